What follows belongs to an exercise in optimizing a design on an open flow for small area; a production flow would make more cautious choices.
Only simulation tests tie the RTL to the original design; equivalence was not proved.
The runs stand in the order in which they began. Some may have run side by side, so a run need not build on the results above it, and the first need not be the original design.
The series may have gaps, and a smaller design here may also do less where the tests do not look.
Power figures rest on the tool's default switching activity, not on a simulated workload. No driver is modelled on the clock port, so clocking that relies on it looks cheaper here than on a real chip.

==> design.v <==
package isa_pkg;
    localparam int WORD_W   = 64;
    localparam int IMM_W    = 32;
    localparam int SEL_W    = 3;
    localparam int OP_W     = 6;
    localparam int NUM_REGS = 1 << SEL_W;
    localparam int PAD_W = WORD_W - IMM_W - 1 - 3 * SEL_W - OP_W;
    typedef logic [WORD_W-1:0] word_t;
    typedef logic [IMM_W-1:0]  imm_t;
    typedef logic [SEL_W-1:0]  reg_sel_t;
    typedef logic [OP_W-1:0]   opcode_t;
    typedef struct packed {
        imm_t             imm;
        logic [PAD_W-1:0] unused;
        logic             hilo;
        reg_sel_t         dst;
        reg_sel_t         src_b;
        reg_sel_t         src_a;
        opcode_t          op;
    } instr_t;
    typedef enum logic [2:0] {
        FETCH_REQ,
        FETCH_REL,
        EXECUTE,
        STORE_REQ,
        STORE_REL,
        ADVANCE,
        HALTED
    } seq_state_t;
    localparam opcode_t OP_LDI   = 6'd0;
    localparam opcode_t OP_ADD   = 6'd1;
    localparam opcode_t OP_SUB   = 6'd2;
    localparam opcode_t OP_AND   = 6'd3;
    localparam opcode_t OP_OR    = 6'd4;
    localparam opcode_t OP_XOR   = 6'd5;
    localparam opcode_t OP_SHL   = 6'd6;
    localparam opcode_t OP_STORE = 6'd7;
    localparam opcode_t OP_FEQ   = 6'd8;
    localparam opcode_t OP_FLT   = 6'd9;
    localparam opcode_t OP_FAND  = 6'd10;
    localparam opcode_t OP_JMP   = 6'd11;
    localparam opcode_t OP_JF    = 6'd12;
    localparam opcode_t OP_HALT  = 6'd13;
endpackage
package bus_pkg;
    localparam int ADDR_W = 64;
    localparam int DATA_W = 64;
    typedef logic [ADDR_W-1:0] addr_t;
    typedef logic [DATA_W-1:0] data_t;
    typedef struct packed {
        addr_t addr;
        data_t wdata;
        logic  write;
    } mem_req_t;
endpackage
`timescale 1ns/1ps
module cpu_top
(
    input  logic     clock,
    input  logic     rst,
    input  logic     ack,
    input  isa_pkg::word_t    rdata,
    output logic     req,
    output bus_pkg::mem_req_t mem_req,
    output logic     halted
);
    localparam logic [3:0] S_INIT   = 4'd0;    
    localparam logic [3:0] S_LX     = 4'd1;    
    localparam logic [3:0] S_FETCH  = 4'd2;    
    localparam logic [3:0] S_EXW    = 4'd3;    
    localparam logic [3:0] S_EX1    = 4'd4;    
    localparam logic [3:0] S_EX2    = 4'd5;    
    localparam logic [3:0] S_LXB    = 4'd6;    
    localparam logic [3:0] S_STREQ  = 4'd7;    
    localparam logic [3:0] S_LXW    = 4'd8;    
    localparam logic [3:0] S_HALTED = 4'd9;
    logic [3:0]  state;
    logic [5:0]  k;
    logic        last;
    logic [5:0]  op;
    logic [2:0]  sa;
    logic [2:0]  sb;
    logic [2:0]  dst;
    logic        hilo;
    logic        imm_bit;
    logic        st_init, st_lx, st_ex1, st_ex2, st_lxb, st_streq;
    logic [63:0] regs [0:7];
    logic [7:0]  ro;
    logic [63:0] pcr;
    logic [63:0] xr;
    logic [63:0] yr;
    logic [7:0]  flags;
    logic [5:0]  s;       
    logic        c;       
    logic        pc_c;    
    logic        a_bit, b_bit, fa, fb;
    logic [2:0]  b_sel;
    logic        op_ldi, op_add, op_sub, op_and, op_or, op_xor, op_shl;
    logic        op_store, op_feq, op_flt, op_fand, op_jmp, op_jf, op_halt;
    logic        sub, bb, cin, sum, c_next, alu_bit, ge, w_bit, jump;
    logic        reg_op, wen_any, pc_in, pcin, x_in, flag_v;
    logic [7:0]  wen;
    assign op   = rdata[5:0];
    assign sa   = rdata[8:6];
    assign sb   = rdata[11:9];
    assign dst  = rdata[14:12];
    assign hilo = rdata[15];
    assign imm_bit = rdata[32 + k[4:0]];
    assign last     = &k;
    assign st_init  = (state == S_INIT);
    assign st_lx    = (state == S_LX);
    assign st_ex1   = (state == S_EX1);
    assign st_ex2   = (state == S_EX2);
    assign st_lxb   = (state == S_LXB);
    assign st_streq = (state == S_STREQ);
    assign op_ldi   = (op == isa_pkg::OP_LDI);
    assign op_add   = (op == isa_pkg::OP_ADD);
    assign op_sub   = (op == isa_pkg::OP_SUB);
    assign op_and   = (op == isa_pkg::OP_AND);
    assign op_or    = (op == isa_pkg::OP_OR);
    assign op_xor   = (op == isa_pkg::OP_XOR);
    assign op_shl   = (op == isa_pkg::OP_SHL);
    assign op_store = (op == isa_pkg::OP_STORE);
    assign op_feq   = (op == isa_pkg::OP_FEQ);
    assign op_flt   = (op == isa_pkg::OP_FLT);
    assign op_fand  = (op == isa_pkg::OP_FAND);
    assign op_jmp   = (op == isa_pkg::OP_JMP);
    assign op_jf    = (op == isa_pkg::OP_JF);
    assign op_halt  = (op == isa_pkg::OP_HALT);
    always_comb
    begin
        for (int j = 0; j < 8; j++)
        begin
            ro[j] = regs[j][0];
        end
    end
    assign b_sel = st_lxb ? s[2:0] : sb;
    assign a_bit = ro[sa];
    assign b_bit = ro[b_sel];
    assign fa    = flags[sa];
    assign fb    = flags[sb];
    assign sub    = op_sub | op_feq | op_flt;
    assign bb     = b_bit ^ sub;
    assign cin    = (k == 6'd0) ? sub : c;
    assign sum    = a_bit ^ bb ^ cin;
    assign c_next = (~op_feq & a_bit & bb) | (cin & (a_bit ^ bb));
    always_comb
    begin
        alu_bit = 1'b0;
        if (op_ldi)
        begin
            if (hilo)
            begin
                alu_bit = k[5] ? imm_bit : a_bit;
            end
            else
            begin
                alu_bit = ~k[5] & imm_bit;
            end
        end
        else if (op_add | op_sub)
        begin
            alu_bit = sum;
        end
        else if (op_and)
        begin
            alu_bit = a_bit & b_bit;
        end
        else if (op_or)
        begin
            alu_bit = a_bit | b_bit;
        end
        else if (op_xor)
        begin
            alu_bit = a_bit ^ b_bit;
        end
    end
    assign ge     = (k >= s);
    assign reg_op = op_ldi | op_add | op_sub | op_and | op_or | op_xor;
    assign wen_any = st_ex1 & reg_op | st_ex2;
    assign w_bit  = st_init ? 1'b0 : (st_ex2 ? (ge & yr[0]) : alu_bit);
    always_comb
    begin
        for (int j = 0; j < 8; j++)
        begin
            wen[j] = st_init | (wen_any & (dst == 3'(j)));
        end
    end
    always_ff @(posedge clock)
    begin
        for (int j = 0; j < 8; j++)
        begin
            regs[j] <= {wen[j] ? w_bit : regs[j][0], regs[j][63:1]};
        end
    end
    assign jump  = op_jmp | (op_jf & fa);
    assign pcin  = (k == 6'd0) ? 1'b1 : pc_c;
    always_comb
    begin
        pc_in = pcr[0];
        if (st_init)
        begin
            pc_in = 1'b0;
        end
        else if (st_ex1)
        begin
            pc_in = jump ? (~k[5] & imm_bit) : (pcr[0] ^ pcin);
        end
    end
    always_ff @(posedge clock)
    begin
        pcr  <= {pc_in, pcr[63:1]};
        pc_c <= pcr[0] & pcin;
        c    <= c_next;
    end
    assign x_in = st_lxb ? b_bit : pcr[0];
    always_ff @(posedge clock)
    begin
        if (st_lx | st_lxb)
        begin
            xr <= {x_in, xr[63:1]};
        end
        if (st_ex1 | (st_ex2 & ge))
        begin
            yr <= {a_bit, yr[63:1]};
        end
    end
    always_ff @(posedge clock)
    begin
        if (st_ex1)
        begin
            if (op_store)
            begin
                s[2:0] <= sb;
            end
            else if (k < 6'd6)
            begin
                s <= {b_bit, s[5:1]};
            end
        end
    end
    always_comb
    begin
        flag_v = fa & fb;
        if (op_feq)
        begin
            flag_v = c_next;
        end
        else if (op_flt)
        begin
            flag_v = ~c_next;
        end
    end
    always_ff @(posedge clock)
    begin
        if (rst)
        begin
            flags <= '0;
        end
        else if (st_ex1 & last & (op_feq | op_flt | op_fand))
        begin
            flags[dst] <= flag_v;
        end
    end
    always_ff @(posedge clock)
    begin
        if (rst)
        begin
            state <= S_INIT;
            k     <= '0;
            req   <= 1'b0;
        end
        else
        begin
            k <= k + 6'd1;
            case (state)
                S_INIT:
                begin
                    if (last)
                    begin
                        state <= S_LX;
                    end
                end
                S_LX:
                begin
                    if (last)
                    begin
                        state <= S_FETCH;
                    end
                end
                S_FETCH:
                begin
                    if (req && ack)
                    begin
                        state <= S_EXW;
                    end
                    else if (!ack)
                    begin
                        req <= 1'b1;
                    end
                end
                S_EXW:
                begin
                    if (op_halt)
                    begin
                        req   <= 1'b0;
                        state <= S_HALTED;
                    end
                    else if (last)
                    begin
                        state <= S_EX1;
                    end
                end
                S_EX1:
                begin
                    if (last)
                    begin
                        if (op_shl)
                        begin
                            state <= S_EX2;
                        end
                        else
                        begin
                            req   <= 1'b0;
                            state <= op_store ? S_LXB : S_LX;
                        end
                    end
                end
                S_EX2:
                begin
                    if (last)
                    begin
                        req   <= 1'b0;
                        state <= S_LX;
                    end
                end
                S_LXB:
                begin
                    if (last)
                    begin
                        state <= S_STREQ;
                    end
                end
                S_STREQ:
                begin
                    if (req && ack)
                    begin
                        req   <= 1'b0;
                        state <= S_LXW;
                    end
                    else if (!ack)
                    begin
                        req <= 1'b1;
                    end
                end
                S_LXW:
                begin
                    if (last)
                    begin
                        state <= S_LX;
                    end
                end
                default:
                begin
                    req <= 1'b0;
                end
            endcase
        end
    end
    assign mem_req.addr  = xr;
    assign mem_req.wdata = yr;
    assign mem_req.write = st_streq;
    assign halted        = (state == S_HALTED);
endmodule
==> run.sh <==
#!/bin/bash
# synth_recipe.tcl (not shown) runs the flow's synth.tcl, then flattens the netlist and writes it again
# the make line also repeats each setting of config.mk as NAME=value (left out here)
make -C /OpenROAD-flow-scripts/flow DESIGN_CONFIG=/design/flow/config.mk WORK_HOME=/design/flow/orfs CLKGATE_MAP_FILE= SYNTH_SCRIPT=/design/flow/synth_recipe.tcl finish
==> config.mk <==
export PLATFORM = sky130hd
export DESIGN_NAME = cpu_top
export DESIGN_NICKNAME = cpu_top
export VERILOG_FILES = /design/flow/design.v
export SDC_FILE = /design/flow/constraint.sdc
export NUM_CORES = 4
export LEC_CHECK = 0
export CAP_MARGIN = 20
export CORE_MARGIN = 2
export CORE_UTILIZATION = 40
export SLEW_MARGIN = 20
==> constraint.sdc <==
create_clock -name core_clock -period 10.0 [get_ports {clock}]
set_input_delay 2.0000 -clock core_clock [delete_from_list [all_inputs] [get_ports {clock}]]
set_output_delay 2.0000 -clock core_clock [all_outputs]
set_load 0.01 [all_outputs]
==> results.py, run 1 <==
metrics = {
    "clock_network": {
        "cts_setup_buffers": 0,
        "ctsResizeCount": 0,
        "htreeDepth": 3,
        "path_clk_slew_ps": 60,
        "cts_sinks": 731,
        "clockBufferDepth": 3,
        "clock_latency_ps": 590,
        "cts_tree": "done",
        "postCtsHoldBufs": 0,
        "clock-root-buffer": "clkbuf_16",
        "cts_buffers": 69,
    },
    "worst_setup_path": {
        "worstPathCellList": "clkdlybuf4s50_1 > nor3_1 > nand3b_1 > a21oi_1 > xnor2_1 > xnor2_1 > ha_1 > mux2i_1 > mux2_2 > o21ai_0 > a32o_2 > a221oi_4 > a31oi_1",
        "critPathCaptureType": "register",
        "slowest_stage": "nor3_1",
        "worst-r2r-setup-slack_ps": 5960,
        "crit_path_max_incr_delay_ps": 760,
        "timing.rr.start": "state[1]$_SDFFE_PP0P_",
        "worstSetupStartpointType": "primary input",
        "r2r_end": "regs[0][63]$_DFF_P_",
        "arrival_ps": 5510,
        "worstPathRequired_ps": 10460,
        "r2r_cells": 14,
        "cp_max_fo": 8,
        "critical_path_class": "primary input to register",
        "cpMostUsedCell": "xnor2_1",
    },
    "cells_and_area": {
        "area_growth_pct": 27.5,
        "antenna_cells": 0,
        "stdcell_count": 1951,
        "nets": 1382,
        "drive_gt1_share_pct": 11.0,
    },
    "logic_synthesis": {
        "synth_edf_count": 134,
        "netlist.top_cell.by_area": "dfxtp_1",
        "syn_avg_cell_area_um2": 17.3,
        "synthArstFlopShare_pct": 0,
        "ys.flop_type": "dfxtp_1",
        "synth_common_cells": "dfxtp_1 (597), edfxtp_1 (134), nand2_1 (30), a21oi_1 (28), mux2i_1 (23)",
        "syn-cell-area_um2": 18300,
        "yosysWarnings": 2,
        "synth_seq_cells": 731,
        "synthDistinctLibCells": 61,
        "synth_top_area_share_pct": 65.4,
        "synth_nets": 1142,
        "synth_seq_area_share_pct": 87.5,
        "yosysMostFrequentCell": "dfxtp_1",
        "ys_top_cells_by_area": "dfxtp_1 (65%), edfxtp_1 (22%), ha_1 (1.3%)",
        "syn_inst": 1056,
    },
    "hold_path": {
        "hp-class": "register to register",
        "min_path_cells": 0,
        "whs_endpoint": "regs[3][54]$_DFF_P_",
        "holdCritStartpoint": "regs[3][55]$_DFF_P_",
    },
    "run": {
        "drv_cap": 0,
    },
    "grt": {
        "overflow": 0,
        "grt_first_pass_wirelength_um": 44200,
        "grt_usage_pct": 11.9,
        "grt_max_degree": 65,
        "grt_pass1_vias": 8135,
        "antenna_found_initial": 0,
    },
    "floorplanning": {
        "rows": 78,
        "core_area_um2": 45200,
        "start_util_pct": 40.4,
        "ioPinCount": 198,
        "dieArea_um2": 47400,
        "die_w_um": 218,
        "die_height_um": 218,
    },
    "timing": {
        "finClkSkew_ps": 15.3,
        "slew_viol_final": 0,
        "fin_crit_ps": 5050,
        "min_period_over_period_pct": 50.5,
        "slew_headroom_pct": 31.4,
        "tns_ps": 0,
        "rsz0062_at_grt": "no",
        "timing_hold_violations_final": 0,
        "fmax_mhz": 198,
        "setup-violations-final": 0,
        "tightestPinTransition_ps": 1030,
    },
    "placement": {
        "dp_hpwl_um": 17000,
        "gp_congestion": 0.790,
        "portBuffers": 181,
        "place_inst": 1825,
    },
    "route": {
        "drc": 0,
        "wire_per_inst_um": 14.2,
        "num_vias": 8324,
        "drt-total-wl_um": 27700,
        "viasPerCell": 4.27,
        "drt-initial-drc-count": 457,
        "firstDrtPassIters": 4,
        "ant_nets": 0,
    },
    "power_and_ir_drop": {
        "vdd_drop_max_mv": 0.166,
        "power.density_nw_per_um2": 249,
        "p_leak_nw": 8.72,
    },
    "outcome": {
        "outcome": "no timing/DRC/antenna violations",
    },
}
per-layer routing:
layer,routed length (um),GRT usage [%],vias up
li1,-,-,4109
met5,0,0,-
met1,13900,17.6,3926
met2,11000,15.9,237
met3,2090,4.02,52
met4,660,4.75,0
flip-flops by register name, indices dropped and copies added (netlist names):
name and cells:
k 6, c 1, flags 8, yr 64
xr 64, pcr 64, req 1, state 4
s 6, regs 512, pc_c 1
critical path: cells and delay by family:
kind | cells | cell delay, ps
AO/OA/AOI/OAI | 5 | 1210
XOR/XNOR | 2 | 340
adder cells (fa/ha/maj) | 1 | 270
buffers and inverters | 1 | 440
multiplexers | 2 | 340
AND/OR/NAND/NOR | 2 | 900
report_power, final:
group / total, mW / switching, mW / internal [mW]
clock: 2.73 / 1.08 / 1.65
sequential: 2.99 / 0.00448 / 2.99
combinational: 0.0672 / 0.0300 / 0.0372
total: 5.79 / 1.12 / 4.67
cells by family after synthesis:
kind of cell / Yosys count / share of synthesized area [%]
adder cells (fa/ha/maj): 19 / 1.30
flip-flops: 731 / 87.5
AO/OA/AOI/OAI: 97 / 3.63
buffers and inverters: 37 / 0.849
AND/OR/NAND/NOR: 130 / 3.84
multiplexers: 36 / 2.62
XOR/XNOR: 6 / 0.288
placed cells by master, fill, tap and decap left out, drive strengths merged, types with 4 or more instances in the layout:
cell type / n
a211oi: 5
edfxtp: 134
nor2: 21
nand2: 30
a21oi: 28
dfxtp: 597
nand3: 13
clkinv: 12
or2: 4
a31o: 7
a22oi: 9
mux2: 5
bufinv: 7
mux4: 7
nor4: 5
nand2b: 18
and2: 4
xnor2: 4
o21ai: 23
nor2b: 9
clkdlybuf4s50: 181
nor3: 8
a31oi: 4
ha: 19
o22ai: 4
buf: 4
clkinvlp: 4
mux2i: 24
clkbuf: 95
inv: 29
worst max path at each step:
stage | end | slack [ps] | startpoint
after floorplan | yr[0]$_DFFE_PP_ | 3540 | k[0]$_SDFF_PP0_
after global placement | regs[0][63]$_DFF_P_ | 4390 | rdata[5]
after detailed placement | regs[0][63]$_DFF_P_ | 4340 | rdata[5]
after CTS | regs[0][63]$_DFF_P_ | 4980 | rdata[5]
after global routing | regs[6][63]$_DFF_P_ | 4600 | rdata[5]
final | regs[0][63]$_DFF_P_ | 4950 | rdata[5]
metrics by stage:
step | hold slack [ps] | power (mW) | worst slack (ps) | area [um2] | util (%)
3_3_place_gp | 310 | 3.12 | 4390 | 20800 | 46.0
2_1_floorplan | 310 | 3.09 | 3540 | 18300 | -
5_1_grt | 322 | 6.00 | 4600 | 23300 | 51.5
6_report | 316 | 5.79 | 4950 | 23300 | 51.5
4_1_cts | 316 | 5.87 | 4980 | 23300 | 51.5
3_5_place_dp | 312 | 3.12 | 4340 | 20800 | 46.0
final cells by class:
type	instances	area (um2)
clock inverter	31	420
fill	3710	21900
clock buffer	95	2060
multi-input combinational	288	2160
timing repair buffer	185	1840
sequential	731	16000
inverter	21	78.8
tap	600	751
==> run 2, diff against run 1 <==
--- a/config.mk
+++ b/config.mk
@@ -9,3 +9,4 @@
 export CORE_MARGIN = 2
 export CORE_UTILIZATION = 40
+export CTS_BUF_LIST = sky130_fd_sc_hd__clkbuf_2 sky130_fd_sc_hd__clkbuf_4 sky130_fd_sc_hd__clkbuf_8
 export SLEW_MARGIN = 20
==> results.py, run 2 <==
metrics = {
    "outcome": {
        "outcome": "no timing/DRC/antenna violations",
    },
    "route": {
        "drc": 0,
        "num_vias": 8581,
        "drt-total-wl_um": 28100,
        "wire_per_inst_um": 14.0,
        "ant_nets": 0,
        "drt-initial-drc-count": 476,
        "firstDrtPassIters": 4,
        "viasPerCell": 4.27,
    },
    "logic_synthesis": {
        "synth_seq_cells": 731,
        "yosysWarnings": 2,
        "synth_top_area_share_pct": 65.4,
        "ys.flop_type": "dfxtp_1",
        "syn-cell-area_um2": 18300,
        "synthArstFlopShare_pct": 0,
        "syn_avg_cell_area_um2": 17.3,
        "synth_edf_count": 134,
        "synth_common_cells": "dfxtp_1 (597), edfxtp_1 (134), nand2_1 (30), a21oi_1 (28), mux2i_1 (23)",
        "ys_top_cells_by_area": "dfxtp_1 (65%), edfxtp_1 (22%), ha_1 (1.3%)",
        "synthDistinctLibCells": 61,
        "synth_nets": 1142,
        "synth_seq_area_share_pct": 87.5,
        "yosysMostFrequentCell": "dfxtp_1",
        "syn_inst": 1056,
        "netlist.top_cell.by_area": "dfxtp_1",
    },
    "cells_and_area": {
        "nets": 1416,
        "area_growth_pct": 26.2,
        "multiInputGateArea_um2": 2160,
        "antenna_cells": 0,
        "largest_register_ffs": 512,
        "largest-register": "regs",
        "mostFrequentLayoutCell": "dfxtp_1",
        "drive_gt1_share_pct": 15.4,
        "most-common-layout-cells": "dfxtp_1 (597), clkdlybuf4s50_1 (181), edfxtp_1 (134), clkbuf_8 (125), clkbuf_4 (41)",
        "fillCellCount": 3736,
        "seq_area_um2": 16000,
    },
    "grt": {
        "antenna_found_initial": 0,
        "grt_pass1_vias": 8446,
        "overflow": 0,
        "grt_usage_pct": 12.1,
        "grt_max_degree": 65,
        "grt_first_pass_wirelength_um": 45100,
    },
    "timing": {
        "timing_hold_violations_final": 0,
        "rsz0062_at_grt": "no",
        "slew_headroom_pct": 31.3,
        "tightestPinTransition_ps": 1030,
        "setup-violations-final": 0,
        "fin_crit_ps": 4960,
        "hold_slack_ps": 307,
        "slew_viol_final": 0,
        "fmax_mhz": 202,
        "finClkSkew_ps": 20.9,
        "tns_ps": 0,
        "min_period_over_period_pct": 49.6,
    },
    "clock_network": {
        "cts_sinks": 731,
        "cts_tree": "done",
        "clockBufferDepth": 3,
        "path_clk_slew_ps": 60,
        "cts_setup_buffers": 0,
        "clock-root-buffer": "clkbuf_8",
        "htreeDepth": 3,
        "cts_buffers": 103,
        "clock_latency_ps": 670,
        "ctsResizeCount": 0,
        "postCtsHoldBufs": 0,
    },
    "worst_setup_path": {
        "r2r_end": "regs[0][63]$_DFF_P_",
        "worst-r2r-setup-slack_ps": 5950,
        "arrival_ps": 5490,
        "worstSetupStartpointType": "primary input",
        "critPathLaunch": "rdata[5]",
        "worstPathRequired_ps": 10530,
        "critPathCaptureType": "register",
        "slowest_stage": "nor3_1",
        "cp_max_fo": 8,
        "worstPathCellList": "clkdlybuf4s50_1 > nor3_1 > nand3b_1 > a21oi_1 > xnor2_1 > xnor2_1 > ha_1 > mux2i_1 > mux2_2 > o21ai_0 > a32o_2 > a221oi_4 > a31oi_1",
        "cpMostUsedCell": "xnor2_1",
        "r2r_cells": 14,
        "crit_path_max_incr_delay_ps": 720,
        "timing.rr.start": "state[1]$_SDFFE_PP0P_",
        "critical_path_class": "primary input to register",
    },
    "floorplanning": {
        "rows": 78,
        "die_w_um": 218,
        "core_area_um2": 45200,
        "dieArea_um2": 47400,
        "ioPinCount": 198,
        "die_height_um": 218,
        "start_util_pct": 40.4,
    },
    "power_and_ir_drop": {
        "p_int_mw": 4.39,
        "p_seq_share_pct": 54.8,
        "switching_share_pct": 19.6,
        "vdd_drop_max_mv": 0.125,
        "power.density_nw_per_um2": 237,
        "combPwrFrac_pct": 1.2,
        "p_clk_share_pct": 44.0,
        "switching_power_mw": 1.07,
        "p_leak_nw": 8.71,
    },
    "placement": {
        "portBuffers": 181,
        "gp_congestion": 0.790,
        "dp_hpwl_um": 17000,
    },
    "hold_path": {
        "holdCritStartpoint": "regs[3][55]$_DFF_P_",
        "min_path_cells": 0,
        "hp-class": "register to register",
        "whs_endpoint": "regs[3][54]$_DFF_P_",
    },
    "run": {
        "drv_cap": 0,
    },
}
## run 2: cell counts after synthesis
No cell type changed its count.
## run 2: per-layer routing
metal	track usage, %	vias to the layer above	wire [um]
li1	-	4188	-
met1	17.7	4116	14500
met2	16.0	242	11200
met3	4.55	35	2050
met4	4.73	0	396
met5	0	-	0
## run 2: critical path: cells and delay by family
kind / cells / cell delay (ps)
xor+xnor: 2 / 340
simple gates: 2 / 860
mux: 2 / 340
fa+ha+maj: 1 / 270
compound gates: 5 / 1220
buf+inv: 1 / 440
## run 2: worst max path at each step
| stage | to | cells past startpoint |
|---|---|---|
| after floorplan | yr[0]$_DFFE_PP_ | 8 |
| final | regs[0][63]$_DFF_P_ | 13 |
| after global placement | regs[0][63]$_DFF_P_ | 13 |
| after global routing | regs[6][63]$_DFF_P_ | 13 |
| after detailed placement | regs[0][63]$_DFF_P_ | 13 |
| after CTS | regs[0][63]$_DFF_P_ | 13 |
## run 2: logic make-up (layout without fill, tap and decap cells)
family | Yosys count | count (layout) | synth area share [%]
compound gates | 97 | 97 | 3.63
xor+xnor | 6 | 6 | 0.288
simple gates | 130 | 130 | 3.84
mux | 36 | 36 | 2.62
fa+ha+maj | 19 | 19 | 1.30
buf+inv | 37 | 392 | 0.849
flops | 731 | 731 | 87.5
## run 2: layout make-up
class                   instances  share of cell area (%)
clock buffers                 166                    8.80
clock inverters                20                   0.966
flip-flops and latches        731                    69.3
repair buffers                185                    7.99
multi-input cells             288                    9.36
inverters                      21                   0.342
well taps                     600                    3.26
## run 2: per-stage QoR
stage / instances / cell area (um2) / total power [mW] / utilization, % / setup slack [ps]
finish: 2011 / 23100 / 5.47 / 51.0 / 5040
global route: 2011 / 23100 / 5.70 / 51.0 / 4720
CTS: 2011 / 23100 / 5.55 / 51.0 / 5080
detailed placement: 1825 / 20800 / 3.12 / 46.0 / 4340
global placement: 1825 / 20800 / 3.12 / 46.0 / 4390
floorplan: 1056 / 18300 / 3.09 / - / 3540
## run 2: power by group through the flow
stage	Clock [mW]	Combinational (mW)	Sequential (mW)
after floorplan	0	0.0373	3.05
after global placement	0	0.0665	3.06
after detailed placement	0	0.0671	3.06
after CTS	2.49	0.0674	2.99
after global routing	2.63	0.0743	2.99
final	2.41	0.0673	2.99
==> run 3, diff against run 2 <==
--- a/config.mk
+++ b/config.mk
@@ -9,4 +9,6 @@
 export CORE_MARGIN = 2
 export CORE_UTILIZATION = 40
-export CTS_BUF_LIST = sky130_fd_sc_hd__clkbuf_2 sky130_fd_sc_hd__clkbuf_4 sky130_fd_sc_hd__clkbuf_8
+export CTS_BUF_LIST = sky130_fd_sc_hd__clkbuf_8
+export CTS_CLUSTER_DIAMETER = 60
+export CTS_CLUSTER_SIZE = 20
 export SLEW_MARGIN = 20
==> results.py, run 3 <==
metrics = {
    "outcome": {
        "outcome": "finished with violations",
        "so.violations": "antenna violations",
    },
    "power_and_ir_drop": {
        "p_total_mw": 4.51,
        "vdd_drop_max_mv": 0.110,
        "power.density_nw_per_um2": 207,
        "combPwrFrac_pct": 1.5,
        "p_int_mw": 3.61,
        "switching_power_uw": 898,
        "p_leak_nw": 8.01,
        "p_seq_share_pct": 66.3,
        "p_clk_share_pct": 32.2,
        "switching_share_pct": 19.9,
    },
    "timing": {
        "finClkSkew_ps": 53.2,
        "rsz0062_at_grt": "no",
        "fmax_mhz": 200,
        "hold_slack_ps": 306,
        "slew_headroom_pct": 31.3,
        "fin_crit_ps": 4990,
        "timing_hold_violations_final": 0,
        "tightestPinTransition_ps": 1030,
        "slew_viol_final": 0,
        "setup-violations-final": 0,
        "min_period_over_period_pct": 49.9,
        "tns_ps": 0,
    },
    "route": {
        "firstDrtPassIters": 6,
        "drt-total-wl_um": 26900,
        "viasPerCell": 4.28,
        "num_vias": 8141,
        "ant_nets": 1,
        "wl_met2_um": 10500,
        "dr_wl_met3_um": 1780,
        "wire_per_inst_um": 14.1,
        "route.top_layer_used": "met4",
        "wl_met1_um": 14000,
        "drt-initial-drc-count": 489,
        "drc": 0,
    },
    "clock_network": {
        "path_clk_slew_ps": 110,
        "postCtsHoldBufs": 0,
        "clockBufferDepth": 3,
        "clock_latency_ps": 650,
        "htreeDepth": 2,
        "cts_tree": "done",
        "cts_buffers": 46,
        "ctsResizeCount": 0,
        "cts_sinks": 731,
        "clock-root-buffer": "clkbuf_8",
        "cts_setup_buffers": 0,
    },
    "cells_and_area": {
        "stdcell_count": 1902,
        "largest_register_ffs": 512,
        "drive_gt1_share_pct": 7.32,
        "area_growth_pct": 19.2,
        "nets": 1359,
        "most-common-layout-cells": "dfxtp_1 (597), clkdlybuf4s50_1 (181), edfxtp_1 (134), clkbuf_8 (47), nand2_1 (30)",
        "mostFrequentLayoutCell": "dfxtp_1",
        "fin_util_pct": 48.2,
        "fillCellCount": 3870,
        "largest-register": "regs",
    },
    "worst_setup_path": {
        "timing.rr.start": "state[1]$_SDFFE_PP0P_",
        "r2r_cells": 14,
        "cp-endpoint": "regs[0][63]$_DFF_P_",
        "cp_max_fo": 8,
        "cpMostUsedCell": "xnor2_1",
        "critical_path_class": "primary input to register",
        "worst-path-stages": 13,
        "critical_path_buf_inv_count": 1,
        "critPathLaunch": "rdata[5]",
        "slowest_stage": "nor3_1",
        "worstPathRequired_ps": 10530,
        "crit_path_max_incr_delay_ps": 750,
        "worstSetupStartpointType": "primary input",
        "cp_top_family": "compound AO/OA/AOI/OAI gates",
        "arrival_ps": 5520,
        "critPathCaptureType": "register",
        "worstPathCellList": "clkdlybuf4s50_1 > nor3_1 > nand3b_1 > a21oi_1 > xnor2_1 > xnor2_1 > ha_1 > mux2i_1 > mux2_2 > o21ai_0 > a32o_2 > a221oi_4 > a31oi_1",
        "worst-r2r-setup-slack_ps": 5930,
        "r2r_end": "regs[0][63]$_DFF_P_",
    },
    "grt": {
        "overflow": 0,
        "grt_first_pass_wirelength_um": 42700,
        "antenna_found_initial": 0,
        "grt_usage_pct": 11.4,
        "grt_pass1_vias": 7808,
        "grt_max_degree": 65,
    },
    "floorplanning": {
        "core_area_um2": 45200,
        "start_util_pct": 40.4,
        "die_height_um": 218,
        "rows": 78,
        "dieArea_um2": 47400,
        "ioPinCount": 198,
        "die_w_um": 218,
    },
    "hold_path": {
        "hp-class": "register to register",
        "min_path_cells": 0,
    },
    "logic_synthesis": {
        "ys.flop_type": "dfxtp_1",
        "synth_top_area_share_pct": 65.4,
        "netlist.top_cell.by_area": "dfxtp_1",
        "ys_top_cells_by_area": "dfxtp_1 (65%), edfxtp_1 (22%), ha_1 (1.3%)",
        "synth_common_cells": "dfxtp_1 (597), edfxtp_1 (134), nand2_1 (30), a21oi_1 (28), mux2i_1 (23)",
        "syn_avg_cell_area_um2": 17.3,
        "yosysWarnings": 2,
        "synthArstFlopShare_pct": 0,
        "synth_seq_area_share_pct": 87.5,
        "synth_edf_count": 134,
        "syn_inst": 1056,
        "synth_seq_cells": 731,
        "syn-cell-area_um2": 18300,
        "synth_nets": 1142,
        "yosysMostFrequentCell": "dfxtp_1",
        "synthDistinctLibCells": 61,
    },
    "placement": {
        "dp_hpwl_um": 17000,
        "portBuffers": 181,
        "place_inst": 1825,
        "gp_congestion": 0.790,
    },
    "run": {
        "drv_cap": 0,
    },
}
==> run 3: changes by cell type in the layout (fill, tap and decap cells not counted), sizes merged <==
cell / before / now
bufinv: 3 / 5
clkbuf: 166 / 47
clkinv: 14 / 5
clkinvlp: 0 / 1
diode: 0 / 5
inv: 24 / 35
==> run 3: metal layers <==
layer / up-vias / GRT usage (%)
li1: 4022 / -
met1: 3876 / 17.3
met2: 199 / 15.5
met3: 44 / 2.94
met4: 0 / 4.47
met5: - / 0
==> run 3: metrics by stage <==
step / setup slack, ps / cell area, um2
after floorplan: 3540 / 18300
after global placement: 4390 / 20800
after detailed placement: 4340 / 20800
after CTS: 5060 / 21800
after global routing: 4680 / 21800
final: 5010 / 21800
==> run 3: worst min-delay path by stage <==
stage | start | end | slack, ps
3_3_place_gp | regs[0][60]$_DFF_P_ | regs[0][59]$_DFF_P_ | 310
5_1_grt | regs[5][56]$_DFF_P_ | regs[5][55]$_DFF_P_ | 310
6_report | regs[1][41]$_DFF_P_ | regs[1][40]$_DFF_P_ | 310
4_1_cts | regs[1][41]$_DFF_P_ | regs[1][40]$_DFF_P_ | 290
3_5_place_dp | regs[0][51]$_DFF_P_ | regs[0][50]$_DFF_P_ | 310
2_1_floorplan | pcr[1]$_DFF_P_ | pcr[0]$_DFF_P_ | 310
==> run 3: power groups by stage <==
stage | combinational (mW) | sequential, mW | clock, mW
2_1_floorplan | 0.0373 | 3.05 | 0
3_3_place_gp | 0.0665 | 3.06 | 0
3_5_place_dp | 0.0671 | 3.06 | 0
4_1_cts | 0.0674 | 2.99 | 1.52
5_1_grt | 0.0742 | 2.99 | 1.63
6_report | 0.0674 | 2.99 | 1.45
==> run 3: cell families (layout without fill, tap and decap cells) <==
family | after synthesis | count (layout) | synth area share [%]
multiplexers | 36 | 36 | 2.62
AO/OA/AOI/OAI | 97 | 97 | 3.63
flip-flops | 731 | 731 | 87.5
AND/OR/NAND/NOR | 130 | 130 | 3.84
XOR/XNOR | 6 | 6 | 0.288
other | 0 | 5 | 0
buffers and inverters | 37 | 278 | 0.849
adder cells (fa/ha/maj) | 19 | 19 | 1.30
==> run 3: area by class of cell <==
class	instances	area (um2)	area share [%]
timing repair buffer	185	1840	8.46
tap	600	751	3.45
inverter	21	78.8	0.362
multi-input combinational	288	2160	9.92
clock buffer	47	647	2.97
clock inverter	25	299	1.37
sequential	731	16000	73.4
antenna	5	12.5	0.0575
==> run 4, diff against run 3 <==
==> flow/run.sh (new file) <==
#!/bin/bash
# Standard ORFS layout (standard.sh, unchanged synthesis, floorplan,
# power grid and routing) with two changes:
#  - ports are buffered with sky130_fd_sc_hd__buf_1 instead of the default pick
#  - the clock tree is built from clkbuf_8 only, without dummy loads
# make's full output goes to standard.log; ORFS writes its per-step logs
# under orfs/logs.
export BUFFER_PORTS_ARGS="-buffer_cell sky130_fd_sc_hd__buf_1"
export CTS_ARGS="-sink_clustering_enable -repair_clock_nets -buf_list sky130_fd_sc_hd__clkbuf_8 -sink_clustering_size 20 -sink_clustering_max_diameter 60 -dont_use_dummy_load"
bash standard.sh > standard.log 2>&1
==> standard.sh (new file) <==
#!/bin/bash
# synth_recipe.tcl (not shown) runs the flow's synth.tcl, then flattens the netlist and writes it again
# the make line also repeats each setting of config.mk as NAME=value (left out here)
make -C /OpenROAD-flow-scripts/flow DESIGN_CONFIG=/design/flow/config.mk WORK_HOME=/design/flow/orfs CLKGATE_MAP_FILE= SYNTH_SCRIPT=/design/flow/synth_recipe.tcl "${@:-finish}"
--- a/config.mk
+++ b/config.mk
@@ -9,6 +9,3 @@
 export CORE_MARGIN = 2
 export CORE_UTILIZATION = 40
-export CTS_BUF_LIST = sky130_fd_sc_hd__clkbuf_8
-export CTS_CLUSTER_DIAMETER = 60
-export CTS_CLUSTER_SIZE = 20
 export SLEW_MARGIN = 20
removed: run.sh
==> results.py, run 4 <==
metrics = {
    "cells_and_area": {
        "stdcell_count": 1871,
        "area_growth_pct": 11.1,
        "mostFrequentLayoutCell": "dfxtp_1",
        "nets": 1357,
        "fillCellCount": 3968,
        "seq_area_um2": 16000,
        "largest_register_ffs": 512,
        "drive_gt1_share_pct": 5.91,
        "largest-register": "regs",
        "fin_util_pct": 44.9,
        "most-common-layout-cells": "dfxtp_1 (597), buf_1 (181), edfxtp_1 (134), clkbuf_8 (45), nand2_1 (30)",
        "multiInputGateArea_um2": 2160,
    },
    "logic_synthesis": {
        "synth_nets": 1142,
        "syn_inst": 1056,
        "yosysWarnings": 2,
        "synthArstFlopShare_pct": 0,
        "synthDistinctLibCells": 61,
        "synth_seq_area_share_pct": 87.5,
        "synth_edf_count": 134,
        "syn_avg_cell_area_um2": 17.3,
        "ys_top_cells_by_area": "dfxtp_1 (65%), edfxtp_1 (22%), ha_1 (1.3%)",
        "yosysMostFrequentCell": "dfxtp_1",
        "ys.flop_type": "dfxtp_1",
        "netlist.top_cell.by_area": "dfxtp_1",
        "synth_seq_cells": 731,
        "syn-cell-area_um2": 18300,
        "synth_common_cells": "dfxtp_1 (597), edfxtp_1 (134), nand2_1 (30), a21oi_1 (28), mux2i_1 (23)",
        "synth_top_area_share_pct": 65.4,
    },
    "placement": {
        "dp_hpwl_um": 16400,
        "place_inst": 1824,
        "portBuffers": 181,
        "gp_congestion": 0.792,
    },
    "grt": {
        "antenna_found_initial": 1,
        "grt_pass1_vias": 7650,
        "grt_max_degree": 65,
        "grt_first_pass_wirelength_um": 40400,
        "grt_usage_pct": 10.7,
        "overflow": 0,
    },
    "power_and_ir_drop": {
        "power.density_nw_per_um2": 208,
        "vdd_drop_max_mv": 0.103,
        "p_leak_nw": 7.31,
        "p_total_mw": 4.23,
    },
    "timing": {
        "setup-violations-final": 0,
        "hold_slack_ps": 263,
        "tns_ps": 0,
        "finClkSkew_ps": 78.3,
        "slew_viol_final": 0,
        "fin_crit_ps": 4770,
        "timing_hold_violations_final": 0,
        "tightestPinTransition_ps": 1090,
        "fmax_mhz": 210,
        "min_period_over_period_pct": 47.7,
        "slew_headroom_pct": 27.5,
        "rsz0062_at_grt": "no",
    },
    "worst_setup_path": {
        "worstSetupStartpointType": "primary input",
        "worstPathRequired_ps": 10440,
        "critical_path_class": "primary input to register",
        "crit_path_max_incr_delay_ps": 760,
        "cp_max_fo": 8,
        "critPathCaptureType": "register",
        "critical_path_buf_inv_count": 1,
        "arrival_ps": 5220,
        "worstPathCellList": "buf_1 > nor3_1 > nand3b_1 > a21oi_1 > xnor2_1 > xnor2_1 > ha_1 > mux2i_1 > mux2_2 > o21ai_0 > a32o_2 > a221oi_4 > o21ai_1",
        "cp_top_family": "compound AO/OA/AOI/OAI gates",
        "cpMostUsedCell": "xnor2_1",
        "slowest_stage": "nor3_1",
    },
    "floorplanning": {
        "ioPinCount": 198,
        "rows": 78,
        "start_util_pct": 40.4,
        "dieArea_um2": 47400,
        "die_height_um": 218,
        "die_w_um": 218,
        "core_area_um2": 45200,
    },
    "hold_path": {
        "hp-class": "register to register",
    },
    "outcome": {
        "outcome": "no timing/DRC/antenna violations",
    },
    "run": {
        "drv_cap": 0,
    },
    "route": {
        "drt-total-wl_um": 25700,
        "ant_nets": 0,
        "wire_per_inst_um": 13.7,
        "drc": 0,
        "num_vias": 8022,
        "drt-initial-drc-count": 476,
        "viasPerCell": 4.29,
        "firstDrtPassIters": 4,
    },
    "clock_network": {
        "clock_latency_ps": 600,
        "cts_setup_buffers": 0,
        "htreeDepth": 2,
        "postCtsHoldBufs": 0,
        "cts_sinks": 731,
        "ctsResizeCount": 0,
        "path_clk_slew_ps": 100,
        "clock-root-buffer": "clkbuf_8",
        "clockBufferDepth": 3,
        "cts_tree": "done",
        "cts_buffers": 45,
    },
}
==> run 4: cell counts after synthesis <==
No cell type changed its count.
==> run 4: final cells by class <==
class	instances	area share, %
Timing Repair Buffer	184	3.46
Antenna cell	2	0.0247
Sequential cell	731	78.7
Tap cell	600	3.70
Inverter	21	0.389
Multi-Input combinational cell	288	10.6
Clock buffer	45	3.05
==> run 4: logic make-up (layout without fill, tap and decap cells) <==
kind of cell / count (synthesis) / in the layout / synth area share, %
adders and majority gates: 19 / 19 / 1.30
other: 0 / 2 / 0
DFF: 731 / 731 / 87.5
and+or+nand+nor: 130 / 130 / 3.84
AOI/OAI and AO/OA: 97 / 97 / 3.63
buffers and inverters: 37 / 250 / 0.849
muxes: 36 / 36 / 2.62
xor gates and xnor gates: 6 / 6 / 0.288
==> run 4: worst paths after layout <==
path | from | to | slack (ps) | cells past startpoint
hold reg to reg | regs[2][27]$_DFF_P_ | regs[2][26]$_DFF_P_ | 260 | 0
setup reg to reg | state[2]$_SDFFE_PP0P_ | regs[5][63]$_DFF_P_ | 5880 | 14
hold / removal | regs[2][27]$_DFF_P_ | regs[2][26]$_DFF_P_ | 260 | 0
setup / recovery | rdata[3] | regs[5][63]$_DFF_P_ | 5230 | 13
==> run 4: metal layers <==
| metal | global-route usage [%] | wire, um | vias up |
|---|---|---|---|
| met4 | 3.84 | 618 | 0 |
| li1 | - | - | 3979 |
| met2 | 14.4 | 9850 | 194 |
| met1 | 16.4 | 13600 | 3807 |
| met5 | 0 | 0 | - |
| met3 | 2.65 | 1620 | 42 |
==> run 4: power by group <==
part           switching (mW)  internal (mW)
clock                   0.775          0.406
sequential            0.00453           2.99
combinational          0.0302         0.0244
==> run 4: per-stage QoR <==
step	worst slack [ps]	cell area, um2
floorplan	3540	18300
global placement	4790	19700
detailed placement	4660	19700
CTS	5330	20300
global route	5010	20300
finish	5230	20300
==> run 5, diff against run 4 <==
--- a/flow/run.sh
+++ b/flow/run.sh
@@ -7,4 +7,4 @@
 # under orfs/logs.
 export BUFFER_PORTS_ARGS="-buffer_cell sky130_fd_sc_hd__buf_1"
-export CTS_ARGS="-sink_clustering_enable -repair_clock_nets -buf_list sky130_fd_sc_hd__clkbuf_8 -sink_clustering_size 20 -sink_clustering_max_diameter 60 -dont_use_dummy_load"
+export CTS_ARGS="-sink_clustering_enable -repair_clock_nets -buf_list sky130_fd_sc_hd__clkbuf_16 -sink_clustering_size 40 -sink_clustering_max_diameter 80 -dont_use_dummy_load"
 bash standard.sh > standard.log 2>&1
--- a/config.mk
+++ b/config.mk
@@ -8,4 +8,4 @@
 export CAP_MARGIN = 20
 export CORE_MARGIN = 2
-export CORE_UTILIZATION = 40
+export CORE_UTILIZATION = 60
 export SLEW_MARGIN = 20
==> results.py, run 5 <==
metrics = {
    "clock_network": {
        "htreeDepth": 1,
        "cts_buffers": 23,
        "cts_sinks": 731,
        "ctsResizeCount": 0,
        "clockBufferDepth": 3,
        "clock_latency_ps": 560,
        "clock-root-buffer": "clkbuf_16",
        "postCtsHoldBufs": 0,
        "cts_setup_buffers": 0,
        "cts_tree": "done",
        "path_clk_slew_ps": 100,
    },
    "hold_path": {
        "hp-class": "register to register",
        "holdCritStartpoint": "regs[0][56]$_DFF_P_",
    },
    "route": {
        "drt-total-wl_um": 24800,
        "ant_nets": 0,
        "num_vias": 7847,
        "drt-initial-drc-count": 442,
        "wl_met2_um": 10100,
        "route.top_layer_used": "met4",
        "viasPerCell": 4.79,
        "dr_wl_met3_um": 1490,
        "firstDrtPassIters": 4,
        "drc": 0,
        "wl_met1_um": 12800,
        "wire_per_inst_um": 15.2,
    },
    "timing": {
        "slew_viol_final": 0,
        "rsz0062_at_grt": "no",
        "fmax_mhz": 209,
        "tns_ps": 0,
        "tightestPinTransition_ps": 999,
        "slew_headroom_pct": 33.4,
        "finClkSkew_ps": 46.2,
        "min_period_over_period_pct": 47.9,
        "fin_crit_ps": 4790,
        "setup-violations-final": 0,
        "timing_hold_violations_final": 0,
    },
    "floorplanning": {
        "rows": 63,
        "core_area_um2": 29800,
        "start_util_pct": 61.3,
        "die_w_um": 178,
        "die_height_um": 178,
        "dieArea_um2": 31900,
        "ioPinCount": 198,
    },
    "worst_setup_path": {
        "worst-path-stages": 14,
        "slowest_stage": "a221oi_4",
        "critical_path_buf_inv_count": 1,
        "cp_max_fo": 8,
        "crit_path_max_incr_delay_ps": 450,
        "r2r_cells": 14,
        "arrival_ps": 5180,
        "worstPathRequired_ps": 10390,
        "cp_top_family": "compound AO/OA/AOI/OAI gates",
        "critPathLaunch": "rdata[9]",
        "worst-r2r-setup-slack_ps": 5870,
        "worstSetupStartpointType": "primary input",
        "timing.rr.start": "state[1]$_SDFFE_PP0P_",
        "critical_path_class": "primary input to register",
        "worstPathCellList": "buf_1 > mux2_1 > o21ai_0 > o22ai_1 > a2bb2oi_4 > xnor2_1 > xnor2_1 > ha_1 > mux2i_1 > mux2_2 > o21ai_0 > a32o_2 > a221oi_4 > o21ai_1",
        "critPathCaptureType": "register",
        "r2r_end": "regs[5][63]$_DFF_P_",
        "cp-endpoint": "regs[5][63]$_DFF_P_",
    },
    "cells_and_area": {
        "largest_register_ffs": 512,
        "nets": 1336,
        "stdcell_count": 1638,
        "seq_area_um2": 16000,
        "multiInputGateArea_um2": 2160,
        "most-common-layout-cells": "dfxtp_1 (597), buf_1 (181), edfxtp_1 (134), nand2_1 (30), a21oi_1 (28)",
        "area_growth_pct": 9.43,
        "drive_gt1_share_pct": 4.33,
        "fillCellCount": 2130,
        "mostFrequentLayoutCell": "dfxtp_1",
        "largest-register": "regs",
        "antenna_cells": 0,
    },
    "grt": {
        "overflow": 0,
        "antenna_found_initial": 0,
        "grt_max_degree": 65,
        "grt_pass1_vias": 7271,
        "grt_first_pass_wirelength_um": 38200,
        "grt_usage_pct": 15.2,
    },
    "placement": {
        "dp_hpwl_um": 16100,
        "portBuffers": 181,
        "place_inst": 1615,
        "gp_congestion": 0.796,
    },
    "power_and_ir_drop": {
        "p_clk_share_pct": 27.8,
        "p_seq_share_pct": 71.0,
        "p_leak_nw": 7.28,
        "vdd_drop_max_mv": 0.180,
        "power.density_nw_per_um2": 211,
        "switching_share_pct": 18.6,
        "p_int_mw": 3.43,
        "combPwrFrac_pct": 1.3,
        "switching_power_uw": 784,
    },
    "logic_synthesis": {
        "yosysWarnings": 2,
        "synthDistinctLibCells": 61,
        "yosysMostFrequentCell": "dfxtp_1",
        "syn-cell-area_um2": 18300,
        "synth_common_cells": "dfxtp_1 (597), edfxtp_1 (134), nand2_1 (30), a21oi_1 (28), mux2i_1 (23)",
        "syn_inst": 1056,
        "synth_nets": 1142,
        "synth_seq_area_share_pct": 87.5,
        "synthArstFlopShare_pct": 0,
        "synth_top_area_share_pct": 65.4,
        "synth_seq_cells": 731,
        "synth_edf_count": 134,
        "netlist.top_cell.by_area": "dfxtp_1",
        "syn_avg_cell_area_um2": 17.3,
        "ys_top_cells_by_area": "dfxtp_1 (65%), edfxtp_1 (22%), ha_1 (1.3%)",
        "ys.flop_type": "dfxtp_1",
    },
    "outcome": {
        "outcome": "no timing/DRC/antenna violations",
    },
    "run": {
        "drv_cap": 0,
    },
}
==> run 5: cell types whose count changed in the layout (fill, tap and decap cells not counted) <==
cell and change:
clkbuf_16 +23, clkbuf_8 -45, diode_2 -2, buf_4 +1
==> run 5: area by class of cell <==
type | count | share of cell area [%]
timing repair buffer | 185 | 3.55
tap | 390 | 2.44
multi-input combinational | 288 | 10.8
inverter | 21 | 0.394
sequential | 731 | 79.9
clock buffer | 23 | 2.88
==> run 5: worst register-to-register path, stage by stage (launching register included) <==
cell and delay [ps]:
dfxtp_1 540, nor4bb_2 370, buf_4 250, mux2_4 330, a211o_1 350, a2bb2oi_4 230
xnor2_1 180, xnor2_1 150, ha_1 270, mux2i_1 170, mux2_2 180, o21ai_0 80
a32o_2 270, a221oi_4 450, o21ai_1 140
==> run 5: how the worst min path moves through the flow <==
stage	depth (start not counted)	slack, ps	endpoint
5_1_grt	0	290	regs[0][55]$_DFF_P_
3_5_place_dp	0	310	regs[2][6]$_DFF_P_
2_1_floorplan	0	310	pcr[0]$_DFF_P_
6_report	0	300	regs[0][55]$_DFF_P_
4_1_cts	0	300	regs[0][55]$_DFF_P_
3_3_place_gp	0	310	regs[5][60]$_DFF_P_
==> run 5: power groups by stage <==
stage	logic, mW	clock network [mW]	registers, mW
global placement	0.0531	0	3.06
detailed placement	0.0540	0	3.06
floorplan	0.0373	0	3.05
CTS	0.0542	1.20	2.99
global route	0.0598	1.29	2.99
finish	0.0539	1.17	2.99
==> run 5: per-stage QoR <==
stage               setup WS [ps]  power, mW  area (um2)  utilization, %  hold WS, ps
floorplan                    3540       3.09       18300               -          310
global placement             4830       3.11       19400            65.1          310
detailed placement           4690       3.11       19400            65.1          312
CTS                          5230       4.25       20000            67.1          296
global route                 5000       4.35       20000            67.1          292
finish                       5210       4.21       20000            67.1          299
==> run 5: per-layer routing <==
metal	GRT usage, %	up-vias
li1	-	3943
met1	23.6	3708
met2	22.8	171
met3	2.54	25
met4	3.12	0
met5	0	-
==> run 5: logic make-up after synthesis <==
group / share of synthesized area, %
XOR/XNOR: 0.288
AND/OR/NAND/NOR: 3.84
adder cells (fa/ha/maj): 1.30
AO/OA/AOI/OAI: 3.63
buffers and inverters: 0.849
flip-flops: 87.5
multiplexers: 2.62
==> run 6, diff against run 5 <==
--- a/flow/run.sh
+++ b/flow/run.sh
@@ -7,4 +7,4 @@
 # under orfs/logs.
 export BUFFER_PORTS_ARGS="-buffer_cell sky130_fd_sc_hd__buf_1"
-export CTS_ARGS="-sink_clustering_enable -repair_clock_nets -buf_list sky130_fd_sc_hd__clkbuf_16 -sink_clustering_size 40 -sink_clustering_max_diameter 80 -dont_use_dummy_load"
+export CTS_ARGS="-sink_clustering_enable -repair_clock_nets -buf_list sky130_fd_sc_hd__clkbuf_4 -sink_clustering_size 10 -sink_clustering_max_diameter 40 -dont_use_dummy_load"
 bash standard.sh > standard.log 2>&1
==> results.py, run 6 <==
metrics = {
    "logic_synthesis": {
        "synth_comb_area_leader": "simple AND/OR/NAND/NOR gates",
        "synthXorXnorAreaFrac_pct": 0.288,
        "synth_nets": 1142,
        "syn-cell-area_um2": 18300,
        "yosysMostFrequentCell": "dfxtp_1",
        "synth_edf_count": 134,
        "synth-compound-area-share_pct": 3.63,
        "synth_common_cells": "dfxtp_1 (597), edfxtp_1 (134), nand2_1 (30), a21oi_1 (28), mux2i_1 (23)",
        "yosysWarnings": 2,
        "syn_avg_cell_area_um2": 17.3,
        "syn_inst": 1056,
        "synth_seq_cells": 731,
        "netlist.top_cell.by_area": "dfxtp_1",
        "synth_top_area_share_pct": 65.4,
        "synthArstFlopShare_pct": 0,
        "synthAdderAreaFrac_pct": 1.30,
        "synth_seq_area_share_pct": 87.5,
        "synth-simple-area-share_pct": 3.84,
        "ys_top_cells_by_area": "dfxtp_1 (65%), edfxtp_1 (22%), ha_1 (1.3%)",
        "synthMuxAreaShare_pct": 2.62,
        "synthDistinctLibCells": 61,
        "ys.flop_type": "dfxtp_1",
    },
    "timing": {
        "fin_crit_ps": 4610,
        "fmax_mhz": 217,
        "tns_ps": 0,
        "tightestPinTransition_ps": 1050,
        "finClkSkew_ps": 137,
        "setup-violations-final": 0,
        "rsz0062_at_grt": "no",
        "timing_hold_violations_final": 0,
        "min_period_over_period_pct": 46.1,
        "slew_viol_final": 0,
        "slew_headroom_pct": 29.9,
    },
    "route": {
        "num_vias": 8331,
        "drc": 0,
        "wire_per_inst_um": 14.9,
        "drt-initial-drc-count": 491,
        "drt-total-wl_um": 25400,
        "firstDrtPassIters": 5,
        "ant_nets": 0,
        "viasPerCell": 4.89,
    },
    "floorplanning": {
        "die_height_um": 178,
        "die_w_um": 178,
        "rows": 63,
        "core_area_um2": 29800,
        "ioPinCount": 198,
        "dieArea_um2": 31900,
        "start_util_pct": 61.3,
    },
    "worst_setup_path": {
        "worstSetupStartpointType": "primary input",
        "worst-r2r-setup-slack_ps": 5840,
        "cp_max_fo": 8,
        "r2r_end": "regs[5][63]$_DFF_P_",
        "r2r_cells": 14,
        "slowest_stage": "a221oi_4",
        "critPathLaunch": "rdata[9]",
        "arrival_ps": 5160,
        "cp_top_family": "compound AO/OA/AOI/OAI gates",
        "critical_path_buf_inv_count": 1,
        "worstPathCellList": "buf_1 > mux2_1 > o21ai_0 > o22ai_1 > a2bb2oi_4 > xnor2_1 > xnor2_1 > ha_1 > mux2i_1 > mux2_2 > o21ai_0 > a32o_2 > a221oi_4 > o21ai_1",
        "critical_path_class": "primary input to register",
        "worstPathRequired_ps": 10560,
        "timing.rr.start": "state[2]$_SDFFE_PP0P_",
        "crit_path_max_incr_delay_ps": 450,
        "critPathCaptureType": "register",
    },
    "placement": {
        "postPlaceCellArea_um2": 19400,
        "dp_hpwl_um": 16100,
        "gp_congestion": 0.796,
        "portBuffers": 181,
    },
    "cells_and_area": {
        "nets": 1400,
        "finalInstanceArea_um2": 20100,
        "drive_gt1_share_pct": 8.99,
        "area_growth_pct": 9.87,
        "most-common-layout-cells": "dfxtp_1 (597), buf_1 (181), edfxtp_1 (134), clkbuf_4 (87), nand2_1 (30)",
        "mostFrequentLayoutCell": "dfxtp_1",
        "largest_register_ffs": 512,
        "largest-register": "regs",
    },
    "grt": {
        "grt_max_degree": 65,
        "grt_pass1_vias": 7965,
        "grt_first_pass_wirelength_um": 40100,
        "antenna_found_initial": 1,
        "grt_usage_pct": 16.1,
        "overflow": 0,
    },
    "power_and_ir_drop": {
        "p_total_mw": 4.24,
        "vdd_drop_max_mv": 0.123,
        "p_leak_nw": 7.40,
        "power.density_nw_per_um2": 211,
    },
    "clock_network": {
        "clock_latency_ps": 730,
        "ctsResizeCount": 0,
        "cts_buffers": 87,
        "clockBufferDepth": 3,
        "path_clk_slew_ps": 100,
        "cts_sinks": 731,
        "cts_tree": "done",
        "htreeDepth": 3,
        "cts_setup_buffers": 0,
        "postCtsHoldBufs": 0,
        "clock-root-buffer": "clkbuf_4",
    },
    "hold_path": {
        "hp-class": "register to register",
        "whs_endpoint": "pcr[8]$_DFF_P_",
        "min_path_cells": 0,
        "holdCritStartpoint": "pcr[9]$_DFF_P_",
    },
    "outcome": {
        "outcome": "no timing/DRC/antenna violations",
    },
    "run": {
        "drv_cap": 0,
    },
}
==> run 6: cell types whose count changed in the layout (fill, tap and decap cells not counted), sizes merged <==
cell	delta
diode	+1
clkbuf	+64
==> run 6: worst reg2reg max path: stages, from the launching register on <==
cell       delay, ps
dfxtp_1          610
nor4bb_2         330
buf_4            250
mux2_4           330
a211o_1          350
a2bb2oi_4        230
xnor2_1          180
xnor2_1          150
ha_1             270
mux2i_1          170
mux2_2           180
o21ai_0           80
a32o_2           270
a221oi_4         450
o21ai_1          140
==> run 6: metal layers <==
metal,wire (um),GRT usage (%)
met2,10400,23.3
met4,675,7.18
met1,12500,23.4
met3,1830,3.79
met5,0,0
==> run 6: layout make-up <==
class,count,area [um2]
well taps,390,488
inverters,21,78.8
multi-input cells,288,2160
clock buffers,87,653
fillers,2133,9730
diodes,1,2.50
repair buffers,185,709
flip-flops and latches,731,16000
==> run 6: worst max path at each step <==
| stage | endpoint | slack [ps] | depth (start not counted) |
|---|---|---|---|
| finish | regs[5][63]$_DFF_P_ | 5390 | 14 |
| global route | regs[5][63]$_DFF_P_ | 5210 | 14 |
| CTS | regs[5][63]$_DFF_P_ | 5430 | 14 |
| detailed placement | regs[5][63]$_DFF_P_ | 4690 | 14 |
| global placement | regs[4][63]$_DFF_P_ | 4830 | 14 |
| floorplan | yr[0]$_DFFE_PP_ | 3540 | 8 |
==> run 6: cell families after synthesis <==
kind of cell	after synthesis
compound gates	97
xor+xnor	6
fa+ha+maj	19
buf+inv	37
flops	731
mux	36
simple gates	130
==> run 6: power by group <==
group	switching (mW)	total [mW]	internal [mW]
sequential	0.00434	2.99	2.98
combinational	0.0294	0.0539	0.0245
clock	0.791	1.19	0.401
==> run 6: stage by stage <==
stage / instances / util [%] / setup WS, ps / hold slack [ps]
after floorplan: 1056 / - / 3540 / 310
after global placement: 1615 / 65.1 / 4830 / 310
after detailed placement: 1615 / 65.1 / 4690 / 312
after CTS: 1702 / 67.3 / 5430 / 216
after global routing: 1703 / 67.3 / 5210 / 208
final: 1703 / 67.3 / 5390 / 226
==> run 7, diff against run 6 <==
--- a/design.v
+++ b/design.v
@@ -67,15 +67,17 @@
     localparam logic [3:0] S_INIT   = 4'd0;    
     localparam logic [3:0] S_LX     = 4'd1;    
-    localparam logic [3:0] S_FETCH  = 4'd2;    
-    localparam logic [3:0] S_EXW    = 4'd3;    
-    localparam logic [3:0] S_EX1    = 4'd4;    
-    localparam logic [3:0] S_EX2    = 4'd5;    
-    localparam logic [3:0] S_LXB    = 4'd6;    
-    localparam logic [3:0] S_STREQ  = 4'd7;    
-    localparam logic [3:0] S_LXW    = 4'd8;    
-    localparam logic [3:0] S_HALTED = 4'd9;
+    localparam logic [3:0] S_LXI    = 4'd2;    
+    localparam logic [3:0] S_FETCH  = 4'd3;    
+    localparam logic [3:0] S_EXW    = 4'd4;    
+    localparam logic [3:0] S_EX1    = 4'd5;    
+    localparam logic [3:0] S_EX2    = 4'd6;    
+    localparam logic [3:0] S_LXB    = 4'd7;    
+    localparam logic [3:0] S_STREQ  = 4'd8;    
+    localparam logic [3:0] S_LXW    = 4'd9;    
+    localparam logic [3:0] S_HALTED = 4'd10;
     logic [3:0]  state;
     logic [5:0]  k;
     logic        last;
+    logic        first;
     logic [5:0]  op;
     logic [2:0]  sa;
@@ -84,5 +86,5 @@
     logic        hilo;
     logic        imm_bit;
-    logic        st_init, st_lx, st_ex1, st_ex2, st_lxb, st_streq;
+    logic        st_init, st_ex1, st_ex2, st_lxb, st_inc, st_streq;
     logic [63:0] regs [0:7];
     logic [7:0]  ro;
@@ -93,11 +95,10 @@
     logic [5:0]  s;       
     logic        c;       
-    logic        pc_c;    
     logic        a_bit, b_bit, fa, fb;
     logic [2:0]  b_sel;
     logic        op_ldi, op_add, op_sub, op_and, op_or, op_xor, op_shl;
     logic        op_store, op_feq, op_flt, op_fand, op_jmp, op_jf, op_halt;
-    logic        sub, bb, cin, sum, c_next, alu_bit, ge, w_bit, jump;
-    logic        reg_op, wen_any, pc_in, pcin, x_in, flag_v;
+    logic        sub, bb, cin, c_next, alu_bit, ge, w_bit, jump;
+    logic        reg_op, wen_any, pc_in, p_inc, x_in, flag_v;
     logic [7:0]  wen;
     assign op   = rdata[5:0];
@@ -108,9 +109,10 @@
     assign imm_bit = rdata[32 + k[4:0]];
     assign last     = &k;
+    assign first    = ~|k;
     assign st_init  = (state == S_INIT);
-    assign st_lx    = (state == S_LX);
     assign st_ex1   = (state == S_EX1);
     assign st_ex2   = (state == S_EX2);
     assign st_lxb   = (state == S_LXB);
+    assign st_inc   = (state == S_LXB) | (state == S_LXI);
     assign st_streq = (state == S_STREQ);
     assign op_ldi   = (op == isa_pkg::OP_LDI);
@@ -142,7 +144,7 @@
     assign sub    = op_sub | op_feq | op_flt;
     assign bb     = b_bit ^ sub;
-    assign cin    = (k == 6'd0) ? sub : c;
-    assign sum    = a_bit ^ bb ^ cin;
-    assign c_next = (~op_feq & a_bit & bb) | (cin & (a_bit ^ bb));
+    assign cin    = first ? (sub | ~st_ex1) : c;
+    assign c_next = st_ex1 ? ((~op_feq & a_bit & bb) | (cin & (a_bit ^ bb)))
+                           : (pcr[0] & cin);
     always_comb
     begin
@@ -161,5 +163,5 @@
         else if (op_add | op_sub)
         begin
-            alu_bit = sum;
+            alu_bit = a_bit ^ bb ^ cin;
         end
         else if (op_and)
@@ -176,8 +178,8 @@
         end
     end
-    assign ge     = (k >= s);
-    assign reg_op = op_ldi | op_add | op_sub | op_and | op_or | op_xor;
+    assign ge      = (k >= s);
+    assign reg_op  = op_ldi | op_add | op_sub | op_and | op_or | op_xor;
     assign wen_any = st_ex1 & reg_op | st_ex2;
-    assign w_bit  = st_init ? 1'b0 : (st_ex2 ? (ge & yr[0]) : alu_bit);
+    assign w_bit   = ~st_init & (st_ex2 ? (ge & yr[0]) : alu_bit);
     always_comb
     begin
@@ -195,27 +197,26 @@
     end
     assign jump  = op_jmp | (op_jf & fa);
-    assign pcin  = (k == 6'd0) ? 1'b1 : pc_c;
+    assign p_inc = pcr[0] ^ (st_inc & cin);
     always_comb
     begin
-        pc_in = pcr[0];
+        pc_in = p_inc;
         if (st_init)
         begin
             pc_in = 1'b0;
         end
-        else if (st_ex1)
+        else if (st_ex1 & jump)
         begin
-            pc_in = jump ? (~k[5] & imm_bit) : (pcr[0] ^ pcin);
+            pc_in = ~k[5] & imm_bit;
         end
     end
     always_ff @(posedge clock)
     begin
-        pcr  <= {pc_in, pcr[63:1]};
-        pc_c <= pcr[0] & pcin;
-        c    <= c_next;
+        pcr <= {pc_in, pcr[63:1]};
+        c   <= c_next;
     end
-    assign x_in = st_lxb ? b_bit : pcr[0];
+    assign x_in = st_lxb ? b_bit : p_inc;
     always_ff @(posedge clock)
     begin
-        if (st_lx | st_lxb)
+        if ((state == S_LX) | st_inc)
         begin
             xr <= {x_in, xr[63:1]};
@@ -275,5 +276,5 @@
             k <= k + 6'd1;
             case (state)
-                S_INIT:
+                S_INIT, S_LXW:
                 begin
                     if (last)
@@ -282,5 +283,5 @@
                     end
                 end
-                S_LX:
+                S_LX, S_LXI:
                 begin
                     if (last)
@@ -322,6 +323,17 @@
                         else
                         begin
-                            req   <= 1'b0;
-                            state <= op_store ? S_LXB : S_LX;
+                            req <= 1'b0;
+                            if (op_store)
+                            begin
+                                state <= S_LXB;
+                            end
+                            else if (jump)
+                            begin
+                                state <= S_LX;
+                            end
+                            else
+                            begin
+                                state <= S_LXI;
+                            end
                         end
                     end
@@ -332,5 +344,5 @@
                     begin
                         req   <= 1'b0;
-                        state <= S_LX;
+                        state <= S_LXI;
                     end
                 end
@@ -354,11 +366,4 @@
                     end
                 end
-                S_LXW:
-                begin
-                    if (last)
-                    begin
-                        state <= S_LX;
-                    end
-                end
                 default:
                 begin
--- a/flow/run.sh
+++ b/flow/run.sh
@@ -7,4 +7,4 @@
 # under orfs/logs.
 export BUFFER_PORTS_ARGS="-buffer_cell sky130_fd_sc_hd__buf_1"
-export CTS_ARGS="-sink_clustering_enable -repair_clock_nets -buf_list sky130_fd_sc_hd__clkbuf_4 -sink_clustering_size 10 -sink_clustering_max_diameter 40 -dont_use_dummy_load"
+export CTS_ARGS="-sink_clustering_enable -repair_clock_nets -buf_list sky130_fd_sc_hd__clkbuf_8 -sink_clustering_size 20 -sink_clustering_max_diameter 60 -dont_use_dummy_load"
 bash standard.sh > standard.log 2>&1
--- a/config.mk
+++ b/config.mk
@@ -8,4 +8,4 @@
 export CAP_MARGIN = 20
 export CORE_MARGIN = 2
-export CORE_UTILIZATION = 60
+export CORE_UTILIZATION = 40
 export SLEW_MARGIN = 20
==> results.py, run 7 <==
metrics = {
    "logic_synthesis": {
        "synth_seq_area_share_pct": 87.6,
        "yosysMostFrequentCell": "dfxtp_1",
        "synth_common_cells": "dfxtp_1 (596), edfxtp_1 (134), nor2_1 (31), a21oi_1 (27), nand2_1 (25)",
        "synth_edf_count": 134,
        "synth_comb_area_leader": "compound AO/OA/AOI/OAI gates",
        "netlist.top_cell.by_area": "dfxtp_1",
        "syn_avg_cell_area_um2": 17.5,
        "synth-compound-area-share_pct": 3.69,
        "synthMuxAreaShare_pct": 2.70,
        "synth_nets": 1127,
        "synth-simple-area-share_pct": 3.39,
        "synthDistinctLibCells": 61,
        "syn_inst": 1042,
        "synthAdderAreaFrac_pct": 1.24,
        "ys.flop_type": "dfxtp_1",
        "yosysWarnings": 2,
        "synthArstFlopShare_pct": 0,
        "ys_top_cells_by_area": "dfxtp_1 (65%), edfxtp_1 (22%), mux4_2 (1.5%)",
        "synthXorXnorAreaFrac_pct": 0.385,
        "synth_seq_cells": 730,
        "synth_top_area_share_pct": 65.5,
        "syn-cell-area_um2": 18200,
    },
    "clock_network": {
        "cts_tree": "done",
        "clock-root-buffer": "clkbuf_8",
        "clockBufferDepth": 3,
        "htreeDepth": 2,
        "path_clk_slew_ps": 110,
        "clock_latency_ps": 590,
        "cts_buffers": 44,
        "postCtsHoldBufs": 0,
        "cts_setup_buffers": 0,
        "ctsResizeCount": 0,
        "cts_sinks": 730,
    },
    "timing": {
        "tightestPinTransition_ps": 851,
        "fmax_mhz": 208,
        "timing_hold_violations_final": 0,
        "tns_ps": 0,
        "rsz0062_at_grt": "no",
        "finClkSkew_ps": 42.9,
        "setup-violations-final": 0,
        "slew_headroom_pct": 42.8,
        "fin_crit_ps": 4810,
        "slew_viol_final": 0,
        "min_period_over_period_pct": 48.1,
    },
    "outcome": {
        "outcome": "no timing/DRC/antenna violations",
    },
    "route": {
        "num_vias": 8076,
        "wire_per_inst_um": 14.2,
        "drc": 0,
        "firstDrtPassIters": 7,
        "ant_nets": 0,
        "viasPerCell": 4.37,
        "drt-initial-drc-count": 457,
        "drt-total-wl_um": 26300,
    },
    "worst_setup_path": {
        "worstPathCellList": "buf_1 > mux2i_1 > or4_1 > and3_1 > nor2_1 > xnor2_1 > ha_1 > a211o_1 > and4b_1 > nor2_1 > a211oi_2 > a31oi_2 > a311oi_1",
        "critical_path_buf_inv_count": 1,
        "critical_path_class": "primary input to register",
        "cp_max_fo": 11,
        "worstSetupStartpointType": "primary input",
        "crit_path_max_incr_delay_ps": 560,
        "cpMostUsedCell": "nor2_1",
        "critPathCaptureType": "register",
        "arrival_ps": 5260,
        "worstPathRequired_ps": 10450,
        "cp_top_family": "simple AND/OR/NAND/NOR gates",
        "slowest_stage": "or4_1",
    },
    "grt": {
        "use_met3_pct": 3.29,
        "met2_usage_pct": 16.3,
        "met1_usage_pct": 15.6,
        "overflow": 0,
        "grt_max_degree": 65,
        "grt_usage_pct": 11.1,
        "antenna_found_initial": 3,
        "grt_pass1_vias": 7963,
        "top_usage_layer": "met2",
        "grt_first_pass_wirelength_um": 41900,
    },
    "floorplanning": {
        "die_w_um": 217,
        "start_util_pct": 40.3,
        "rows": 78,
        "die_height_um": 217,
        "core_area_um2": 45200,
        "dieArea_um2": 47300,
        "ioPinCount": 198,
    },
    "power_and_ir_drop": {
        "p_clk_share_pct": 27.2,
        "combPwrFrac_pct": 2.3,
        "p_leak_nw": 7.34,
        "switching_power_uw": 846,
        "vdd_drop_max_mv": 0.109,
        "power.density_nw_per_um2": 213,
        "p_int_mw": 3.45,
        "p_seq_share_pct": 70.5,
        "switching_share_pct": 19.7,
    },
    "cells_and_area": {
        "stdcell_count": 1849,
        "largest_register_ffs": 512,
        "mostFrequentLayoutCell": "dfxtp_1",
        "nets": 1335,
        "largest-register": "regs",
        "drive_gt1_share_pct": 5.85,
        "fillCellCount": 3949,
        "area_growth_pct": 10.8,
        "most-common-layout-cells": "dfxtp_1 (596), buf_1 (181), edfxtp_1 (134), clkbuf_8 (44), nor2_1 (31)",
    },
    "placement": {
        "portBuffers": 181,
        "gp_congestion": 0.822,
        "place_inst": 1803,
        "dp_hpwl_um": 16500,
    },
    "run": {
        "drv_cap": 0,
    },
    "hold_path": {
        "hp-class": "register to register",
    },
}
## run 7: routing by layer
layer	wire, um	up-vias
met5	23	-
met4	557	4
met3	1790	51
met2	10900	212
met1	13000	3872
li1	-	3937
## run 7: per-stage QoR
step	total power [mW]	setup slack, ps	utilization (%)	instance area, um2	hold WS, ps
6_report	4.30	5190	44.7	20200	286
2_1_floorplan	3.16	3710	-	18200	310
4_1_cts	4.36	5290	44.7	20200	291
3_3_place_gp	3.20	4690	43.3	19600	310
5_1_grt	4.48	5060	44.7	20200	284
3_5_place_dp	3.20	4630	43.3	19600	312
## run 7: worst paths after layout
kind / cells after the start / to / slack [ps] / startpoint
worst min-delay path: 0 / regs[5][27]$_DFF_P_ / 290 / regs[5][28]$_DFF_P_
worst min register to register: 0 / regs[5][27]$_DFF_P_ / 290 / regs[5][28]$_DFF_P_
worst max register to register: 14 / regs[4][63]$_DFF_P_ / 5500 / state[2]$_SDFFE_PP0P_
worst max-delay path: 13 / regs[4][63]$_DFF_P_ / 5190 / rdata[1]
## run 7: power by group through the flow
stage	logic (mW)	registers, mW	clock network, mW
floorplan	0.0563	3.11	0
global placement	0.0977	3.10	0
detailed placement	0.0994	3.10	0
CTS	0.0992	3.03	1.23
global route	0.109	3.04	1.33
finish	0.0987	3.03	1.17
## run 7: cells by family (layout without fill, tap and decap cells)
logic type,Yosys count,in the layout
DFF,730,730
and+or+nand+nor,117,117
AOI/OAI and AO/OA,96,96
buffers and inverters,44,250
muxes,29,29
adders and majority gates,18,18
xor gates and xnor gates,8,8
other,0,1
## run 7: layout make-up
class | count | area (um2) | share of cell area, %
clock buffers | 44 | 606 | 3.00
well taps | 600 | 751 | 3.72
inverters | 21 | 78.8 | 0.390
repair buffers | 185 | 713 | 3.53
diodes | 1 | 2.50 | 0.0124
flip-flops and latches | 730 | 16000 | 79.0
multi-input cells | 268 | 2090 | 10.4
## run 7: worst reg2reg max path, stage by stage (launching register included)
cell	delay [ps]
dfxtp_1	810
nand4b_1	530
a2111oi_0	530
a21oi_1	110
o221a_2	340
a21oi_1	210
nor2_1	100
xnor2_1	130
ha_1	290
a211o_1	280
and4b_1	200
nor2_1	130
a211oi_2	80
a31oi_2	440
a311oi_1	190
==> run 8, diff against run 7 <==
--- a/design.v
+++ b/design.v
@@ -147,35 +147,18 @@
     assign c_next = st_ex1 ? ((~op_feq & a_bit & bb) | (cin & (a_bit ^ bb)))
                            : (pcr[0] & cin);
+    logic [3:0] lut;
+    logic       ldi_bit;
     always_comb
     begin
-        alu_bit = 1'b0;
-        if (op_ldi)
-        begin
-            if (hilo)
-            begin
-                alu_bit = k[5] ? imm_bit : a_bit;
-            end
-            else
-            begin
-                alu_bit = ~k[5] & imm_bit;
-            end
-        end
-        else if (op_add | op_sub)
-        begin
-            alu_bit = a_bit ^ bb ^ cin;
-        end
-        else if (op_and)
-        begin
-            alu_bit = a_bit & b_bit;
-        end
-        else if (op_or)
-        begin
-            alu_bit = a_bit | b_bit;
-        end
-        else if (op_xor)
-        begin
-            alu_bit = a_bit ^ b_bit;
-        end
+        case (op[2:0])
+            3'd1:    lut = 4'b0110;    
+            3'd2:    lut = 4'b1001;    
+            3'd3:    lut = 4'b1000;    
+            3'd4:    lut = 4'b1110;    
+            default: lut = 4'b0110;    
+        endcase
     end
+    assign ldi_bit = hilo ? (k[5] ? imm_bit : a_bit) : (~k[5] & imm_bit);
+    assign alu_bit = op_ldi ? ldi_bit : (lut[{a_bit, b_bit}] ^ ((op_add | op_sub) & cin));
     assign ge      = (k >= s);
     assign reg_op  = op_ldi | op_add | op_sub | op_and | op_or | op_xor;
==> results.py, run 8 <==
metrics = {
    "hold_path": {
        "hp-class": "register to register",
    },
    "route": {
        "num_vias": 8059,
        "wire_per_inst_um": 14.1,
        "drt-total-wl_um": 26000,
        "drt-initial-drc-count": 493,
        "dr_wl_met3_um": 1700,
        "route.top_layer_used": "met5",
        "viasPerCell": 4.36,
        "wl_met1_um": 13000,
        "firstDrtPassIters": 5,
        "ant_nets": 0,
        "drc": 0,
        "wl_met2_um": 10500,
    },
    "placement": {
        "place_inst": 1805,
        "portBuffers": 181,
        "dp_hpwl_um": 16100,
        "gp_congestion": 0.774,
    },
    "floorplanning": {
        "die_w_um": 217,
        "rows": 78,
        "start_util_pct": 40.2,
        "ioPinCount": 198,
        "die_height_um": 217,
        "dieArea_um2": 47100,
        "core_area_um2": 45100,
    },
    "worst_setup_path": {
        "worstSetupStartpointType": "primary input",
        "worstPathRequired_ps": 10500,
        "cp_max_fo": 8,
        "arrival_ps": 4730,
        "critPathCaptureType": "register",
        "critical_path_class": "primary input to register",
        "worst-r2r-setup-slack_ps": 6480,
    },
    "grt": {
        "overflow": 0,
        "grt_first_pass_wirelength_um": 41000,
        "grt_usage_pct": 11.0,
        "grt_pass1_vias": 7675,
        "grt_max_degree": 65,
        "antenna_found_initial": 2,
    },
    "logic_synthesis": {
        "synth_top_area_share_pct": 65.8,
        "synthAdderAreaFrac_pct": 1.03,
        "netlist.top_cell.by_area": "dfxtp_1",
        "synth_seq_cells": 730,
        "synth_seq_area_share_pct": 88.0,
        "synth_common_cells": "dfxtp_1 (596), edfxtp_1 (134), nor2_1 (34), nand2_1 (32), a21oi_1 (18)",
        "synth_comb_area_leader": "simple AND/OR/NAND/NOR gates",
        "synth-simple-area-share_pct": 4.06,
        "syn-cell-area_um2": 18100,
        "ys_top_cells_by_area": "dfxtp_1 (66%), edfxtp_1 (22%), mux4_2 (1.4%)",
        "synthMuxAreaShare_pct": 2.68,
        "syn_inst": 1043,
        "synthDistinctLibCells": 63,
        "synthArstFlopShare_pct": 0,
        "synthXorXnorAreaFrac_pct": 0.524,
        "synth_edf_count": 134,
        "yosysMostFrequentCell": "dfxtp_1",
        "synth-compound-area-share_pct": 2.95,
        "yosysWarnings": 2,
        "ys.flop_type": "dfxtp_1",
        "synth_nets": 1125,
        "syn_avg_cell_area_um2": 17.4,
    },
    "run": {
        "drv_cap": 0,
    },
    "timing": {
        "fmax_mhz": 236,
        "slew_viol_final": 0,
        "setup-violations-final": 0,
        "min_period_over_period_pct": 42.3,
        "slew_headroom_pct": 26.7,
        "fin_crit_ps": 4230,
        "rsz0062_at_grt": "no",
        "finClkSkew_ps": 56.4,
        "tightestPinTransition_ps": 1080,
        "tns_ps": 0,
        "timing_hold_violations_final": 0,
    },
    "cells_and_area": {
        "fin_util_pct": 44.6,
        "most-common-layout-cells": "dfxtp_1 (596), buf_1 (181), edfxtp_1 (134), clkbuf_8 (44), nor2_1 (34)",
        "largest_register_ffs": 512,
        "stdcell_count": 1849,
        "area_growth_pct": 10.9,
        "antenna_cells": 0,
        "nets": 1333,
        "largest-register": "regs",
        "drive_gt1_share_pct": 5.92,
        "mostFrequentLayoutCell": "dfxtp_1",
    },
    "power_and_ir_drop": {
        "power.density_nw_per_um2": 210,
        "switching_power_uw": 814,
        "combPwrFrac_pct": 1.1,
        "p_leak_nw": 7.29,
        "p_seq_share_pct": 70.8,
        "p_int_mw": 3.40,
        "vdd_drop_max_mv": 0.133,
        "switching_share_pct": 19.3,
        "p_clk_share_pct": 28.1,
    },
    "clock_network": {
        "path_clk_slew_ps": 100,
        "clock_latency_ps": 630,
        "clockBufferDepth": 3,
        "postCtsHoldBufs": 0,
        "clock-root-buffer": "clkbuf_8",
        "htreeDepth": 2,
        "cts_tree": "done",
        "cts_setup_buffers": 0,
        "cts_sinks": 730,
        "ctsResizeCount": 0,
        "cts_buffers": 44,
    },
    "outcome": {
        "outcome": "no timing/DRC/antenna violations",
    },
}
run 8: per-layer routing:
| metal | GRT usage, % | vias to the layer above |
|---|---|---|
| met1 | 16.0 | 3898 |
| met5 | 0 | - |
| met3 | 3.21 | 57 |
| li1 | - | 3918 |
| met4 | 5.02 | 2 |
| met2 | 15.0 | 184 |
run 8: final timing paths:
kind / start / end / cells past startpoint
worst max-delay path: rdata[7] / regs[6][63]$_DFF_P_ / 10
worst min-delay path: regs[5][60]$_DFF_P_ / regs[5][59]$_DFF_P_ / 0
worst max register to register: state[2]$_SDFFE_PP0P_ / yr[30]$_DFFE_PP_ / 6
worst min register to register: regs[5][60]$_DFF_P_ / regs[5][59]$_DFF_P_ / 0
run 8: logic make-up (layout without fill, tap and decap cells):
kind of cell             Yosys count  after routing
AO/OA/AOI/OAI                     79             79
XOR/XNOR                          10             10
buffers and inverters             37            243
multiplexers                      29             29
adder cells (fa/ha/maj)           15             15
AND/OR/NAND/NOR                  143            143
flip-flops                       730            730
run 8: area by class of cell:
| type | count | area (um2) |
|---|---|---|
| Clock buffer | 44 | 606 |
| Fill cell | 4005 | 25000 |
| Inverter | 16 | 60.1 |
| Multi-Input combinational cell | 276 | 2050 |
| Sequential cell | 730 | 16000 |
| Tap cell | 600 | 751 |
| Timing Repair Buffer | 183 | 694 |
run 8: through the flow:
stage | cell area [um2] | hold WS (ps) | power (mW) | setup WS [ps]
2_1_floorplan | 18100 | 310 | 3.08 | 3620
3_3_place_gp | 19500 | 311 | 3.10 | 5140
3_5_place_dp | 19500 | 312 | 3.10 | 5110
4_1_cts | 20100 | 298 | 4.28 | 5780
5_1_grt | 20100 | 304 | 4.39 | 5610
6_report | 20100 | 299 | 4.22 | 5770
run 8: worst max-delay path, stage by stage:
cell,delay (ps)
buf_1,270
mux4_2,540
mux2i_1,330
clkinv_1,330
xnor2_2,230
nor3b_1,140
o31ai_1,240
o21ai_1,120
a22oi_2,380
o21ai_1,150
run 8: power groups by stage:
stage | Sequential, mW | Combinational (mW) | Clock (mW)
3_3_place_gp | 3.05 | 0.0461 | 0
2_1_floorplan | 3.05 | 0.0326 | 0
4_1_cts | 2.99 | 0.0472 | 1.25
3_5_place_dp | 3.05 | 0.0469 | 0
6_report | 2.99 | 0.0467 | 1.18
5_1_grt | 2.99 | 0.0524 | 1.35
==> run 9, diff against run 8 <==
--- a/flow/run.sh
+++ b/flow/run.sh
@@ -7,4 +7,4 @@
 # under orfs/logs.
 export BUFFER_PORTS_ARGS="-buffer_cell sky130_fd_sc_hd__buf_1"
-export CTS_ARGS="-sink_clustering_enable -repair_clock_nets -buf_list sky130_fd_sc_hd__clkbuf_8 -sink_clustering_size 20 -sink_clustering_max_diameter 60 -dont_use_dummy_load"
+export CTS_ARGS="-sink_clustering_enable -repair_clock_nets -buf_list sky130_fd_sc_hd__clkbuf_16 -sink_clustering_size 34 -sink_clustering_max_diameter 80 -dont_use_dummy_load"
 bash standard.sh > standard.log 2>&1
==> results.py, run 9 <==
metrics = {
    "floorplanning": {
        "ioPinCount": 198,
        "rows": 78,
        "core_area_um2": 45100,
        "dieArea_um2": 47100,
        "die_height_um": 217,
        "die_w_um": 217,
        "start_util_pct": 40.2,
    },
    "clock_network": {
        "clockBufferDepth": 3,
        "clock-root-buffer": "clkbuf_16",
        "htreeDepth": 1,
        "ctsResizeCount": 0,
        "cts_tree": "done",
        "cts_buffers": 26,
        "cts_setup_buffers": 0,
        "path_clk_slew_ps": 110,
        "cts_sinks": 730,
        "clock_latency_ps": 600,
        "postCtsHoldBufs": 0,
    },
    "worst_setup_path": {
        "cp-endpoint": "regs[2][63]$_DFF_P_",
        "critPathCaptureType": "register",
        "cp_top_family": "compound AO/OA/AOI/OAI gates",
        "worstPathCellList": "buf_1 > mux4_2 > mux2i_1 > clkinv_1 > xnor2_2 > nor3b_1 > o31ai_1 > o21ai_1 > a22oi_2 > o21ai_1",
        "worstPathRequired_ps": 10470,
        "arrival_ps": 4720,
        "r2r_cells": 6,
        "cp_max_fo": 8,
        "critical_path_buf_inv_count": 2,
        "worst-path-stages": 10,
        "critical_path_class": "primary input to register",
        "critPathLaunch": "rdata[7]",
        "slowest_stage": "mux4_2",
        "worst-r2r-setup-slack_ps": 6440,
        "timing.rr.start": "state[2]$_SDFFE_PP0P_",
        "r2r_end": "yr[38]$_DFFE_PP_",
        "worstSetupStartpointType": "primary input",
        "cpMostUsedCell": "o21ai_1",
        "crit_path_max_incr_delay_ps": 540,
    },
    "placement": {
        "gp_congestion": 0.774,
        "dp_hpwl_um": 16100,
        "portBuffers": 181,
    },
    "logic_synthesis": {
        "synth_seq_area_share_pct": 88.0,
        "syn_avg_cell_area_um2": 17.4,
        "synth_common_cells": "dfxtp_1 (596), edfxtp_1 (134), nor2_1 (34), nand2_1 (32), a21oi_1 (18)",
        "netlist.top_cell.by_area": "dfxtp_1",
        "yosysMostFrequentCell": "dfxtp_1",
        "syn_inst": 1043,
        "ys.flop_type": "dfxtp_1",
        "yosysWarnings": 2,
        "synth_edf_count": 134,
        "synthArstFlopShare_pct": 0,
        "syn-cell-area_um2": 18100,
        "synth_seq_cells": 730,
        "synth_nets": 1125,
        "synth_top_area_share_pct": 65.8,
        "synthDistinctLibCells": 63,
        "ys_top_cells_by_area": "dfxtp_1 (66%), edfxtp_1 (22%), mux4_2 (1.4%)",
    },
    "grt": {
        "grt_first_pass_wirelength_um": 40300,
        "grt_pass1_vias": 7494,
        "antenna_found_initial": 2,
        "grt_max_degree": 65,
        "overflow": 0,
        "grt_usage_pct": 10.6,
    },
    "cells_and_area": {
        "largest_register_ffs": 512,
        "drive_gt1_share_pct": 4.55,
        "most-common-layout-cells": "dfxtp_1 (596), buf_1 (181), edfxtp_1 (134), nor2_1 (34), nand2_1 (32)",
        "antenna_cells": 0,
        "fin_util_pct": 44.7,
        "mostFrequentLayoutCell": "dfxtp_1",
        "nets": 1315,
        "largest-register": "regs",
        "area_growth_pct": 11.2,
    },
    "timing": {
        "slew_viol_final": 0,
        "min_period_over_period_pct": 42.5,
        "tns_ps": 0,
        "rsz0062_at_grt": "no",
        "fmax_mhz": 235,
        "setup-violations-final": 0,
        "slew_headroom_pct": 27.0,
        "timing_hold_violations_final": 0,
        "finClkSkew_ps": 61.8,
        "fin_crit_ps": 4250,
        "tightestPinTransition_ps": 1080,
    },
    "route": {
        "firstDrtPassIters": 5,
        "drc": 0,
        "drt-total-wl_um": 25500,
        "viasPerCell": 4.34,
        "ant_nets": 0,
        "wire_per_inst_um": 13.9,
        "drt-initial-drc-count": 572,
        "num_vias": 7948,
    },
    "power_and_ir_drop": {
        "switching_share_pct": 18.6,
        "switching_power_uw": 796,
        "p_clk_share_pct": 29.0,
        "combPwrFrac_pct": 1.1,
        "power.density_nw_per_um2": 212,
        "vdd_drop_max_mv": 0.167,
        "p_int_mw": 3.47,
        "p_seq_share_pct": 69.9,
        "p_leak_nw": 7.29,
    },
    "run": {
        "drv_cap": 0,
    },
    "hold_path": {
        "hp-class": "register to register",
    },
    "outcome": {
        "outcome": "no timing/DRC/antenna violations",
    },
}
## run 9: cell families (layout without fill, tap and decap cells)
| group | after synthesis | after routing | share of synthesized area [%] |
|---|---|---|---|
| xor gates and xnor gates | 10 | 10 | 0.524 |
| and+or+nand+nor | 143 | 143 | 4.06 |
| AOI/OAI and AO/OA | 79 | 79 | 2.95 |
| buffers and inverters | 37 | 225 | 0.800 |
| adders and majority gates | 15 | 15 | 1.03 |
| DFF | 730 | 730 | 88.0 |
| muxes | 29 | 29 | 2.68 |
## run 9: worst reg2reg max path, cell delays in order, from the launching register on
cell,delay [ps]
dfxtp_1,740
inv_1,180
nor4b_1,950
nand3_1,160
o21ai_0,330
or2_2,170
buf_4,600
## run 9: worst min-delay path by stage
stage | startpoint | end | cells after the start
2_1_floorplan | pcr[1]$_DFF_P_ | pcr[0]$_DFF_P_ | 0
3_3_place_gp | regs[5][38]$_DFF_P_ | regs[5][37]$_DFF_P_ | 0
3_5_place_dp | pcr[25]$_DFF_P_ | pcr[24]$_DFF_P_ | 0
4_1_cts | regs[4][45]$_DFF_P_ | regs[4][44]$_DFF_P_ | 0
5_1_grt | regs[4][45]$_DFF_P_ | regs[4][44]$_DFF_P_ | 0
6_report | regs[4][45]$_DFF_P_ | regs[4][44]$_DFF_P_ | 0
## run 9: layer usage
metal	track usage (%)	part of all wire, %
met1	15.9	50
met3	2.91	6.4
met5	0	0.051
met2	15.0	41
met4	2.88	2.1
## run 9: power by group through the flow
stage / Combinational (mW) / Sequential [mW] / Clock [mW]
detailed placement: 0.0469 / 3.05 / 0
floorplan: 0.0326 / 3.05 / 0
global placement: 0.0461 / 3.05 / 0
CTS: 0.0472 / 2.99 / 1.29
global route: 0.0524 / 2.99 / 1.39
finish: 0.0469 / 2.99 / 1.24
## run 9: stage by stage
stage	setup slack, ps	total power [mW]	hold slack, ps	cell area [um2]	std cells
global route	5580	4.43	290	20200	1831
global placement	5140	3.10	311	19500	1805
detailed placement	5110	3.10	312	19500	1805
floorplan	3620	3.08	310	18100	1043
CTS	5740	4.33	289	20200	1831
finish	5750	4.27	292	20200	1831
## run 9: final cells by class
type,count,area (um2)
repair buffers,183,694
fillers,4003,24900
well taps,600,751
multi-input cells,276,2050
inverters,16,60.1
flip-flops and latches,730,16000
clock buffers,26,651
==> run 10, diff against run 9 <==
--- a/flow/run.sh
+++ b/flow/run.sh
@@ -7,4 +7,4 @@
 # under orfs/logs.
 export BUFFER_PORTS_ARGS="-buffer_cell sky130_fd_sc_hd__buf_1"
-export CTS_ARGS="-sink_clustering_enable -repair_clock_nets -buf_list sky130_fd_sc_hd__clkbuf_16 -sink_clustering_size 34 -sink_clustering_max_diameter 80 -dont_use_dummy_load"
+export CTS_ARGS="-sink_clustering_enable -repair_clock_nets -buf_list sky130_fd_sc_hd__clkbuf_8 -sink_clustering_size 20 -sink_clustering_max_diameter 60 -dont_use_dummy_load"
 bash standard.sh > standard.log 2>&1
--- a/config.mk
+++ b/config.mk
@@ -8,4 +8,4 @@
 export CAP_MARGIN = 20
 export CORE_MARGIN = 2
-export CORE_UTILIZATION = 40
+export CORE_UTILIZATION = 60
 export SLEW_MARGIN = 20
==> results.py, run 10 <==
metrics = {
    "timing": {
        "slew_viol_final": 0,
        "fmax_mhz": 231,
        "timing_hold_violations_final": 0,
        "hold_slack_ps": 284,
        "slew_headroom_pct": 34.3,
        "fin_crit_ps": 4330,
        "rsz0062_at_grt": "no",
        "finClkSkew_ps": 83.0,
        "finalWorstSetupSlack_ps": 5670,
        "tightestPinTransition_ps": 972,
        "setup-violations-final": 0,
        "min_period_over_period_pct": 43.3,
        "tns_ps": 0,
    },
    "logic_synthesis": {
        "syn-cell-area_um2": 18100,
        "netlist.top_cell.by_area": "dfxtp_1",
        "ys_top_cells_by_area": "dfxtp_1 (66%), edfxtp_1 (22%), mux4_2 (1.4%)",
        "syn_inst": 1043,
        "synth_seq_area_share_pct": 88.0,
        "syn_avg_cell_area_um2": 17.4,
        "synth_common_cells": "dfxtp_1 (596), edfxtp_1 (134), nor2_1 (34), nand2_1 (32), a21oi_1 (18)",
        "yosysMostFrequentCell": "dfxtp_1",
        "synth_top_area_share_pct": 65.8,
        "yosysWarnings": 2,
        "ys.flop_type": "dfxtp_1",
        "synth_seq_cells": 730,
        "synth_edf_count": 134,
        "synthDistinctLibCells": 63,
        "synthArstFlopShare_pct": 0,
        "synth_nets": 1125,
    },
    "outcome": {
        "outcome": "no timing/DRC/antenna violations",
    },
    "placement": {
        "place_inst": 1595,
        "postPlaceCellArea_um2": 19300,
        "pre_cts_ws_ps": 5120,
        "dp_hpwl_um": 15600,
        "gp_congestion": 0.804,
        "portBuffers": 181,
    },
    "hold_path": {
        "hp-class": "register to register",
        "min_path_cells": 0,
        "holdCritStartpoint": "pcr[63]$_SDFF_PP0_",
    },
    "worst_setup_path": {
        "critical_path_buf_inv_count": 1,
        "timing.rr.start": "state[2]$_SDFFE_PP0P_",
        "critical_path_class": "primary input to register",
        "r2r_cells": 6,
        "slowest_stage": "mux4_1",
        "cp-endpoint": "flags[0]$_SDFFE_PP0P_",
        "critPathCaptureType": "register",
        "worstSetupStartpointType": "primary input",
        "arrival_ps": 4700,
        "worst-r2r-setup-slack_ps": 6530,
        "worst-path-stages": 10,
        "worstPathRequired_ps": 10370,
        "crit_path_max_incr_delay_ps": 580,
        "cp_top_family": "multiplexers",
        "r2r_end": "yr[13]$_DFFE_PP_",
        "critPathLaunch": "rdata[11]",
        "cp_max_fo": 8,
        "worstPathCellList": "buf_1 > mux4_1 > mux2_2 > mux2_4 > xnor2_1 > o31a_1 > o21ai_2 > xor2_1 > a21oi_2 > a311oi_1",
    },
    "grt": {
        "grt_max_degree": 65,
        "met1_usage_pct": 22.5,
        "grt_pass1_vias": 7742,
        "overflow": 0,
        "grt_usage_pct": 15.7,
        "grt_first_pass_wirelength_um": 39200,
        "met2_usage_pct": 23.5,
        "top_usage_layer": "met2",
        "use_met3_pct": 3.64,
        "antenna_found_initial": 3,
    },
    "route": {
        "wire_per_inst_um": 14.9,
        "firstDrtPassIters": 4,
        "drt-initial-drc-count": 360,
        "drc": 0,
        "ant_nets": 0,
        "viasPerCell": 4.81,
        "num_vias": 7906,
        "drt-total-wl_um": 24500,
    },
    "floorplanning": {
        "ioPinCount": 198,
        "die_height_um": 178,
        "core_area_um2": 29700,
        "start_util_pct": 61.0,
        "dieArea_um2": 31600,
        "die_w_um": 178,
        "rows": 63,
    },
    "cells_and_area": {
        "finalInstanceArea_um2": 19900,
        "fin_util_pct": 66.9,
        "largest_register_ffs": 512,
        "area_growth_pct": 9.51,
        "most-common-layout-cells": "dfxtp_1 (596), buf_1 (181), edfxtp_1 (134), clkbuf_8 (44), nor2_1 (34)",
        "drive_gt1_share_pct": 5.92,
        "stdcell_count": 1643,
        "mostFrequentLayoutCell": "dfxtp_1",
        "nets": 1333,
        "largest-register": "regs",
    },
    "clock_network": {
        "path_clk_slew_ps": 110,
        "postCtsHoldBufs": 0,
        "htreeDepth": 2,
        "cts_sinks": 730,
        "clock-root-buffer": "clkbuf_8",
        "cts_tree": "done",
        "ctsResizeCount": 0,
        "clockBufferDepth": 3,
        "cts_setup_buffers": 0,
        "cts_buffers": 44,
        "clock_latency_ps": 590,
    },
    "power_and_ir_drop": {
        "vdd_drop_max_mv": 0.150,
        "power.density_nw_per_um2": 211,
        "p_leak_nw": 7.29,
        "p_total_mw": 4.19,
    },
    "run": {
        "drv_cap": 0,
    },
}
==> run 10: cell counts after synthesis <==
No cell type changed its count.
==> run 10: worst register-to-register path, stage by stage (launching register included) <==
cell and delay [ps]:
dfxtp_1 720, inv_1 170, nor4b_1 860, nand3_1 150, o21ai_0 370, or2_2 180, buf_4 590
==> run 10: cells by family after synthesis <==
group / share of synthesized area, %
AO/OA/AOI/OAI: 2.95
multiplexers: 2.68
buffers and inverters: 0.800
adder cells (fa/ha/maj): 1.03
XOR/XNOR: 0.524
flip-flops: 88.0
AND/OR/NAND/NOR: 4.06
==> run 10: area by class of cell <==
type	count	area, um2
clock buffer	44	606
antenna	4	10.0
sequential	730	16000
inverter	16	60.1
tap	390	488
fill	2146	9850
multi-input combinational	276	2050
timing repair buffer	183	694
==> run 10: metal layers <==
| metal | wire [um] | vias to the layer above |
|---|---|---|
| li1 | - | 3930 |
| met1 | 11800 | 3764 |
| met2 | 10500 | 162 |
| met3 | 1460 | 50 |
| met4 | 725 | 0 |
| met5 | 0 | - |
==> run 10: worst min-delay path by stage <==
stage / slack [ps] / to
3_3_place_gp: 310 / regs[6][27]$_DFF_P_
3_5_place_dp: 310 / pcr[19]$_DFF_P_
6_report: 280 / pcr[62]$_DFF_P_
2_1_floorplan: 310 / pcr[0]$_DFF_P_
5_1_grt: 280 / regs[0][5]$_DFF_P_
4_1_cts: 290 / regs[5][2]$_DFF_P_
==> run 10: report_power, final <==
part	switching, mW	internal [mW]	total (mW)
logic	0.0242	0.0217	0.0458
clock network	0.756	0.398	1.15
registers	0.00461	2.98	2.99
total	0.784	3.40	4.19

==> static timing again, ports no longer ideal <==
The flow's constraints put no driver on any port. The routed layouts listed below were extracted and timed again, unchanged, in two steps. Step 1 sets driving cells, clkbuf_16 on the clock port and buf_2 on the other inputs (assumed; they add their load-dependent delay and slew). Step 2 also shifts input and output timing later by t, the mid clock arrival at the registers, as if the neighbouring blocks saw the same clock. Three values: ideal ports, drivers, drivers and shift; two values: the first two.
run | t, ns | slack for setup (ns) | worst setup path at the end | worst data-port slew with drivers (ns) | cell pins on the clock port's net
run 1 | 0.638 | 4.946 / 4.978 / 4.340 | input to register | 0.10 | 1
run 2 | 0.702 | 5.044 / 5.061 / 4.358 | input to register | 0.09 | 1
run 3 | 0.677 | 5.009 / 5.038 / 4.360 | input to register | 0.09 | 1
run 4 | 0.617 | 5.228 / 5.253 / 4.636 | input to register | 0.09 | 1
run 5 | 0.586 | 5.206 / 5.170 / 4.584 | input to register | 0.09 | 1
run 6 | 0.708 | 5.391 / 5.360 / 4.653 | input to register | 0.09 | 1
run 7 | 0.611 | 5.186 / 5.199 / 4.588 | input to register | 0.08 | 1
run 8 | 0.649 | 5.766 / 5.742 / 5.093 | input to register | 0.09 | 1
run 9 | 0.620 | 5.749 / 5.726 / 5.106 | input to register | 0.08 | 1
run 10 | 0.598 | 5.672 / 5.644 / 5.046 | input to register | 0.09 | 1
For run 6, which loses most, drivers alone change the setup slack by -0.031 ns; drivers and shift together by -0.738 ns.
